Source: an optimization exercise on an open RTL-to-GDS flow (aim: small area, a short achievable clock period and few clock cycles per item). Production flows keep margins and buffers that such runs may drop.
RTL that was checked went through simulation tests only; none was proved equivalent to the original.
The runs stand in the order in which they began. Some may have run side by side, so a run need not build on the results above it, and the first need not be the original design.
Not every run is shown, and edits may drop behaviour that the tests do not exercise.
For run 2, only the layout was checked, not whether the RTL still works.
Power is estimated from default activity; no workload was simulated.

$ cat design/flow/config.mk
export PLATFORM = sky130hd
export DESIGN_NAME = riscv_small
export DESIGN_NICKNAME = riscv_small
export VERILOG_FILES = /design/flow/design.v
export SDC_FILE = /design/flow/constraint.sdc
export NUM_CORES = 4
export LEC_CHECK = 0
export CAP_MARGIN = 20
export CORE_MARGIN = 2
export CORE_UTILIZATION = 40
export SLEW_MARGIN = 20
$ cat design/flow/constraint.sdc
create_clock -name core_clock -period 8.0 [get_ports {clk}]
set_input_delay 1.6000 -clock core_clock [delete_from_list [all_inputs] [get_ports {clk}]]
set_output_delay 1.6000 -clock core_clock [all_outputs]
set_load 0.01 [all_outputs]
$ cat design/flow/design.v
`default_nettype none
package rv_isa_pkg;
    localparam int XLEN     = 32;    
    localparam int REG_AW   = 5;     
    localparam int NUM_REGS = 32;    
    localparam logic [6:0] OP     = 7'b0110011;    
    localparam logic [6:0] OP_IMM = 7'b0010011;    
    localparam logic [6:0] LUI    = 7'b0110111;
    localparam logic [6:0] LOAD   = 7'b0000011;
    localparam logic [6:0] STORE  = 7'b0100011;
    localparam logic [2:0] F3_ADD_SUB = 3'b000;
    localparam logic [2:0] F3_SLL     = 3'b001;
    localparam logic [2:0] F3_SLT     = 3'b010;
    localparam logic [2:0] F3_SLTU    = 3'b011;
    localparam logic [2:0] F3_XOR     = 3'b100;
    localparam logic [2:0] F3_SR      = 3'b101;    
    localparam logic [2:0] F3_OR      = 3'b110;
    localparam logic [2:0] F3_AND     = 3'b111;
    localparam logic [2:0] F3_LW_SW   = 3'b010;    
    localparam logic [3:0] ALU_ADD    = 4'b0000;
    localparam logic [3:0] ALU_SLL    = 4'b0001;
    localparam logic [3:0] ALU_SLT    = 4'b0010;
    localparam logic [3:0] ALU_SLTU   = 4'b0011;
    localparam logic [3:0] ALU_XOR    = 4'b0100;
    localparam logic [3:0] ALU_SRL    = 4'b0101;
    localparam logic [3:0] ALU_OR     = 4'b0110;
    localparam logic [3:0] ALU_AND    = 4'b0111;
    localparam logic [3:0] ALU_SUB    = 4'b1000;
    localparam logic [3:0] ALU_SRA    = 4'b1101;
    localparam logic [3:0] ALU_PASS_B = 4'b1111;     
    localparam logic [31:0] NOP_INST = 32'h0000_0013;    
endpackage : rv_isa_pkg
`default_nettype wire
`default_nettype none
package rv_pipe_pkg;
    typedef struct packed {
        logic        valid;
        logic [31:0] inst;
        logic [31:0] pc;
    } if_id_t;
    typedef struct packed {
        logic        valid;
        logic [4:0]  rs1;         
        logic [4:0]  rs2;
        logic [4:0]  rd;
        logic        we;          
        logic        is_load;
        logic        is_store;
        logic [3:0]  alu_op;
        logic        use_imm;     
        logic [31:0] rs1_data;
        logic [31:0] rs2_data;
        logic [31:0] imm;
    } id_ex_t;
    typedef struct packed {
        logic        valid;
        logic [4:0]  rd;
        logic        we;
        logic        is_load;
        logic        is_store;
        logic [31:0] result;       
        logic [31:0] store_data;   
    } ex_ma_t;
    typedef struct packed {
        logic        we;
        logic [4:0]  rd;
        logic [31:0] data;
    } wb_t;
    localparam logic [1:0] FWD_NONE = 2'b00;
    localparam logic [1:0] FWD_MA   = 2'b01;
    localparam logic [1:0] FWD_WB   = 2'b10;
endpackage : rv_pipe_pkg
`default_nettype wire
`timescale 1ns/100ps
`default_nettype none
module rv_fetch #(
    parameter logic [31:0] RESET_PC = '0
) (
    input  logic                clk,
    input  logic                rst_n,
    input  logic                stall_all,     
    input  logic                hold_front,    
    input  logic                inst_ready,
    input  logic [31:0]         inst_data,
    output logic [31:0]         inst_addr,
    output logic                inst_rd_en,
    output rv_pipe_pkg::if_id_t if_id
);
    logic [31:0] pc;
    logic        rd_en_q;     
    logic        accept;      
    assign inst_addr  = pc;
    assign inst_rd_en = rd_en_q;
    assign accept     = rd_en_q && inst_ready;
    always_ff @(posedge clk or negedge rst_n) begin
        if (!rst_n) begin
            pc          <= RESET_PC;
            rd_en_q     <= 1'b0;
            if_id.valid <= 1'b0;
            if_id.inst  <= rv_isa_pkg::NOP_INST;
            if_id.pc    <= RESET_PC;
        end else begin
            rd_en_q <= 1'b1;                        
            if (!stall_all && !hold_front) begin
                if (accept) begin
                    if_id.valid <= 1'b1;
                    if_id.inst  <= inst_data;
                    if_id.pc    <= pc;
                    pc          <= pc + 32'd4;      
                end else begin
                    if_id.valid <= 1'b0;            
                    if_id.inst  <= rv_isa_pkg::NOP_INST;
                end
            end
        end
    end
endmodule
`default_nettype wire
`timescale 1ns/100ps
`default_nettype none
module rv_decode (
    input  logic                clk,
    input  logic                rst_n,
    input  logic                stall_all,
    input  logic                hold_front,    
    input  rv_pipe_pkg::if_id_t if_id,
    input  rv_pipe_pkg::wb_t    wb,            
    output rv_pipe_pkg::id_ex_t id_ex
);
    logic [31:0]         regs [rv_isa_pkg::NUM_REGS];    
    logic [31:0]         inst;
    logic [4:0]          rs1;
    logic [4:0]          rs2;
    logic [2:0]          f3;
    rv_pipe_pkg::id_ex_t dec;
    assign inst = if_id.inst;
    assign rs1  = inst[19:15];
    assign rs2  = inst[24:20];
    assign f3   = inst[14:12];
    always_ff @(posedge clk) begin
        if (wb.we && wb.rd != '0)
            regs[wb.rd] <= wb.data;
    end
    function automatic logic [31:0] rf_read(input logic [4:0] idx);
        if (idx == '0)
            rf_read = '0;
        else if (wb.we && wb.rd == idx)
            rf_read = wb.data;                      
        else
            rf_read = regs[idx];
    endfunction
    always_comb begin
        dec          = '0;
        dec.valid    = if_id.valid;
        dec.rd       = inst[11:7];
        dec.rs1      = rs1;
        dec.rs2      = rs2;
        dec.rs1_data = rf_read(rs1);
        dec.rs2_data = rf_read(rs2);
        case (inst[6:0])
            rv_isa_pkg::OP: begin
                dec.we     = 1'b1;
                dec.alu_op = {inst[30] && (f3 == rv_isa_pkg::F3_ADD_SUB || f3 == rv_isa_pkg::F3_SR), f3};
            end
            rv_isa_pkg::OP_IMM: begin
                dec.we      = 1'b1;
                dec.use_imm = 1'b1;
                dec.rs2     = '0;                   
                dec.imm     = {{20{inst[31]}}, inst[31:20]};
                dec.alu_op  = {inst[30] && f3 == rv_isa_pkg::F3_SR, f3};    
            end
            rv_isa_pkg::LUI: begin
                dec.we      = 1'b1;
                dec.use_imm = 1'b1;
                dec.rs1     = '0;
                dec.rs2     = '0;
                dec.imm     = {inst[31:12], 12'b0};
                dec.alu_op  = rv_isa_pkg::ALU_PASS_B;
            end
            rv_isa_pkg::LOAD: begin
                dec.valid   = if_id.valid && f3 == rv_isa_pkg::F3_LW_SW;
                dec.we      = 1'b1;
                dec.is_load = 1'b1;
                dec.use_imm = 1'b1;
                dec.rs2     = '0;
                dec.imm     = {{20{inst[31]}}, inst[31:20]};
                dec.alu_op  = rv_isa_pkg::ALU_ADD;    
            end
            rv_isa_pkg::STORE: begin
                dec.valid    = if_id.valid && f3 == rv_isa_pkg::F3_LW_SW;
                dec.is_store = 1'b1;
                dec.use_imm  = 1'b1;
                dec.rd       = '0;
                dec.imm      = {{20{inst[31]}}, inst[31:25], inst[11:7]};
                dec.alu_op   = rv_isa_pkg::ALU_ADD;
            end
            default: dec.valid = 1'b0;              
        endcase
        if (!dec.valid) begin
            dec.we       = 1'b0;
            dec.is_load  = 1'b0;
            dec.is_store = 1'b0;
        end
    end
    always_ff @(posedge clk or negedge rst_n) begin
        if (!rst_n)
            id_ex <= '0;
        else if (!stall_all)
            id_ex <= hold_front ? '0 : dec;         
    end
endmodule
`default_nettype wire
`timescale 1ns/100ps
`default_nettype none
module rv_execute (
    input  logic                clk,
    input  logic                rst_n,
    input  logic                stall_all,
    input  rv_pipe_pkg::id_ex_t id_ex,
    input  logic [1:0]          fwd_a,
    input  logic [1:0]          fwd_b,
    output rv_pipe_pkg::ex_ma_t ex_ma,       
    input  rv_pipe_pkg::wb_t    wb
);
    logic [31:0] op_a;
    logic [31:0] rs2_val;    
    logic [31:0] op_b;
    logic [31:0] alu_res;
    function automatic logic [31:0] fwd_mux(input logic [1:0] sel, input logic [31:0] reg_val);
        case (sel)
            rv_pipe_pkg::FWD_MA: fwd_mux = ex_ma.result;    
            rv_pipe_pkg::FWD_WB: fwd_mux = wb.data;
            default:             fwd_mux = reg_val;
        endcase
    endfunction
    assign op_a    = fwd_mux(fwd_a, id_ex.rs1_data);
    assign rs2_val = fwd_mux(fwd_b, id_ex.rs2_data);
    assign op_b    = id_ex.use_imm ? id_ex.imm : rs2_val;
    always_comb begin
        case (id_ex.alu_op)
            rv_isa_pkg::ALU_ADD:    alu_res = op_a + op_b;
            rv_isa_pkg::ALU_SUB:    alu_res = op_a - op_b;
            rv_isa_pkg::ALU_SLL:    alu_res = op_a << op_b[4:0];
            rv_isa_pkg::ALU_SLT:    alu_res = {31'b0, $signed(op_a) < $signed(op_b)};
            rv_isa_pkg::ALU_SLTU:   alu_res = {31'b0, op_a < op_b};
            rv_isa_pkg::ALU_XOR:    alu_res = op_a ^ op_b;
            rv_isa_pkg::ALU_SRL:    alu_res = op_a >> op_b[4:0];
            rv_isa_pkg::ALU_SRA:    alu_res = $unsigned($signed(op_a) >>> op_b[4:0]);
            rv_isa_pkg::ALU_OR:     alu_res = op_a | op_b;
            rv_isa_pkg::ALU_AND:    alu_res = op_a & op_b;
            rv_isa_pkg::ALU_PASS_B: alu_res = op_b;             
            default:                alu_res = '0;
        endcase
    end
    always_ff @(posedge clk or negedge rst_n) begin
        if (!rst_n) begin
            ex_ma <= '0;
        end else if (!stall_all) begin
            ex_ma.valid      <= id_ex.valid;
            ex_ma.rd         <= id_ex.rd;
            ex_ma.we         <= id_ex.we;
            ex_ma.is_load    <= id_ex.is_load;
            ex_ma.is_store   <= id_ex.is_store;
            ex_ma.result     <= alu_res;
            ex_ma.store_data <= rs2_val;
        end
    end
endmodule
`default_nettype wire
`timescale 1ns/100ps
`default_nettype none
module rv_mem_access (
    input  logic                clk,
    input  logic                rst_n,
    input  logic                stall_all,     
    input  rv_pipe_pkg::ex_ma_t ex_ma,
    input  logic [31:0]         data_rd,
    output logic [31:0]         data_addr,
    output logic [31:0]         data_wr,
    output logic                data_rd_en,
    output logic                data_wr_en,
    output rv_pipe_pkg::wb_t    wb
);
    logic        wb_we;
    logic [4:0]  wb_rd;
    logic        wb_load;      
    logic [31:0] wb_alu;
    logic [31:0] wb_ld_data;
    assign data_addr  = ex_ma.result;
    assign data_wr    = ex_ma.store_data;
    assign data_rd_en = ex_ma.valid && ex_ma.is_load;
    assign data_wr_en = ex_ma.valid && ex_ma.is_store;
    always_ff @(posedge clk or negedge rst_n) begin
        if (!rst_n) begin
            wb_we   <= 1'b0;
            wb_rd   <= '0;
            wb_load <= 1'b0;
        end else if (!stall_all) begin
            wb_we   <= ex_ma.we;
            wb_rd   <= ex_ma.rd;
            wb_load <= ex_ma.is_load;
        end
    end
    always_ff @(posedge clk) begin
        if (!stall_all) begin
            wb_alu     <= ex_ma.result;
            wb_ld_data <= data_rd;                  
        end
    end
    assign wb.we   = wb_we;
    assign wb.rd   = wb_rd;
    assign wb.data = wb_load ? wb_ld_data : wb_alu;
endmodule
`default_nettype wire
`timescale 1ns/100ps
`default_nettype none
module rv_hazard (
    input  rv_pipe_pkg::if_id_t if_id,
    input  rv_pipe_pkg::id_ex_t id_ex,
    input  rv_pipe_pkg::ex_ma_t ex_ma,
    input  rv_pipe_pkg::wb_t    wb,
    input  logic                inst_ready,
    input  logic                data_ready,
    output logic                stall_all,
    output logic                hold_front,
    output logic [1:0]          fwd_a,
    output logic [1:0]          fwd_b
);
    logic [4:0] id_rs1;
    logic [4:0] id_rs2;
    logic       data_wait;
    assign id_rs1 = if_id.inst[19:15];
    assign id_rs2 = if_id.inst[24:20];
    assign data_wait = (ex_ma.valid && (ex_ma.is_load || ex_ma.is_store)) && !data_ready;
    assign stall_all = data_wait;
    assign hold_front = id_ex.we && id_ex.is_load && id_ex.rd != '0 &&
                        (id_ex.rd == id_rs1 || id_ex.rd == id_rs2);
    function automatic logic [1:0] pick(input logic [4:0] src);
        if (src == '0)
            pick = rv_pipe_pkg::FWD_NONE;
        else if (ex_ma.we && ex_ma.rd == src)
            pick = rv_pipe_pkg::FWD_MA;
        else if (wb.we && wb.rd == src)
            pick = rv_pipe_pkg::FWD_WB;
        else
            pick = rv_pipe_pkg::FWD_NONE;
    endfunction
    assign fwd_a = pick(id_ex.rs1);
    assign fwd_b = pick(id_ex.rs2);
endmodule
`default_nettype wire
`timescale 1ns/100ps
`default_nettype none
module riscv_small #(
    parameter logic [31:0] RESET_PC = '0
) (
    input  logic        clk,
    input  logic        rst_n,
    input  logic        inst_ready,    
    input  logic [31:0] inst_data,
    output logic [31:0] inst_addr,
    output logic        inst_rd_en,
    input  logic        data_ready,    
    input  logic [31:0] data_rd,
    output logic        data_rd_en,
    output logic        data_wr_en,
    output logic [31:0] data_wr,
    output logic [31:0] data_addr
);
    rv_pipe_pkg::if_id_t if_id;
    rv_pipe_pkg::id_ex_t id_ex;
    rv_pipe_pkg::ex_ma_t ex_ma;
    rv_pipe_pkg::wb_t    wb;
    logic                stall_all;
    logic                hold_front;
    logic [1:0]          fwd_a;
    logic [1:0]          fwd_b;
    rv_fetch #(.RESET_PC(RESET_PC)) u_fetch (
        .clk        (clk),
        .rst_n      (rst_n),
        .stall_all  (stall_all),
        .hold_front (hold_front),
        .inst_ready (inst_ready),
        .inst_data  (inst_data),
        .inst_addr  (inst_addr),
        .inst_rd_en (inst_rd_en),
        .if_id      (if_id)
    );
    rv_decode u_decode (
        .clk(clk), .rst_n(rst_n), .stall_all(stall_all), .hold_front(hold_front),
        .if_id(if_id), .wb(wb), .id_ex(id_ex)
    );
    rv_execute u_execute (
        .clk(clk), .rst_n(rst_n), .stall_all(stall_all), .id_ex(id_ex),
        .fwd_a(fwd_a), .fwd_b(fwd_b), .ex_ma(ex_ma), .wb(wb)
    );
    rv_mem_access u_mem_access (
        .clk        (clk),
        .rst_n      (rst_n),
        .stall_all  (stall_all),
        .ex_ma      (ex_ma),
        .data_rd    (data_rd),
        .data_addr  (data_addr),
        .data_wr    (data_wr),
        .data_rd_en (data_rd_en),
        .data_wr_en (data_wr_en),
        .wb         (wb)           
    );
    rv_hazard u_hazard (
        .if_id(if_id), .id_ex(id_ex), .ex_ma(ex_ma), .wb(wb),
        .inst_ready(inst_ready), .data_ready(data_ready),
        .stall_all(stall_all), .hold_front(hold_front), .fwd_a(fwd_a), .fwd_b(fwd_b)
    );
endmodule
`default_nettype wire
$ cat design/flow/run.sh
#!/bin/bash
# synth_recipe.tcl (not shown) runs the flow's synth.tcl, then flattens the netlist and writes it again
# the make line also repeats each setting of config.mk as NAME=value (left out here)
make -C /OpenROAD-flow-scripts/flow DESIGN_CONFIG=/design/flow/config.mk WORK_HOME=/design/flow/orfs CLKGATE_MAP_FILE= SYNTH_SCRIPT=/design/flow/synth_recipe.tcl finish
==> results of run 1 <==
## flip-flops by register name, summed over array words and instances (netlist names)
| name | cells |
|---|---|
| u_decode.id_ex | 120 |
| u_decode.regs | 1024 |
| u_execute.ex_ma | 73 |
| u_fetch.if_id | 33 |
| u_fetch.pc | 30 |
| u_fetch.rd_en_q | 1 |
| u_mem_access.wb_alu | 32 |
| u_mem_access.wb_ld_data | 32 |
| u_mem_access.wb_load | 1 |
| u_mem_access.wb_rd | 5 |
| u_mem_access.wb_we | 1 |
## per-layer routing
layer / wire [µm] / global-route usage
met5: 95 / 0
met4: 14300 / 0.135
met3: 25400 / 0.0563
met2: 122000 / 0.448
met1: 104000 / 0.394
## layout make-up
cell class / count / area, µm² / share of cell area
clock inverter: 76 / 691 / 0.00864
clock buffer: 201 / 4130 / 0.0516
inverter: 108 / 413 / 0.00516
tap: 2340 / 2930 / 0.0366
multi-input combinational: 3244 / 29600 / 0.371
sequential: 1352 / 39300 / 0.492
antenna: 1 / 2.50 / 0.0000313
timing repair buffer: 304 / 2850 / 0.0356
## logic make-up after synthesis
kind of cell    count (synthesis)  share of synthesized area
flops                        1352                      0.553
compound gates               1223                      0.114
simple gates                  906                     0.0557
mux                           881                      0.211
buf+inv                       571                     0.0353
fa+ha+maj                     105                     0.0187
xor+xnor                       94                     0.0116
other cells                     2                   0.000106
## worst reg2reg max path, cell delays in order, from the launching register on
cell,delay [ns]
dfrtp_1,0.71
xor2_1,0.13
nor3_1,0.25
nand3_1,0.11
nor3_1,0.34
ha_2,0.54
inv_1,0.38
o21ai_0,0.18
o21ai_0,0.73
inv_1,0.20
ha_1,0.47
nor2_1,0.07
or3_1,0.38
a21oi_1,0.32
nor4_1,0.11
o311ai_0,0.66
o311a_1,0.47
a21boi_0,0.19
o31ai_1,0.45
a21oi_1,0.12
a211o_1,0.24
## per-stage QoR
step	util	instances	worst slack, ns	power [mW]
after floorplan	-	5167	2.52	11.8
after global placement	0.426	7348	1.26	14.1
after detailed placement	0.426	7348	1.12	14.1
after CTS	0.454	7625	1.10	20.9
after global routing	0.454	7625	0.424	21.5
final	0.454	7626	0.823	21.0
## cells in the final DEF, fill, tap and decap left out, drive strengths merged, types with 20 or more instances in the layout
cell type / count
a31oi: 22
a22oi: 80
a221o: 40
clkinv: 65
a221oi: 101
clkbuf: 201
nor2: 270
o22ai: 51
a21oi: 327
nand4: 20
buf: 141
nand2: 375
o21bai: 35
ha: 103
o31ai: 20
dfrtp: 261
nand3: 37
clkdlybuf4s50: 163
a22o: 57
conb: 35
a211o: 33
a211oi: 26
mux2i: 330
edfxtp: 1088
inv: 111
o21ai: 265
o211ai: 23
xor2: 35
nor2b: 36
mux2: 72
nor3: 75
o221ai: 31
xnor2: 59
mux4: 479
## power breakdown
group,switching [mW],total (mW),internal (mW)
Sequential,0.549,9.21,8.67
Combinational,3.43,4.90,1.47
Clock,2.97,6.85,3.88
## final timing paths
path | startpoint | endpoint | slack (ns) | depth (start not counted)
hold / removal | u_fetch.if_id[32] | u_fetch.if_id[32] | 0.47 | 2
min in group asynchronous | rst_n | u_execute.ex_ma[47] | 0.82 | 1
setup reg to reg | u_mem_access.wb_rd[3] | u_execute.ex_ma[32] | 0.82 | 20
hold reg to reg | u_fetch.if_id[32] | u_fetch.if_id[32] | 0.47 | 2
max in group asynchronous | rst_n | u_decode.id_ex[49] | 5.87 | 2
setup / recovery | u_mem_access.wb_rd[3] | u_execute.ex_ma[32] | 0.82 | 20
==> impl_metrics.ini, run 1 <==
[run_status]
status = no timing/DRC/antenna violations

[sta]
skew_ns = 0.0408
max_freq_mhz = 139
fin_crit_ns = 7.18
tightest_slew_ns = 1.21
whs_ns = 0.471
setup_viol = 0
maxSlewViolCount = 0
rsz0062_at_grt = false
relSlewSlack = 0.194
setup_tns_ns = 0
min_period_over_period = 0.897
final_hold_viol_count = 0

[clock_tree]
cts.repair.resized = 0
cts_setup_buffers = 0
root_buffer = clkbuf_16
htree_num_levels = 4
worstSkewPairLatency_ns = 0.81
cts.sinks = 1352
cts.reportedPaths.clkPinSlew_ns = 0.07
numCtsBuffers = 151
cts.path.max_buffers = 3
cts_hold_buf = 0
cts_tree = done

[route]
drt_first_pass_iters = 7
drt-wirelength-per-cell_um = 34.9
drcViolationCount = 0
viasPerCell = 6.57
num_vias = 50100
routed_wl_um = 266000
drtAntennaViolNets = 0
drt_iter0_markers = 7522

[synthesis]
async_flop_share = 0.195
avgSynthCellArea_um2 = 13.8
synth_cell_types = 90
netlist_area_mm2 = 0.0710
synth_commonest_cells = 1,088 x edfxtp_1, 479 x mux4_2, 375 x nand2_1, 328 x mux2i_1, 326 x a21oi_1
synth_cells = 5134
ys_seq_elements = 1352
synth_top_cell_by_area = edfxtp_1
yosys_warnings = 5
synth-edff-count = 1088
synth_ff_type = edfxtp_1
synth_area_leaders = edfxtp_1 46%, mux4_2 15%, dfrtp_1 9.2%, mux2i_1 4.6%, a21oi_1 2.3%
ys_seq_area_frac = 0.553
synth.most_common_cell = edfxtp_1
synth_top_area_share = 0.460

[pwr]
p_leak_nw = 27.0
irDropWorstVdd_mv = 0.152
p_per_area_mw_per_mm2 = 262

[floorplan]
start_util = 0.403
die_x_um = 425
core-area_mm2 = 0.176
ioPinCount = 167
std_cell_rows = 154
die_h_um = 425
design.die.area_mm2 = 0.181

[global_routing]
gr-total-overflow = 0
grt_usage = 0.290
grt_pass1_vias = 48800
antenna_found_initial = 11
grt_pass1_wl_um = 373000
grt_max_degree = 124

[final_layout]
nNetsFinal = 5334
areaGrowthSynthToFinish_pct = 12.7
layout-drive-gt1-share = 0.190
finalInstanceArea_mm2 = 0.0800
nFillCells = 15600

[setup_path]
cp.buffers_inverters = 2
cp_slowest_cell = o21ai_0
start_kind = register
path_cells = xor2_1, nor3_1, nand3_1, nor3_1, ha_2, inv_1, o21ai_0, o21ai_0, inv_1, ha_1, nor2_1, or3_1, a21oi_1, nor4_1, o311ai_0, o311a_1, a21boi_0, o31ai_1, a21oi_1, a211o_1
cp_max_fo = 32
cp_data_arrival_time_ns = 7.88
critPathCaptureType = register
path_class = reg -> reg
critPathTopFamily = compound AO/OA/AOI/OAI gates
crit_required_ns = 8.70
cp_slowest_stage_delay_ns = 0.73

[hold_path]
hold_path.class = reg -> reg

[place]
placed_cell_area_mm2 = 0.0752
place_congestion = 1.03
port_buffers = 164
hpwl_um = 168000

[run]
maxCapViolCount = 0
Testbench counts, summed over its fixed seeds: cycles 16,309, insts 11,832.
==> inputs of run 2 (changes only) <==
==> design/flow/design.v (replaced) <==
`default_nettype none
package rv_isa_pkg;
    localparam int XLEN     = 32;    
    localparam int REG_AW   = 5;     
    localparam int NUM_REGS = 32;    
    localparam logic [6:0] OP     = 7'b0110011;    
    localparam logic [6:0] OP_IMM = 7'b0010011;    
    localparam logic [6:0] LUI    = 7'b0110111;
    localparam logic [6:0] LOAD   = 7'b0000011;
    localparam logic [6:0] STORE  = 7'b0100011;
    localparam logic [2:0] F3_ADD_SUB = 3'b000;
    localparam logic [2:0] F3_SLL     = 3'b001;
    localparam logic [2:0] F3_SLT     = 3'b010;
    localparam logic [2:0] F3_SLTU    = 3'b011;
    localparam logic [2:0] F3_XOR     = 3'b100;
    localparam logic [2:0] F3_SR      = 3'b101;    
    localparam logic [2:0] F3_OR      = 3'b110;
    localparam logic [2:0] F3_AND     = 3'b111;
    localparam logic [2:0] F3_LW_SW   = 3'b010;    
    localparam logic [3:0] ALU_ADD    = 4'b0000;
    localparam logic [3:0] ALU_SLL    = 4'b0001;
    localparam logic [3:0] ALU_SLT    = 4'b0010;
    localparam logic [3:0] ALU_SLTU   = 4'b0011;
    localparam logic [3:0] ALU_XOR    = 4'b0100;
    localparam logic [3:0] ALU_SRL    = 4'b0101;
    localparam logic [3:0] ALU_OR     = 4'b0110;
    localparam logic [3:0] ALU_AND    = 4'b0111;
    localparam logic [3:0] ALU_SUB    = 4'b1000;
    localparam logic [3:0] ALU_SRA    = 4'b1101;
    localparam logic [3:0] ALU_PASS_B = 4'b1111;     
    localparam logic [31:0] NOP_INST = 32'h0000_0013;    
endpackage : rv_isa_pkg
`default_nettype wire
`default_nettype none
package rv_pipe_pkg;
    typedef struct packed {
        logic        valid;
        logic [31:0] inst;
        logic [31:0] pc;
    } if_id_t;
    typedef struct packed {
        logic        valid;
        logic [4:0]  rs1;         
        logic [4:0]  rs2;
        logic [4:0]  rd;
        logic        we;          
        logic        is_load;
        logic        is_store;
        logic [3:0]  alu_op;
        logic        use_imm;     
        logic [31:0] rs1_data;
        logic [31:0] rs2_data;
        logic [31:0] imm;
    } id_ex_t;
    typedef struct packed {
        logic        valid;
        logic [4:0]  rd;
        logic        we;
        logic        is_load;
        logic        is_store;
        logic [31:0] result;       
        logic [31:0] store_data;   
    } ex_ma_t;
    typedef struct packed {
        logic        we;
        logic [4:0]  rd;
        logic [31:0] data;
    } wb_t;
    localparam logic [1:0] FWD_NONE = 2'b00;
    localparam logic [1:0] FWD_MA   = 2'b01;
    localparam logic [1:0] FWD_WB   = 2'b10;
endpackage : rv_pipe_pkg
`default_nettype wire
`timescale 1ns/100ps
`default_nettype none
module riscv_small #(
    parameter logic [31:0] RESET_PC = '0
) (
    input  logic        clk,
    input  logic        rst_n,
    input  logic        inst_ready,    
    input  logic [31:0] inst_data,
    output logic [31:0] inst_addr,
    output logic        inst_rd_en,
    input  logic        data_ready,    
    input  logic [31:0] data_rd,
    output logic        data_rd_en,
    output logic        data_wr_en,
    output logic [31:0] data_wr,
    output logic [31:0] data_addr
);
    localparam int FD = 3;             
    logic [31:2] pc;
    logic        rd_en_q;              
    logic [31:0] fq [FD];              
    logic [FD:0] fv;                   
    logic [FD:0] fvp;                  
    logic        e_we, e_ld, e_st;     
    logic [4:0]  e_rd;
    logic [31:0] e_a, e_b;             
    logic [11:0] e_simm;               
    logic        e_faM, e_faW, e_fbM, e_fbW;
    logic        e_sub, e_sadd, e_sslt, e_ssltu, e_ssh, e_left, e_arith;
    logic        e_sxor, e_sor, e_sand;
    logic        m_we, m_rden, m_wren;
    logic [4:0]  m_rd;
    logic [31:0] m_res, m_sd;
    logic        w_we;
    logic [4:0]  w_rd;
    logic [31:0] w_data;
    logic [31:0] rf [1:31];
    logic stall, hold, d_go, cons, acc;
    assign stall = (m_rden | m_wren) & !data_ready;
    assign inst_addr  = {pc, 2'b00};
    assign inst_rd_en = rd_en_q;
    assign acc = rd_en_q & inst_ready & (!fv[FD-1] | cons);
    assign fvp        = {fv[FD-1:0], 1'b1};
    always_ff @(posedge clk or negedge rst_n) begin
        if (!rst_n) begin
            pc      <= RESET_PC[31:2];
            rd_en_q <= 1'b0;
            fv      <= '0;
        end else begin
            rd_en_q <= 1'b1;
            if (acc)
                pc <= pc + 30'd1;
            for (int i = 0; i < FD; i++) begin
                if (cons)
                    fv[i] <= fv[i+1] | (acc & fv[i]);
                else
                    fv[i] <= fv[i] | (acc & fvp[i]);
            end
        end
    end
    always_ff @(posedge clk) begin
        for (int i = 0; i < FD; i++) begin
            if (cons)
                fq[i] <= (i + 1 < FD && fv[i+1]) ? fq[(i+1) % FD] : inst_data;
            else if (!fv[i])
                fq[i] <= inst_data;
        end
    end
    logic [31:0] inst;
    logic [6:0]  opc;
    logic [2:0]  f3;
    logic [4:0]  rs1, rs2, rd;
    logic        is_op, is_opi, is_lui, is_ld, is_st, is_alu;
    logic        use1, use2, d_we;
    logic [31:0] r1, r2, imm;
    assign inst   = fq[0];
    assign opc    = inst[6:0];
    assign f3     = inst[14:12];
    assign rs1    = inst[19:15];
    assign rs2    = inst[24:20];
    assign rd     = inst[11:7];
    assign is_op  = opc == 7'b0110011;
    assign is_opi = opc == 7'b0010011;
    assign is_lui = opc == 7'b0110111;
    assign is_ld  = opc == 7'b0000011 && f3 == 3'b010;
    assign is_st  = opc == 7'b0100011 && f3 == 3'b010;
    assign is_alu = is_op | is_opi;
    assign use1   = is_alu | is_ld | is_st;
    assign use2   = is_op | is_st;
    assign d_we   = (is_alu | is_lui | is_ld) && rd != 5'd0;
    function automatic logic [31:0] rf_read(input logic [4:0] idx);
        rf_read = '0;
        for (int i = 1; i < 32; i++)
            if (idx == 5'(i))
                rf_read = rf[i];
        if (w_we && w_rd == idx)
            rf_read = w_data;                       
    endfunction
    assign r1  = rf_read(rs1);
    assign r2  = rf_read(rs2);
    assign imm = is_lui ? {inst[31:12], 12'b0} : {{20{inst[31]}}, inst[31:20]};
    assign hold = e_ld && e_we && ((use1 && e_rd == rs1) || (use2 && e_rd == rs2));
    assign d_go = !stall && !hold;
    assign cons = fv[0] && d_go;
    logic faM, fbM;
    assign faM = use1 && e_we && e_rd == rs1;
    assign fbM = use2 && e_we && e_rd == rs2;
    always_ff @(posedge clk or negedge rst_n) begin
        if (!rst_n) begin
            e_we <= 1'b0;
            e_ld <= 1'b0;
            e_st <= 1'b0;
        end else if (!stall) begin
            e_we <= fv[0] && !hold && d_we;
            e_ld <= fv[0] && !hold && is_ld;
            e_st <= fv[0] && !hold && is_st;
        end
    end
    always_ff @(posedge clk) begin
        if (!stall) begin
            e_rd    <= rd;
            e_a     <= is_lui ? 32'd0 : r1;
            e_b     <= use2 ? r2 : imm;
            e_simm  <= {inst[31:25], inst[11:7]};
            e_faM   <= faM;
            e_faW   <= use1 && m_we && m_rd == rs1 && !faM;
            e_fbM   <= fbM;
            e_fbW   <= use2 && m_we && m_rd == rs2 && !fbM;
            e_sub   <= (is_op && f3 == 3'b000 && inst[30]) || (is_alu && f3[2:1] == 2'b01);
            e_sadd  <= !is_alu || f3 == 3'b000;
            e_sslt  <= is_alu && f3 == 3'b010;
            e_ssltu <= is_alu && f3 == 3'b011;
            e_ssh   <= is_alu && f3[1:0] == 2'b01;
            e_left  <= !f3[2];
            e_arith <= inst[30];
            e_sxor  <= is_alu && f3 == 3'b100;
            e_sor   <= is_alu && f3 == 3'b110;
            e_sand  <= is_alu && f3 == 3'b111;
        end
    end
    logic [31:0] op_a, rs2v, op_b, bx, sum, shin, shr, shres, res;
    logic        cout, slt, sltu;
    assign op_a = e_faM ? m_res : (e_faW ? w_data : e_a);
    assign rs2v = e_fbM ? m_res : (e_fbW ? w_data : e_b);
    assign op_b = e_st ? {{20{e_simm[11]}}, e_simm} : rs2v;
    assign bx          = op_b ^ {32{e_sub}};
    assign {cout, sum} = {1'b0, op_a} + {1'b0, bx} + {32'd0, e_sub};
    assign slt         = (op_a[31] ^ op_b[31]) ? op_a[31] : sum[31];
    assign sltu        = !cout;
    always_comb begin
        for (int i = 0; i < 32; i++)
            shin[i] = e_left ? op_a[31-i] : op_a[i];
    end
    assign shr = $unsigned($signed({e_arith & !e_left & op_a[31], shin}) >>> op_b[4:0]);
    always_comb begin
        for (int i = 0; i < 32; i++)
            shres[i] = e_left ? shr[31-i] : shr[i];
    end
    assign res = ({32{e_sadd}} & sum)
               | {31'd0, (e_sslt & slt) | (e_ssltu & sltu)}
               | ({32{e_ssh}}  & shres)
               | ({32{e_sxor}} & (op_a ^ op_b))
               | ({32{e_sor}}  & (op_a | op_b))
               | ({32{e_sand}} & (op_a & op_b));
    always_ff @(posedge clk or negedge rst_n) begin
        if (!rst_n) begin
            m_we   <= 1'b0;
            m_rden <= 1'b0;
            m_wren <= 1'b0;
        end else if (!stall) begin
            m_we   <= e_we;
            m_rden <= e_ld;
            m_wren <= e_st;
        end
    end
    always_ff @(posedge clk) begin
        if (!stall) begin
            m_rd  <= e_rd;
            m_res <= res;
            m_sd  <= rs2v;
        end
    end
    assign data_addr  = m_res;
    assign data_wr    = m_sd;
    assign data_rd_en = m_rden;
    assign data_wr_en = m_wren;
    always_ff @(posedge clk or negedge rst_n) begin
        if (!rst_n)
            w_we <= 1'b0;
        else if (!stall)
            w_we <= m_we;
    end
    always_ff @(posedge clk) begin
        if (!stall) begin
            w_rd   <= m_rd;
            w_data <= m_rden ? data_rd : m_res;
        end
    end
    always_ff @(posedge clk) begin
        for (int i = 1; i < 32; i++)
            if (w_we && w_rd == 5'(i))
                rf[i] <= w_data;
    end
endmodule
`default_nettype wire
==> run 2 against run 1 <==
Compared with the run above:
- first-iteration DRC count up 29%
- worst setup slack better by 1.6 ns
- critical path depth down 5
- critical path type unchanged
==> impl_metrics.ini, run 2 <==
[run_status]
status = no timing/DRC/antenna violations

[hold_path]
worstHoldStart = fq[2][27]
min_to = fq[2][27]
hold_path.class = reg -> reg
hold_path_depth = 2

[setup_path]
r2r_start = e_st
cp_max_fo = 29
cp_data_arrival_time_ns = 6.13
r2r_end = m_res[0]
critPathCaptureType = register
start_kind = register
r2r_slack_ns = 2.40
reg2reg_depth = 15
crit_required_ns = 8.53
path_class = reg -> reg

[synthesis]
synth_commonest_cells = 1,219 x edfxtp_1, 398 x nand2_1, 392 x a21oi_1, 371 x o21ai_0, 365 x nor2_1
avgSynthCellArea_um2 = 11.9
synth_top_area_share = 0.552
synth_ff_type = edfxtp_1
synth-edff-count = 1219
async_flop_share = 0.0310
ys_seq_area_frac = 0.587
synth.most_common_cell = edfxtp_1
synth_cells = 5591
yosys_warnings = 3
synth_cell_types = 103
synth_top_cell_by_area = edfxtp_1
netlist_area_mm2 = 0.0663
synth_area_leaders = edfxtp_1 55%, mux2i_1 3.1%, a21oi_1 3.0%, o21ai_0 2.8%, mux2_2 2.3%
ys_seq_elements = 1324

[floorplan]
design.die.area_mm2 = 0.169
die_x_um = 411
start_util = 0.402
core-area_mm2 = 0.165
die_h_um = 411
ioPinCount = 167
std_cell_rows = 149

[clock_tree]
root_buffer = clkbuf_16
cts_setup_buffers = 0
worstSkewPairLatency_ns = 0.83
cts.path.max_buffers = 3
cts.reportedPaths.clkPinSlew_ns = 0.05
cts_tree = done
numCtsBuffers = 146
htree_num_levels = 4
cts_hold_buf = 0
cts.repair.resized = 0
cts.sinks = 1324

[route]
drt_iter0_markers = 9706
wl_met2_um = 122000
num_vias = 55000
routed.top_layer = met5
drtAntennaViolNets = 0
drt-wirelength-per-cell_um = 34.5
viasPerCell = 6.84
routed_wl_um = 277000
wl_met3_um = 34500
met1Wirelength_um = 105000
drcViolationCount = 0
drt_first_pass_iters = 8

[pwr]
p_per_area_mw_per_mm2 = 253
power_frac_comb = 0.184
sw_frac_of_total = 0.303
irDropWorstVdd_mv = 0.228
switchingPower_mw = 5.84
p_leak_nw = 26.0
p_clk_frac = 0.348
seqPwrFrac = 0.468
p_int_mw = 13.4

[sta]
whs_ns = 0.454
tightest_slew_ns = 1.28
setup_viol = 0
rsz0062_at_grt = false
max_freq_mhz = 179
fin_crit_ns = 5.60
setup_tns_ns = 0
final_hold_viol_count = 0
relSlewSlack = 0.136
min_period_over_period = 0.700
maxSlewViolCount = 0
skew_ns = 0.0493

[final_layout]
layout-drive-gt1-share = 0.127
utilization = 0.462
areaGrowthSynthToFinish_pct = 14.7
reg_top3 = rf: 992 flops, fq: 96 flops
largest_reg_flops = 992
nNetsFinal = 5901
layout_commonest_cell = edfxtp_1
finalInstanceArea_mm2 = 0.0761
layout_common_cells = 1,219 x edfxtp_1, 398 x nand2_1, 391 x a21oi_1
top_register = rf

[global_routing]
grt_pass1_vias = 52000
grt_usage = 0.318
grt_max_degree = 137
antenna_found_initial = 8
grt_pass1_wl_um = 386000
gr-total-overflow = 0

[place]
hpwl_um = 188000
port_buffers = 164
placed_cell_area_mm2 = 0.0712
place_congestion = 0.987

[run]
maxCapViolCount = 0
run 2: cell count changes after synthesis, moves of 80 or more:
cell      change
mux4_2      -443
dfrtp_1     -220
o22ai_1     +183
edfxtp_1    +131
mux2i_1     -120
o21ai_0     +110
nor2_1       +97
a22oi_1      +91
nand3_1      +84
mux2_2       +80
run 2: area by class of cell:
| type | instances | area [µm²] |
|---|---|---|
| fill | 14900 | 88700 |
| sequential | 1324 | 38900 |
| multi-input combinational | 3700 | 25500 |
| clock buffer | 191 | 3940 |
| timing repair buffer | 402 | 3570 |
| tap | 2189 | 2740 |
| clock inverter | 73 | 748 |
| inverter | 162 | 616 |
| antenna | 2 | 5.00 |
run 2: metal layers:
| metal | GRT usage | vias up |
|---|---|---|
| li1 | - | 22400 |
| met1 | 0.420 | 27500 |
| met2 | 0.483 | 4350 |
| met3 | 0.0848 | 863 |
| met4 | 0.155 | 14 |
| met5 | 0 | - |
run 2: worst max-delay path: stages (launching register included):
cell	delay [ns]
dfrtp_1	0.91
nor2_1	0.20
a221o_1	0.34
buf_4	0.27
xnor2_1	0.26
inv_1	0.09
fa_1	0.45
nor2b_1	0.18
o221ai_1	0.27
a21bo_2	0.31
a31oi_1	0.42
a41oi_1	0.43
o21ai_0	0.48
a31oi_1	0.18
o2111a_1	0.26
a311o_1	0.27
run 2: stage by stage:
stage | setup slack [ns] | std cells | power [mW]
2_1_floorplan | 0.388 | 5592 | 10.6
3_3_place_gp | 2.63 | 7771 | 12.5
3_5_place_dp | 2.54 | 7771 | 12.5
4_1_cts | 2.49 | 8035 | 19.2
5_1_grt | 2.17 | 8041 | 19.7
6_report | 2.40 | 8043 | 19.3
run 2: power groups by stage:
stage	clock network, mW	logic [mW]	registers, mW
6_report	6.71	3.56	9.01
5_1_grt	7.00	3.67	9.01
4_1_cts	6.74	3.40	9.00
3_5_place_dp	0	3.40	9.13
3_3_place_gp	0	3.38	9.14
2_1_floorplan	0	1.32	9.31
run 2: worst max path at each step:
stage,startpoint,endpoint,slack (ns)
floorplan,data_ready,fq[0][0],0.39
global placement,e_st,m_res[0],2.63
detailed placement,e_st,m_res[0],2.54
CTS,e_st,m_res[0],2.49
global route,e_st,m_res[31],2.17
finish,e_st,m_res[0],2.40
run 2: cell families after synthesis:
logic type,synth area share
other cells,0.000113
mux,0.0715
fa+ha+maj,0.0184
xor+xnor,0.0156
compound gates,0.193
simple gates,0.0803
buf+inv,0.0339
flops,0.587
==> inputs of run 3 (changes only) <==
--- a/design/flow/design.v
+++ b/design/flow/design.v
@@ -74,4 +74,32 @@
 `timescale 1ns/100ps
 `default_nettype none
+module rv_regfile (
+    input  logic        clk,
+    input  logic        we,        
+    input  logic [4:0]  wa,
+    input  logic [31:0] wd,
+    input  logic [4:0]  ra1,
+    input  logic [4:0]  ra2,
+    output logic [31:0] rd1,
+    output logic [31:0] rd2
+);
+    logic [31:0] rf [1:31];
+    always_ff @(posedge clk) begin
+        for (int i = 1; i < 32; i++)
+            if (we && wa == 5'(i))
+                rf[i] <= wd;
+    end
+    always_comb begin
+        rd1 = '0;
+        rd2 = '0;
+        for (int i = 1; i < 32; i++) begin
+            rd1 = rd1 | ({32{ra1 == 5'(i)}} & rf[i]);
+            rd2 = rd2 | ({32{ra2 == 5'(i)}} & rf[i]);
+        end
+    end
+endmodule
+`default_nettype wire
+`timescale 1ns/100ps
+`default_nettype none
 module riscv_small #(
     parameter logic [31:0] RESET_PC = '0
@@ -99,20 +127,20 @@
     logic [4:0]  e_rd;
     logic [31:0] e_a, e_b;             
-    logic [11:0] e_simm;               
-    logic        e_faM, e_faW, e_fbM, e_fbW;
-    logic        e_sub, e_sadd, e_sslt, e_ssltu, e_ssh, e_left, e_arith;
-    logic        e_sxor, e_sor, e_sand;
+    logic [31:0] e_sd;                 
+    logic        e_fbM;
+    logic        e_sub, e_sadd, e_sslt, e_ssh, e_left, e_arith;
+    logic        e_sxor, e_sor, e_sand, e_scmp;
     logic        m_we, m_rden, m_wren;
+    logic        m_mem;                
+    logic        m_ldw;                
     logic [4:0]  m_rd;
     logic [31:0] m_res, m_sd;
-    logic        w_we;
-    logic [4:0]  w_rd;
-    logic [31:0] w_data;
-    logic [31:0] rf [1:31];
+    logic [31:0] m_fwd;                
+    logic [31:0] m_val;
     logic stall, hold, d_go, cons, acc;
-    assign stall = (m_rden | m_wren) & !data_ready;
+    assign stall = m_mem & !data_ready;
     assign inst_addr  = {pc, 2'b00};
     assign inst_rd_en = rd_en_q;
-    assign acc = rd_en_q & inst_ready & (!fv[FD-1] | cons);
+    assign acc = rd_en_q & inst_ready & (!fv[FD-1] | (fv[0] & !hold & !m_mem));
     assign fvp        = {fv[FD-1:0], 1'b1};
     always_ff @(posedge clk or negedge rst_n) begin
@@ -133,14 +161,27 @@
         end
     end
+    logic [6:0]  in_opc;
+    logic [2:0]  in_f3;
+    logic        in_op, in_opi, in_lui, in_ld, in_st;
+    logic [31:0] in_word;
+    assign in_opc  = inst_data[6:0];
+    assign in_f3   = inst_data[14:12];
+    assign in_op   = in_opc == 7'b0110011;
+    assign in_opi  = in_opc == 7'b0010011;
+    assign in_lui  = in_opc == 7'b0110111;
+    assign in_ld   = in_opc == 7'b0000011 && in_f3 == 3'b010;
+    assign in_st   = in_opc == 7'b0100011 && in_f3 == 3'b010;
+    assign in_word = {inst_data[31:7], in_op, in_opi, in_lui, in_ld, in_st,
+                      in_op | in_opi | in_ld | in_st,
+                      (in_op | in_opi | in_lui | in_ld) && inst_data[11:7] != 5'd0};
     always_ff @(posedge clk) begin
         for (int i = 0; i < FD; i++) begin
             if (cons)
-                fq[i] <= (i + 1 < FD && fv[i+1]) ? fq[(i+1) % FD] : inst_data;
+                fq[i] <= (i + 1 < FD && fv[i+1]) ? fq[(i+1) % FD] : in_word;
             else if (!fv[i])
-                fq[i] <= inst_data;
+                fq[i] <= in_word;
         end
     end
     logic [31:0] inst;
-    logic [6:0]  opc;
     logic [2:0]  f3;
     logic [4:0]  rs1, rs2, rd;
@@ -149,33 +190,35 @@
     logic [31:0] r1, r2, imm;
     assign inst   = fq[0];
-    assign opc    = inst[6:0];
     assign f3     = inst[14:12];
     assign rs1    = inst[19:15];
     assign rs2    = inst[24:20];
     assign rd     = inst[11:7];
-    assign is_op  = opc == 7'b0110011;
-    assign is_opi = opc == 7'b0010011;
-    assign is_lui = opc == 7'b0110111;
-    assign is_ld  = opc == 7'b0000011 && f3 == 3'b010;
-    assign is_st  = opc == 7'b0100011 && f3 == 3'b010;
+    assign is_op  = inst[6];
+    assign is_opi = inst[5];
+    assign is_lui = inst[4];
+    assign is_ld  = inst[3];
+    assign is_st  = inst[2];
     assign is_alu = is_op | is_opi;
-    assign use1   = is_alu | is_ld | is_st;
+    assign use1   = inst[1];
     assign use2   = is_op | is_st;
-    assign d_we   = (is_alu | is_lui | is_ld) && rd != 5'd0;
-    function automatic logic [31:0] rf_read(input logic [4:0] idx);
-        rf_read = '0;
-        for (int i = 1; i < 32; i++)
-            if (idx == 5'(i))
-                rf_read = rf[i];
-        if (w_we && w_rd == idx)
-            rf_read = w_data;                       
-    endfunction
-    assign r1  = rf_read(rs1);
-    assign r2  = rf_read(rs2);
-    assign imm = is_lui ? {inst[31:12], 12'b0} : {{20{inst[31]}}, inst[31:20]};
-    assign hold = e_ld && e_we && ((use1 && e_rd == rs1) || (use2 && e_rd == rs2));
+    assign d_we   = inst[0];
+    logic [31:0] q1, q2;
+    rv_regfile u_rf (
+        .clk(clk), .we(m_we), .wa(m_rd), .wd(m_val),
+        .ra1(rs1), .ra2(rs2), .rd1(q1), .rd2(q2)
+    );
+    logic wt1, wt2;                                 
+    assign wt1 = m_we && m_rd == rs1;
+    assign wt2 = m_we && m_rd == rs2;
+    assign r1  = wt1 ? m_val : q1;
+    assign r2  = wt2 ? m_val : q2;
+    assign imm = is_lui ? {inst[31:12], 12'b0} :
+                 is_st  ? {{20{inst[31]}}, inst[31:25], inst[11:7]} :
+                          {{20{inst[31]}}, inst[31:20]};
+    assign hold = e_we && ((e_ld && use1 && e_rd == rs1) || ((e_ld || is_op) && use2 && e_rd == rs2));
     assign d_go = !stall && !hold;
     assign cons = fv[0] && d_go;
-    logic faM, fbM;
+    logic faM, fbM, sub_d;
+    assign sub_d = (is_op && f3 == 3'b000 && inst[30]) || (is_alu && f3[2:1] == 2'b01);
     assign faM = use1 && e_we && e_rd == rs1;
     assign fbM = use2 && e_we && e_rd == rs2;
@@ -194,15 +237,12 @@
         if (!stall) begin
             e_rd    <= rd;
-            e_a     <= is_lui ? 32'd0 : r1;
-            e_b     <= use2 ? r2 : imm;
-            e_simm  <= {inst[31:25], inst[11:7]};
-            e_faM   <= faM;
-            e_faW   <= use1 && m_we && m_rd == rs1 && !faM;
+            e_a     <= (is_lui || faM) ? 32'd0 : r1;    
+            e_b     <= (is_op ? r2 : imm) ^ {32{sub_d}};
+            e_sd    <= r2;
             e_fbM   <= fbM;
-            e_fbW   <= use2 && m_we && m_rd == rs2 && !fbM;
-            e_sub   <= (is_op && f3 == 3'b000 && inst[30]) || (is_alu && f3[2:1] == 2'b01);
+            e_sub   <= sub_d;
             e_sadd  <= !is_alu || f3 == 3'b000;
             e_sslt  <= is_alu && f3 == 3'b010;
-            e_ssltu <= is_alu && f3 == 3'b011;
+            e_scmp  <= is_alu && f3[2:1] == 2'b01;
             e_ssh   <= is_alu && f3[1:0] == 2'b01;
             e_left  <= !f3[2];
@@ -214,12 +254,28 @@
     end
     logic [31:0] op_a, rs2v, op_b, bx, sum, shin, shr, shres, res;
-    logic        cout, slt, sltu;
-    assign op_a = e_faM ? m_res : (e_faW ? w_data : e_a);
-    assign rs2v = e_fbM ? m_res : (e_fbW ? w_data : e_b);
-    assign op_b = e_st ? {{20{e_simm[11]}}, e_simm} : rs2v;
-    assign bx          = op_b ^ {32{e_sub}};
-    assign {cout, sum} = {1'b0, op_a} + {1'b0, bx} + {32'd0, e_sub};
-    assign slt         = (op_a[31] ^ op_b[31]) ? op_a[31] : sum[31];
-    assign sltu        = !cout;
+    logic        cout;
+    assign op_a = e_a | m_fwd;
+    assign rs2v = e_fbM ? m_res : e_sd;             
+    assign bx   = e_b;                              
+    assign op_b = e_b;                              
+    logic [32:0] kg [6];
+    logic [32:0] kp [6];
+    assign kg[0] = {op_a & bx, e_sub};
+    assign kp[0] = {op_a ^ bx, 1'b0};
+    for (genvar l = 0; l < 5; l++) begin : g_ks
+        for (genvar i = 0; i < 33; i++) begin : g_bit
+            if (i >= (1 << l)) begin : g_op
+                assign kg[l+1][i] = kg[l][i] | (kp[l][i] & kg[l][i - (1 << l)]);
+                assign kp[l+1][i] = kp[l][i] & kp[l][i - (1 << l)];
+            end else begin : g_pass
+                assign kg[l+1][i] = kg[l][i];
+                assign kp[l+1][i] = kp[l][i];
+            end
+        end
+    end
+    assign sum  = kp[0][32:1] ^ kg[5][31:0];
+    assign cout = kg[5][32] | kp[5][32];
+    logic lt;
+    assign lt   = (e_sslt && !kp[0][32]) ? op_a[31] : !cout;
     always_comb begin
         for (int i = 0; i < 32; i++)
@@ -231,10 +287,11 @@
             shres[i] = e_left ? shr[31-i] : shr[i];
     end
-    assign res = ({32{e_sadd}} & sum)
-               | {31'd0, (e_sslt & slt) | (e_ssltu & sltu)}
-               | ({32{e_ssh}}  & shres)
-               | ({32{e_sxor}} & (op_a ^ op_b))
-               | ({32{e_sor}}  & (op_a | op_b))
-               | ({32{e_sand}} & (op_a & op_b));
+    logic [31:0] other;
+    assign other = {31'd0, e_scmp & lt}
+                 | ({32{e_ssh}}  & shres)
+                 | ({32{e_sxor}} & (op_a ^ op_b))
+                 | ({32{e_sor}}  & (op_a | op_b))
+                 | ({32{e_sand}} & (op_a & op_b));
+    assign res   = ({32{e_sadd}} & sum) | other;
     always_ff @(posedge clk or negedge rst_n) begin
         if (!rst_n) begin
@@ -242,8 +299,12 @@
             m_rden <= 1'b0;
             m_wren <= 1'b0;
+            m_mem  <= 1'b0;
+            m_ldw  <= 1'b0;
         end else if (!stall) begin
             m_we   <= e_we;
             m_rden <= e_ld;
             m_wren <= e_st;
+            m_mem  <= e_ld | e_st;
+            m_ldw  <= e_ld & e_we;
         end
     end
@@ -252,4 +313,5 @@
             m_rd  <= e_rd;
             m_res <= res;
+            m_fwd <= faM ? res : 32'd0;
             m_sd  <= rs2v;
         end
@@ -259,21 +321,5 @@
     assign data_rd_en = m_rden;
     assign data_wr_en = m_wren;
-    always_ff @(posedge clk or negedge rst_n) begin
-        if (!rst_n)
-            w_we <= 1'b0;
-        else if (!stall)
-            w_we <= m_we;
-    end
-    always_ff @(posedge clk) begin
-        if (!stall) begin
-            w_rd   <= m_rd;
-            w_data <= m_rden ? data_rd : m_res;
-        end
-    end
-    always_ff @(posedge clk) begin
-        for (int i = 1; i < 32; i++)
-            if (w_we && w_rd == 5'(i))
-                rf[i] <= w_data;
-    end
+    assign m_val = m_ldw ? data_rd : m_res;
 endmodule
 `default_nettype wire
==> design/flow/flow/run.sh (new file) <==
#!/bin/bash
# Standard layout, with plain buffers (not delay cells) on the ports.
set -euo pipefail
export BUFFER_PORTS_ARGS="-buffer_cell sky130_fd_sc_hd__buf_2"
bash standard.sh > standard_flow.log 2>&1
==> design/flow/standard.sh (new file) <==
#!/bin/bash
# synth_recipe.tcl (not shown) runs the flow's synth.tcl, then flattens the netlist and writes it again
# the make line also repeats each setting of config.mk as NAME=value (left out here)
make -C /OpenROAD-flow-scripts/flow DESIGN_CONFIG=/design/flow/config.mk WORK_HOME=/design/flow/orfs CLKGATE_MAP_FILE= SYNTH_SCRIPT=/design/flow/synth_recipe.tcl "${@:-finish}"
--- a/design/flow/config.mk
+++ b/design/flow/config.mk
@@ -9,3 +9,7 @@
 export CORE_MARGIN = 2
 export CORE_UTILIZATION = 40
+export CTS_CLUSTER_DIAMETER = 60
+export CTS_CLUSTER_SIZE = 20
+export SETUP_SLACK_MARGIN = 4.8
 export SLEW_MARGIN = 20
+export TNS_END_PERCENT = 100
removed: design/flow/run.sh
==> run 3 against run 2 <==
Compared with the run above:
- highest routed layer unchanged
- largest power group unchanged
- non-clock buffer count rose by 126
- synthesized area fell by 6.0%
- maximum frequency rose by 66%
- still clean on timing, DRC and antenna
- hold slack improved by 0.0020 ns
- die area fell by 6.0%
==> impl_metrics.ini, run 3 <==
[run_status]
status = no timing/DRC/antenna violations

[synthesis]
async_flop_share = 0.0313
synth.most_common_cell = edfxtp_1
ys_seq_area_frac = 0.634
synth_cells = 4877
synth_area_leaders = edfxtp_1 60%, a22oi_1 7.4%, a221oi_1 2.2%, a22o_1 2.2%, nand2_1 2.1%
avgSynthCellArea_um2 = 12.8
synth_top_area_share = 0.596
synth-edff-count = 1237
netlist_area_mm2 = 0.0623
ys_seq_elements = 1343
yosys_warnings = 6
synth_top_cell_by_area = edfxtp_1
synth_ff_type = edfxtp_1
synth_cell_types = 96
synth_commonest_cells = 1,237 x edfxtp_1, 610 x a22oi_1, 349 x nand2_1, 307 x clkbuf_1, 238 x nor2_1

[sta]
final_hold_viol_count = 0
relSlewSlack = 0.146
setup_viol = 0
max_freq_mhz = 297
setup_tns_ns = 0
maxSlewViolCount = 0
tightest_slew_ns = 1.28
fin_crit_ns = 3.37
skew_ns = 0.0554
setup_ws_ns = 4.63
rsz0062_at_grt = true
min_period_over_period = 0.421

[route]
drt-wirelength-per-cell_um = 41.6
drt_first_pass_iters = 14
drcViolationCount = 0
viasPerCell = 7.46
drtAntennaViolNets = 0
num_vias = 54500
routed.top_layer = met5
wl_met3_um = 53900
routed_wl_um = 304000
wl_met2_um = 121000
drt_iter0_markers = 12900
met1Wirelength_um = 100000

[clock_tree]
cts.path.max_buffers = 3
root_buffer = clkbuf_16
htree_num_levels = 3
cts_tree = done
numCtsBuffers = 106
cts.reportedPaths.clkPinSlew_ns = 0.08
worstSkewPairLatency_ns = 0.80
cts_hold_buf = 0
cts.sinks = 1343

[final_layout]
top_register = u_rf.rf
reg_top3 = u_rf.rf: 992 flops, fq: 96 flops
layout_common_cells = 1,237 x edfxtp_1, 610 x a22oi_1, 342 x nand2_1
largest_reg_flops = 992
nNetsFinal = 5294
layout-drive-gt1-share = 0.233
areaGrowthSynthToFinish_pct = 18.5
layout_commonest_cell = edfxtp_1

[setup_path]
cp_max_fo = 17
reg2reg_depth = 9
r2r_end = e_a[12]
r2r_slack_ns = 4.63
critPathCaptureType = register
path_cells = buf_4, or3b_2, nor2_4, buf_4, buf_6, a22oi_1, nand3_1, nor3_1, a21oi_2
critPathLaunch = fq[0][17]
cp_data_arrival_time_ns = 3.85
start_kind = register
r2r_start = fq[0][17]
cp_slowest_stage_delay_ns = 0.61
path_class = reg -> reg
cp_slowest_cell = or3b_2
cpMostUsedCell = buf_4
crit_required_ns = 8.48

[floorplan]
design.die.area_mm2 = 0.159
std_cell_rows = 144
die_h_um = 399
core-area_mm2 = 0.154
start_util = 0.403
die_x_um = 399
ioPinCount = 167

[global_routing]
grt_pass1_wl_um = 405000
grt_max_degree = 82
grt_pass1_vias = 49300
gr-total-overflow = 0
grt_usage = 0.369
antenna_found_initial = 27

[pwr]
p_per_area_mw_per_mm2 = 238
irDropWorstVdd_mv = 0.180
p_leak_nw = 25.5

[run]
maxCapViolCount = 0

[place]
place_ws_ns = 3.22
hpwl_um = 169000
port_buffers = 164
place_congestion = 0.988

[hold_path]
hold_path.class = reg -> reg
worstHoldStart = fq[0][11]
hold_path_depth = 0
min_to = e_rd[4]
run 3: changes by cell type after synthesis, sizes merged, moves of 115 or more:
cell   before  now
nor2      366  241
mux2i     212   31
a21oi     393  200
o21ai     382  192
a22o       40  155
a22oi     171  610
o22ai     234   40
run 3: cell type report:
| type | count | area, µm² |
|---|---|---|
| diodes | 16 | 40.0 |
| clock buffers | 115 | 2710 |
| clock inverters | 79 | 913 |
| fillers | 13400 | 80600 |
| inverters | 109 | 559 |
| multi-input cells | 3071 | 23100 |
| flip-flops and latches | 1343 | 39500 |
| well taps | 2044 | 2560 |
| repair buffers | 528 | 4410 |
| repair inverters | 1 | 16.3 |
run 3: worst max-delay path by stage:
stage / slack [ns] / endpoint / cells past startpoint
6_report: 4.63 / e_a[12] / 9
5_1_grt: 4.59 / m_fwd[27] / 11
3_3_place_gp: 3.26 / fq[1][19] / 7
4_1_cts: 4.58 / m_fwd[27] / 11
2_1_floorplan: 4.56 / fq[0][26] / 10
3_5_place_dp: 3.22 / fq[1][27] / 7
run 3: worst max-delay path, delay by kind of cell (launching register included):
kind                   cells  cell delay, ns
AOI/OAI and AO/OA          2            0.67
buffers and inverters      3            1.10
DFF                        1            0.42
and+or+nand+nor            4            0.89
run 3: kinds of logic after synthesis:
group,after synthesis,synth area share
AO/OA/AOI/OAI,1638,0.192
AND/OR/NAND/NOR,1117,0.0842
XOR/XNOR,97,0.0136
adder cells (fa/ha/maj),66,0.0134
buffers and inverters,471,0.0307
flip-flops,1343,0.634
other,2,0.000121
multiplexers,143,0.0325
run 3: layer usage:
| layer | global-route usage | vias to the layer above |
|---|---|---|
| met1 | 0.466 | 26200 |
| li1 | - | 20200 |
| met4 | 0.247 | 36 |
| met2 | 0.512 | 6230 |
| met5 | 0.0173 | - |
| met3 | 0.158 | 1841 |
run 3: repair_timing:
action,in CTS,in global routing
resized for setup,286,160
pin swaps,81,70
endpoints found under the setup margin,250,473
cloned,11,5
setup buffers,141,80
run 3: stage by stage:
stage               instances  instance area, µm²  power (mW)   util  hold WS, ns
floorplan                4878               62500        10.2      -        0.425
global placement         6858               65900        11.4  0.427        0.440
detailed placement       6859               65900        11.5  0.427        0.442
CTS                      7205               72300        17.2  0.468        0.460
global route             7293               73800        17.9  0.478        0.464
finish                   7306               73800        17.6  0.478        0.456
run 3: report_power, final:
part           switching, mW  internal (mW)  leakage [nW]
sequential             0.243           8.52          12.7
clock                   2.87           2.80          1.76
combinational           2.14          0.977          11.0
Testbench counts for the RTL of run 3, summed over its fixed seeds: cycles 15,402, insts 11,832.
==> inputs of run 4 (changes only) <==
--- a/design/flow/config.mk
+++ b/design/flow/config.mk
@@ -6,10 +6,10 @@
 export NUM_CORES = 4
 export LEC_CHECK = 0
-export CAP_MARGIN = 20
+export CAP_MARGIN = 10
 export CORE_MARGIN = 2
 export CORE_UTILIZATION = 40
 export CTS_CLUSTER_DIAMETER = 60
 export CTS_CLUSTER_SIZE = 20
-export SETUP_SLACK_MARGIN = 4.8
-export SLEW_MARGIN = 20
+export SETUP_SLACK_MARGIN = 4.6
+export SLEW_MARGIN = 10
 export TNS_END_PERCENT = 100
==> run 4 against run 3 <==
Compared with the run above:
- still clean on timing, DRC and antenna
- clock skew grew 0.0081 ns
- die area is the same
- power shrank 0.65%
- sequential share of layout area grew 1.4 points
- hold slack gained 0.0044 ns
- final cell count shrank 1.7%
==> impl_metrics.ini, run 4 <==
[global_routing]
gr-total-overflow = 0
grt_pass1_wl_um = 401000
antenna_found_initial = 23
grt_pass1_vias = 49100
grt_usage = 0.366
grt_max_degree = 83

[clock_tree]
cts.path.max_buffers = 3
cts.reportedPaths.clkPinSlew_ns = 0.08
root_buffer = clkbuf_16
cts_hold_buf = 0
cts_tree = done
htree_num_levels = 3
worstSkewPairLatency_ns = 0.80
cts.sinks = 1343
numCtsBuffers = 106

[hold_path]
hold_path_depth = 2
hold_path.class = reg -> reg

[pwr]
p_leak_nw = 24.6
irDropWorstVdd_mv = 0.185
p_per_area_mw_per_mm2 = 242

[synthesis]
netlist_area_mm2 = 0.0623
ys_seq_elements = 1343
synth_cell_types = 96
synth_ff_type = edfxtp_1
avgSynthCellArea_um2 = 12.8
synth_top_cell_by_area = edfxtp_1
synth-edff-count = 1237
ys_seq_area_frac = 0.634
synth.most_common_cell = edfxtp_1
synth_cells = 4877
synth_area_leaders = edfxtp_1 60%, a22oi_1 7.4%, a221oi_1 2.2%, a22o_1 2.2%, nand2_1 2.1%
async_flop_share = 0.0313
yosys_warnings = 6
synth_commonest_cells = 1,237 x edfxtp_1, 610 x a22oi_1, 349 x nand2_1, 307 x clkbuf_1, 238 x nor2_1
synth_top_area_share = 0.596

[setup_path]
reg2reg_depth = 10
cp_max_fo = 5
critPathCaptureType = register
crit_required_ns = 8.53
cp_data_arrival_time_ns = 4.08
path_class = reg -> reg
start_kind = register

[place]
port_buffers = 164
place_congestion = 0.978
hpwl_um = 168000
place_ws_ns = 3.31

[sta]
whs_ns = 0.460
relSlewSlack = 0.202
setup_viol = 0
setup_tns_ns = 0
maxSlewViolCount = 0
min_period_over_period = 0.443
fin_crit_ns = 3.55
final_hold_viol_count = 0
skew_ns = 0.0634
max_freq_mhz = 282
tightest_slew_ns = 1.20
setup_ws_ns = 4.45
rsz0062_at_grt = true

[route]
routed_wl_um = 299000
drcViolationCount = 0
drt_first_pass_iters = 15
drt-wirelength-per-cell_um = 41.6
drtAntennaViolNets = 0
drt_iter0_markers = 12200
viasPerCell = 7.41
num_vias = 53200

[floorplan]
start_util = 0.403
die_x_um = 399
ioPinCount = 167
core-area_mm2 = 0.154
design.die.area_mm2 = 0.159
die_h_um = 399
std_cell_rows = 144

[final_layout]
areaGrowthSynthToFinish_pct = 15.5
reg_top3 = u_rf.rf: 992 flops, fq: 96 flops
layout_common_cells = 1,237 x edfxtp_1, 609 x a22oi_1, 341 x nand2_1
layout-drive-gt1-share = 0.201
top_register = u_rf.rf
nNetsFinal = 5176
largest_reg_flops = 992
layout_commonest_cell = edfxtp_1
nFillCells = 13700

[run_status]
status = no timing/DRC/antenna violations

[run]
maxCapViolCount = 0
-- run 4: cell counts after synthesis --
No cell type changed its count.
-- run 4: repair_timing --
item	4_1_cts	5_1_grt
pin swaps	33	28
cloned	6	2
endpoints found under the setup margin	267	151
endpoints found under the hold margin	0	0
resized for setup	206	101
setup buffers	82	28
-- run 4: where the power goes --
| group | total (mW) | internal (mW) | switching [mW] | leakage [nW] |
|---|---|---|---|---|
| combinational | 2.87 | 0.840 | 2.03 | 10.1 |
| sequential | 8.82 | 8.52 | 0.294 | 12.7 |
| clock | 5.75 | 2.85 | 2.90 | 1.81 |
| total | 17.4 | 12.2 | 5.22 | 24.6 |
-- run 4: cell families after synthesis --
| family | Yosys count | synth area share |
|---|---|---|
| AOI/OAI and AO/OA | 1638 | 0.192 |
| DFF | 1343 | 0.634 |
| and+or+nand+nor | 1117 | 0.0842 |
| buffers and inverters | 471 | 0.0307 |
| muxes | 143 | 0.0325 |
| xor gates and xnor gates | 97 | 0.0136 |
| adders and majority gates | 66 | 0.0134 |
| other | 2 | 0.000121 |
-- run 4: path summary, 6_finish.rpt --
kind | start | endpoint | slack [ns]
min in group asynchronous | rst_n | m_rden | 0.97
max in group asynchronous | rst_n | m_ldw | 6.36
worst min register to register | fq[2][31] | fq[2][31] | 0.46
worst max register to register | e_a[11] | m_fwd[0] | 4.45
worst max-delay path | e_a[11] | m_fwd[0] | 4.45
worst min-delay path | fq[2][31] | fq[2][31] | 0.46
-- run 4: area by class of cell --
class	instances	area (µm²)	area share
Clock inverter	85	1050	0.0147
Clock buffer	113	2690	0.0374
Tap cell	2044	2560	0.0356
Multi-Input combinational cell	3067	22500	0.313
Inverter	109	510	0.00710
Timing Repair Buffer	414	3070	0.0427
Sequential cell	1343	39500	0.549
Antenna cell	6	15.0	0.000209
Timing Repair inverter	1	16.3	0.000226
-- run 4: layer usage --
metal,up-vias,GRT usage,routed length [µm]
met5,-,0.00787,154
met3,1559,0.153,52100
li1,20000,-,-
met1,25900,0.464,100000
met4,18,0.227,25400
met2,5720,0.515,121000
-- run 4: per-stage QoR --
step | utilization | std cells | total power, mW | area, µm²
floorplan | - | 4878 | 10.2 | 62400
global placement | 0.427 | 6860 | 11.5 | 65900
detailed placement | 0.427 | 6860 | 11.5 | 65900
CTS | 0.461 | 7146 | 17.2 | 71300
global route | 0.466 | 7178 | 17.8 | 71900
finish | 0.466 | 7182 | 17.4 | 71900
-- run 4: worst max-delay path, cell delays in order, from the launching register on --
cell and delay, ns:
edfxtp_1 0.64, or2_4 0.39, clkinv_4 0.09, buf_4 0.12, a21oi_2 0.05, mux4_2 0.53
mux2_4 0.31, nand2_2 0.08, or4b_4 0.50, a221o_1 0.39, and2_1 0.18
==> inputs of run 5 (changes only) <==
==> design/flow/config.mk (replaced) <==
export PLATFORM = sky130hd
export DESIGN_NAME = riscv_small
export DESIGN_NICKNAME = riscv_small
export VERILOG_FILES = /design/flow/design.v
export SDC_FILE = /design/flow/constraint.sdc
export NUM_CORES = 4
export LEC_CHECK = 0
export CAP_MARGIN = 20
export CORE_MARGIN = 2
export CORE_UTILIZATION = 40
export CTS_CLUSTER_DIAMETER = 60
export CTS_CLUSTER_SIZE = 24
export SETUP_SLACK_MARGIN = 4.5
export SLEW_MARGIN = 20
export TNS_END_PERCENT = 100
==> run 5 against run 4 <==
Compared with the run above:
- wire length grew 3.4%
- power grew 1.8%
- sequential share of layout area shrank 0.14 points
- synthesized cell count is the same
- utilization grew 0.12 points
- clock skew grew 0.019 ns
- maximum frequency shrank 4.7%
- non-clock buffer count grew 16
- worst setup slack lost 0.17 ns
==> impl_metrics.ini, run 5 <==
[global_routing]
grt_pass1_vias = 49000
grt_usage = 0.376
antenna_found_initial = 28
grt_max_degree = 103
gr-total-overflow = 0
grt_pass1_wl_um = 411000

[synthesis]
netlist_area_mm2 = 0.0623
yosys_warnings = 6
synth.most_common_cell = edfxtp_1
ys_seq_elements = 1343
async_flop_share = 0.0313
synth_top_area_share = 0.596
synth_ff_type = edfxtp_1
synth_cell_types = 96
synth_commonest_cells = 1,237 x edfxtp_1, 610 x a22oi_1, 349 x nand2_1, 307 x clkbuf_1, 238 x nor2_1
ys_seq_area_frac = 0.634
synth-edff-count = 1237
avgSynthCellArea_um2 = 12.8
synth_cells = 4877
synth_area_leaders = edfxtp_1 60%, a22oi_1 7.4%, a221oi_1 2.2%, a22o_1 2.2%, nand2_1 2.1%
synth_top_cell_by_area = edfxtp_1

[setup_path]
r2r_slack_ns = 4.28
r2r_start = e_a[6]
crit_path_end = m_fwd[27]
critPathTopFamily = compound AO/OA/AOI/OAI gates
cpMostUsedCell = o31ai_4
critPathLaunch = e_a[6]
worst-path-stages = 12
cp_slowest_stage_delay_ns = 0.61
cp_data_arrival_time_ns = 4.23
path_class = reg -> reg
critPathCaptureType = register
r2r_end = m_fwd[27]
crit_required_ns = 8.51
cp_max_fo = 3
cp.buffers_inverters = 2
cp_slowest_cell = edfxtp_1
start_kind = register
reg2reg_depth = 12
path_cells = or2_4, buf_6, ha_4, a21o_1, a311oi_4, o31ai_4, o31ai_4, buf_4, o21bai_1, or4_1, a211o_1, and2_1

[clock_tree]
worstSkewPairLatency_ns = 0.82
cts_tree = done
numCtsBuffers = 108
htree_num_levels = 3
cts.sinks = 1343
root_buffer = clkbuf_16
cts.reportedPaths.clkPinSlew_ns = 0.09
cts.path.max_buffers = 3
cts_hold_buf = 0

[route]
drt-wirelength-per-cell_um = 42.8
viasPerCell = 7.54
num_vias = 54400
drcViolationCount = 0
drt_first_pass_iters = 13
drt_iter0_markers = 13200
drtAntennaViolNets = 0
routed_wl_um = 309000

[final_layout]
layout_commonest_cell = edfxtp_1
reg_top3 = u_rf.rf: 992 flops, fq: 96 flops
nNetsFinal = 5195
layout_common_cells = 1,237 x edfxtp_1, 610 x a22oi_1, 345 x nand2_1
top_register = u_rf.rf
layout-drive-gt1-share = 0.198
areaGrowthSynthToFinish_pct = 15.8
largest_reg_flops = 992
nFillCells = 13500

[place]
place_congestion = 0.973
port_buffers = 164
hpwl_um = 177000

[sta]
fin_crit_ns = 3.72
skew_ns = 0.0822
final_hold_viol_count = 0
tightest_slew_ns = 1.17
setup_viol = 0
max_freq_mhz = 269
relSlewSlack = 0.220
setup_tns_ns = 0
min_period_over_period = 0.465
maxSlewViolCount = 0
rsz0062_at_grt = true
whs_ns = 0.461

[floorplan]
ioPinCount = 167
core-area_mm2 = 0.154
std_cell_rows = 144
design.die.area_mm2 = 0.159
start_util = 0.403
die_h_um = 399
die_x_um = 399

[pwr]
irDropWorstVdd_mv = 0.205
p_leak_nw = 24.8
p_per_area_mw_per_mm2 = 246

[run_status]
status = no timing/DRC/antenna violations

[run]
maxCapViolCount = 0

[hold_path]
hold_path.class = reg -> reg
==> run 5: how the worst min path moves through the flow <==
stage	from	end	cells past startpoint
finish	fq[0][3]	e_ld	1
global placement	fq[2][4]	fq[2][4]	2
floorplan	fq[2][0]	fq[2][0]	2
global route	fq[0][3]	e_ld	1
detailed placement	fq[2][3]	fq[2][3]	2
CTS	fq[0][3]	e_ld	1
==> run 5: per-stage QoR <==
| stage | instance area, µm² | setup WS [ns] | power (mW) | util | cells |
|---|---|---|---|---|---|
| after floorplan | 62400 | 4.50 | 10.2 | - | 4878 |
| after global placement | 66000 | 3.35 | 11.5 | 0.427 | 6870 |
| after detailed placement | 66000 | 3.23 | 11.5 | 0.428 | 6872 |
| after CTS | 71400 | 4.32 | 17.5 | 0.463 | 7165 |
| after global routing | 72100 | 4.27 | 18.1 | 0.467 | 7202 |
| final | 72100 | 4.28 | 17.7 | 0.467 | 7216 |
==> run 5: area by class of cell <==
type / instances / area [µm²] / share of cell area
clock inverters: 90 / 1270 / 0.0176
repair buffers: 430 / 3170 / 0.0439
well taps: 2044 / 2560 / 0.0355
multi-input cells: 3069 / 22400 / 0.310
flip-flops and latches: 1343 / 39500 / 0.547
inverters: 109 / 487 / 0.00675
diodes: 18 / 45.0 / 0.000624
clock buffers: 113 / 2750 / 0.0382
==> run 5: kinds of logic (layout without fill, tap and decap cells) <==
logic type / Yosys count / count (layout) / synth area share
AOI/OAI and AO/OA: 1638 / 1638 / 0.192
DFF: 1343 / 1343 / 0.634
and+or+nand+nor: 1117 / 1122 / 0.0842
buffers and inverters: 471 / 742 / 0.0307
muxes: 143 / 143 / 0.0325
xor gates and xnor gates: 97 / 97 / 0.0136
adders and majority gates: 66 / 66 / 0.0134
other: 2 / 21 / 0.000121
==> run 5: per-layer routing <==
| layer | routed length [µm] | vias up | GRT usage |
|---|---|---|---|
| met5 | 438 | - | 0.00696 |
| met4 | 28600 | 32 | 0.259 |
| met2 | 123000 | 6168 | 0.518 |
| met3 | 54600 | 1858 | 0.182 |
| li1 | - | 20000 | - |
| met1 | 102000 | 26300 | 0.461 |
==> run 5: timing repair <==
action,4_1_cts,5_1_grt
hold endpoints to repair,0,0
pin swaps,47,38
setup buffers,83,31
gates resized for setup,150,82
gates cloned,7,0
endpoints found under the setup margin,179,144
==> run 5: where the power goes <==
group / internal, mW / switching (mW) / total (mW) / leakage [nW]
Combinational: 0.826 / 2.03 / 2.85 / 10.1
Sequential: 8.53 / 0.307 / 8.83 / 12.7
Clock: 2.91 / 3.15 / 6.06 / 1.95

==> separate check: timing with driven ports <==
In the flow no input, the clock included, has a driving cell. The finished layouts below were timed again as built, in two steps.
Step 1 assumes that a clkbuf_16 drives the clock port and a buf_2 every other input.
Step 2 moves the port delays by t, midway between the first and last clock arrival at a register: inputs arrive t later, outputs are due t later. That takes back most of the time a late clock gives input paths.
a / b / c = no drivers / after step 1 / after step 2; a / b = the first two.
| run | t (ns) | setup WS [ns] | hold slack, ns | worst slew at a driven data input, ns |
|---|---|---|---|---|
| run 1 | 0.882 | 0.823 / 0.823 / 0.823 | 0.471 / 0.471 / 0.471 | 0.07 |
| run 2 | 0.895 | 2.398 / 2.398 / 2.398 | 0.454 / 0.454 / 0.454 | 0.08 |
| run 3 | 0.845 | 4.632 / 4.632 / 4.350 | 0.456 / 0.456 / 0.456 | 0.05 |
| run 4 | 0.861 | 4.453 / 4.453 / 3.972 | 0.460 / 0.460 / 0.460 | 0.06 |
| run 5 | 0.862 | 4.280 / 4.280 / 3.973 | 0.461 / 0.461 / 0.461 | 0.09 |
After both steps every run listed still meets setup and hold. The setup slack of run 4, which loses most, moves by 0.000 ns with the drivers and by -0.481 ns with both steps.
